What follows belongs to an exercise in optimizing a design on an open flow for small area; a production flow would make more cautious choices. Where RTL was checked, it was by simulation tests only, not by an equivalence proof against the original. Order is by start time. A run may have started before the one above it ended, and the first run may already hold edits. The series may have gaps, and a smaller design here may also do less where the tests do not look. Function not checked in run 6: the RTL went through the layout flow alone. No driver is modelled on the clock port, so clocking that relies on it looks cheaper here than on a real chip. No activity file was given, so power comes from the tool's default toggle rates.

$ cat design/flow/run.sh
#!/bin/bash
# synth_recipe.tcl (not shown) runs the flow's synth.tcl, then flattens the netlist and writes it again
# the make line also repeats each setting of config.mk as NAME=value (left out here)
make -C /OpenROAD-flow-scripts/flow DESIGN_CONFIG=/design/flow/config.mk WORK_HOME=/design/flow/orfs CLKGATE_MAP_FILE= SYNTH_SCRIPT=/design/flow/synth_recipe.tcl finish
$ cat design/flow/config.mk
export PLATFORM = sky130hd
export DESIGN_NAME = reg_file_wb
export DESIGN_NICKNAME = reg_file_wb
export VERILOG_FILES = /design/flow/design.v
export SDC_FILE = /design/flow/constraint.sdc
export NUM_CORES = 4
export LEC_CHECK = 0
export CAP_MARGIN = 20
export CORE_MARGIN = 2
export CORE_UTILIZATION = 30
export SETUP_SLACK_MARGIN = 0.4
export SLEW_MARGIN = 20
export SYNTH_HIERARCHICAL = 1
export SYNTH_MINIMUM_KEEP_SIZE = 0
$ cat design/flow/design.v
module reg_scoreboard (
    input  logic        clk,
    input  logic        rst,
    input  logic [31:1] wsel,    
    input  logic [31:1] rsel,    
    input  logic [31:1] dec1,    
    input  logic [31:1] dec2,    
    input  logic        hit1,    
    input  logic        hit2,    
    input  logic        rhit1,   
    input  logic        rhit2,   
    output logic        Busy1,
    output logic        Busy2,
    output logic        Stall
);
    logic [31:1] r_pending;
    always_ff @(posedge clk or posedge rst) begin
        if (rst) begin
            r_pending <= '0;
        end else begin
            r_pending <= rsel | (r_pending & ~wsel);
        end
    end
    logic w_p1;
    logic w_p2;
    reg_file_rdbit u_p1 (.sel({dec1, 1'b0}), .d({r_pending, 1'b0}), .y(w_p1));
    reg_file_rdbit u_p2 (.sel({dec2, 1'b0}), .d({r_pending, 1'b0}), .y(w_p2));
    assign Busy1 = w_p1 && !(hit1 && !rhit1);
    assign Busy2 = w_p2 && !(hit2 && !rhit2);
    assign Stall = Busy1 | Busy2;
endmodule
module reg_file_wb (
    input  logic        clk,
    input  logic        rst,
    input  logic        RegWrite,
    input  logic [4:0]  A3,
    input  logic [31:0] WD3,
    input  logic [4:0]  A1,
    input  logic [4:0]  A2,
    output logic [31:0] RD1,
    output logic [31:0] RD2,
    input  logic        Reserve,
    input  logic [4:0]  ARes,
    output logic        Busy1,
    output logic        Busy2,
    output logic        Stall
);
    logic [31:0] r_regs [1:31];
    logic [31:1] r_valid;
    logic [31:1] w_wsel;     
    logic [31:1] w_rsel;     
    logic [31:1] w_dec1;     
    logic [31:1] w_dec2;
    logic [31:0] w_sel1;     
    logic [31:0] w_sel2;
    logic        w_hit1;     
    logic        w_hit2;
    always_comb begin
        for (int i = 1; i < 32; i++) begin
            w_wsel[i] = RegWrite && (A3 == 5'(i));
            w_rsel[i] = Reserve && (ARes == 5'(i));
            w_dec1[i] = !rst && (A1 == 5'(i));
            w_dec2[i] = !rst && (A2 == 5'(i));
        end
    end
    always_ff @(posedge clk) begin
        for (int i = 1; i < 32; i++) begin
            if (w_wsel[i]) r_regs[i] <= WD3;
        end
    end
    always_ff @(posedge clk or posedge rst) begin
        if (rst) begin
            r_valid <= '0;
        end else begin
            r_valid <= r_valid | w_wsel;
        end
    end
    assign w_hit1 = !rst && RegWrite && (A1 == A3) && (A1 != 5'd0);
    assign w_hit2 = !rst && RegWrite && (A2 == A3) && (A2 != 5'd0);
    assign w_sel1 = {w_dec1 & r_valid & {31{!w_hit1}}, w_hit1};
    assign w_sel2 = {w_dec2 & r_valid & {31{!w_hit2}}, w_hit2};
    for (genvar b = 0; b < 32; b++) begin : g_bit
        logic [31:0] w_col;
        assign w_col[0] = WD3[b];
        for (genvar i = 1; i < 32; i++) begin : g_row
            assign w_col[i] = r_regs[i][b];
        end
        reg_file_rdbit u_rd1 (.sel(w_sel1), .d(w_col), .y(RD1[b]));
        reg_file_rdbit u_rd2 (.sel(w_sel2), .d(w_col), .y(RD2[b]));
    end
    reg_scoreboard u_scoreboard (
        .clk    (clk),
        .rst    (rst),
        .wsel   (w_wsel),
        .rsel   (w_rsel),
        .dec1   (w_dec1),
        .dec2   (w_dec2),
        .hit1   (w_hit1),
        .hit2   (w_hit2),
        .rhit1  (Reserve && (ARes == A1)),
        .rhit2  (Reserve && (ARes == A2)),
        .Busy1  (Busy1),
        .Busy2  (Busy2),
        .Stall  (Stall)
    );
endmodule
module reg_file_rdbit (
    input  logic [31:0] sel,
    input  logic [31:0] d,
    output logic        y
);
    logic [10:0] w_n;
    for (genvar k = 0; k < 10; k++) begin : g_ao
        reg_file_ao222 u_ao (
            .s0(sel[3*k]), .d0(d[3*k]), .s1(sel[3*k+1]), .d1(d[3*k+1]),
            .s2(sel[3*k+2]), .d2(d[3*k+2]), .y_n(w_n[k])
        );
    end
    reg_file_ao22 u_ao_last (
        .s0(sel[30]), .d0(d[30]), .s1(sel[31]), .d1(d[31]), .y_n(w_n[10])
    );
    assign y = ~&w_n;
endmodule
module reg_file_ao222 (
    input  logic s0, d0, s1, d1, s2, d2,
    output logic y_n
);
    assign y_n = ~((s0 & d0) | (s1 & d1) | (s2 & d2));
endmodule
module reg_file_ao22 (
    input  logic s0, d0, s1, d1,
    output logic y_n
);
    assign y_n = ~((s0 & d0) | (s1 & d1));
endmodule
$ cat design/flow/constraint.sdc
create_clock -name core_clock -period 6.5 [get_ports {clk}]
set_input_delay 1.3000 -clock core_clock [delete_from_list [all_inputs] [get_ports {clk}]]
set_output_delay 1.3000 -clock core_clock [all_outputs]
set_load 0.01 [all_outputs]
==> results.toml, run 1 <==
[worst_setup_path]
endpoint_kind = "output pin"
critPathTopFamily = "simple AND/OR/NAND/NOR gates"
startpoint_type = "primary input"
worstPathMaxFanout = 11
required_ns = 5.20
cpPeakStageDelay_ns = 0.68
crit_buf_inv = 4
cp_common_cell = "clkdlybuf4s50_1"
crit_slowest_cell = "nor2_1"
crit_type = "primary input to output pin"
path_cells = "clkdlybuf4s50_1 > buf_6 > buf_4 > or2_2 > nor2_1 > and3b_2 > a222oi_1 > nand4_1 > or3_4 > clkdlybuf4s50_1"
cp.arrival_ns = 4.94

[placement]
dp_slack_ns = -0.116
port_buffers = 122
gp_congestion = 0.940
postPlaceCellArea_mm2 = 0.0498
dp_hpwl_um = 107000

[cts]
clock_sinks = 1054
root_buffer = "clkbuf_16"
path_clk_slew_ns = 0.06
holdBufCountCts = 0
cts_buffer_depth = 3
clk_latency_ns = 0.68
cts_tree = "done"
htree_levels = 3
cts_buffers = 105

[yosys]
synth_top_cell_by_area = "edfxtp_1"
synthMostInstantiatedCell = "edfxtp_1"
ys_seq_area_frac = 0.731
yosysWarnings = 9
netlist_instances = 2524
yosys-top-cells-count = "edfxtp_1, a222oi_1, nor2_1"
synth_ff_type = "edfxtp_1"
ys_top_cells_by_area = "edfxtp_1, a222oi_1, dfrtp_1"
syn-cell-area_mm2 = 0.0429
ys_types = 36
ys_ff_latch = 1054
synth_enable_flop_cells = 992
postSynth.asyncResetShare = 0.0588
avgSynthCellArea_um2 = 17.0
synth_top_area_frac = 0.694

[timing]
worstMarginPinSlew_ns = 1.21
fmax_ghz = 0.160
setup_slack_ns = 0.257
fin_hold_ws_ns = 0.501
fin_crit_sh = 0.961
tns_ns = 0
hold_viol = 0
period_needed_ns = 6.24
rsz0062_at_grt = "true"
setup_viol = 0
fin_skew_ns = 0
drv_slew = 0
slew_headroom = 0.188

[layout]
final_cell_area_mm2 = 0.0546
fill_cells = 13000
fin_nets = 3098
syn_to_final_growth_pct = 27.3
drive_gt1_frac = 0.222

[die]
rows = 138
die_w_um = 382
core_area_mm2 = 0.142
io_pins = 123
die_h_um = 382
initial_utilization = 0.303
dieArea_mm2 = 0.146

[detailed_routing]
ant_nets = 0
routed-via-count = 33800
wire_per_inst_um = 35.0
wirelength_um = 176000
remaining_drc_errors = 0
viasPerCell = 6.72
firstDrtPassIters = 14
drt-initial-drc-count = 8716

[job]
maxCapViolations = 0

[grt]
antenna_found_initial = 14
grt_pass1_wl_um = 240000
use_met2 = 0.341
grt_start_max_net_pins = 34
grt_pass1_vias = 32300
grt_busiest_layer = "met2"
grt_usage = 0.230
use_met1 = 0.302
globalRouteOverflowTotal = 0
grt_util_met3 = 0.0814

[pwr]
p_leak_uw = 0.0178
ir_worst_vdd_mv = 0.229
p_per_area_mw_per_mm2 = 269

[hold_path]
hold_class = "flop to flop"

[status]
status = "finished clean"
==> metal layers <==
layer  vias up  part of all wire
met5         -                 0
met4         0             0.049
met3       548              0.17
met2      3338              0.43
met1     16800              0.35
li1      13100                 -
==> kinds of logic (layout without fill, tap and decap cells) <==
family / after synthesis / after routing / synth area share
simple gates: 612 / 614 / 0.0790
xor+xnor: 18 / 18 / 0.00368
other cells: 1 / 11 / 0.0000874
buf+inv: 76 / 674 / 0.00718
flops: 1054 / 1054 / 0.731
compound gates: 763 / 763 / 0.179
==> metrics by stage <==
stage | std cells | util | power [uW]
3_3_place_gp | 4747 | 0.351 | 8670
6_report | 5024 | 0.385 | 14700
4_1_cts | 4988 | 0.382 | 14700
5_1_grt | 5017 | 0.385 | 15000
3_5_place_dp | 4749 | 0.351 | 8690
2_1_floorplan | 2527 | - | 8130
==> final timing paths <==
kind / startpoint / to / slack [ns] / cells past startpoint
worst max-delay path: A1[1] / RD1[22] / 0.26 / 10
worst min-delay path: r_valid[8]$_DFF_PP0_ / r_valid[8]$_DFF_PP0_ / 0.50 / 1
worst max register to register: r_valid[28]$_DFF_PP0_ / r_valid[28]$_DFF_PP0_ / 5.52 / 1
worst min register to register: r_valid[8]$_DFF_PP0_ / r_valid[8]$_DFF_PP0_ / 0.50 / 1
max in group asynchronous: rst / u_scoreboard.r_pending[1]$_DFF_PP0_ / 4.98 / 4
min in group asynchronous: rst / r_valid[3]$_DFF_PP0_ / 1.12 / 3
==> registers in the layout (all words and copies together), names as in the netlist <==
signal and cells:
r_valid 31, u_scoreboard.r_pending 31, r_regs 992
==> Yosys stat by module (local to each module, per instance) <==
module | cells | flops+latches | area [um^2] | copies in the design
reg_file_ao222 | 1 | 0 | 10.0 | 660
reg_file_rdbit | 4 | 0 | 23.8 | 66
reg_file_ao22 | 1 | 0 | 12.5 | 66
reg_file_wb | 1434 | 1023 | 32700 | 1
reg_scoreboard | 100 | 31 | 1170 | 1
==> cells in the final DEF, fill, tap and decap left out, types with 21 or more instances in the layout <==
cell             synthesis  layout
edfxtp_1               992     992
a222oi_1               660     660
buf_4                    2     201
nand4_1                134     134
clkbuf_16                0     105
nor2_1                 135      96
nand3_1                 91      91
buf_12                   0      77
a22oi_2                 66      66
dfrtp_1                 62      62
clkdlybuf4s50_1          0      59
nand2_1                 43      43
nor2_4                   0      37
inv_1                   36      36
or3_4                    0      35
or3_1                   66      31
a21o_1                  31      31
dlygate4sd2_1            0      30
dlymetal6s2s_1           0      28
buf_6                    1      28
clkinv_1                 0      26
clkinv_2                 0      21
==> report_power, final <==
| part | internal (uW) | switching (uW) |
|---|---|---|
| sequential | 7590 | 122 |
| combinational | 355 | 535 |
| clock | 3410 | 2670 |
| total | 11400 | 3320 |
==> what timing repair did <==
item | in CTS | in global routing
setup endpoints to repair | 64 | 51
setup buffers | 40 | 27
cloned | 7 | 0
gates resized for setup | 108 | 67
pin swaps | 115 | 90
==> final cells by class <==
class	instances	area [um^2]	share of cell area
clock buffer	125	2700	0.0495
inverter	36	135	0.00247
timing repair buffer	446	5080	0.0930
clock inverter	67	668	0.0122
sequential	1054	31300	0.574
multi-input combinational	1399	12300	0.225
antenna	7	17.5	0.000321
tap	1890	2360	0.0433
==> inputs of run 2 (changes only) <==
==> design/flow/flow/run.sh (new file) <==
#!/bin/bash
# Own layout flow: the standard ORFS flow with three changes, all made
# through ORFS's own variables appended to config.mk:
#   * the port buffers are buf_2 instead of the default pick;
#   * clock tree synthesis without dummy loads, using larger sink clusters;
#   * every combinational gate set to its smallest size before placement;
#   * a power (size) recovery pass after clock tree synthesis, which
#     downsizes gates that have timing slack to spare.
# Each tool's full output is kept under orfs/logs (ORFS) and in flow_*.log here.
set -euo pipefail
here=$(pwd)
cat >> config.mk <<EOF
export BUFFER_PORTS_ARGS = -buffer_cell sky130_fd_sc_hd__buf_2
export CTS_ARGS = -sink_clustering_enable -repair_clock_nets -dont_use_dummy_load -buf_list {sky130_fd_sc_hd__clkbuf_8 sky130_fd_sc_hd__clkbuf_16} -sink_clustering_size 24 -sink_clustering_max_diameter 50
export POST_CTS_TCL = $here/flow/post_cts.tcl
export PRE_GLOBAL_PLACE_TCL = $here/flow/pre_place.tcl
EOF
bash standard.sh > flow_standard.log 2>&1
==> design/flow/flow/post_cts.tcl (new file) <==
# Downsize gates with spare slack, keeping the setup margin, then make sure
# the placement is still legal.
log_cmd repair_timing -recover_power 100 -setup_margin 0.4
detailed_placement
check_placement -verbose
==> design/flow/flow/pre_place.tcl (new file) <==
# Synthesis sizes gates without knowing their loads. Before placement, set
# every combinational gate to its smallest drive strength; the placement and
# timing repair that follow size up again only what the layout needs.
set n 0
foreach inst [get_cells *] {
  set ref [get_property $inst ref_name]
  if {![regexp {^sky130_fd_sc_hd__(.+)_([0-9]+)$} $ref -> base size]} { continue }
  if {[regexp {^(df|edf|sdf|dl|conb|tap|fill|decap|diode|clk)} $base]} { continue }
  set best ""
  set best_area [get_property [get_lib_cells */$ref] area]
  foreach s {0 1 2} {
    if {$s >= $size} { break }
    set cand [get_lib_cells -quiet */sky130_fd_sc_hd__${base}_$s]
    if {$cand eq ""} { continue }
    set a [get_property $cand area]
    if {$a < $best_area} { set best sky130_fd_sc_hd__${base}_$s; set best_area $a }
  }
  if {$best ne ""} {
    replace_cell $inst $best
    incr n
  }
}
puts "pre_place: downsized $n gates"
==> design/flow/standard.sh (new file) <==
#!/bin/bash
# synth_recipe.tcl (not shown) runs the flow's synth.tcl, then flattens the netlist and writes it again
# the make line also repeats each setting of config.mk as NAME=value (left out here)
make -C /OpenROAD-flow-scripts/flow DESIGN_CONFIG=/design/flow/config.mk WORK_HOME=/design/flow/orfs CLKGATE_MAP_FILE= SYNTH_SCRIPT=/design/flow/synth_recipe.tcl "${@:-finish}"
--- a/design/flow/config.mk
+++ b/design/flow/config.mk
@@ -9,4 +9,4 @@
 export CORE_MARGIN = 2
-export CORE_UTILIZATION = 30
-export SETUP_SLACK_MARGIN = 0.4
+export CORE_UTILIZATION = 55
+export SETUP_SLACK_MARGIN = 0.1
 export SLEW_MARGIN = 20
@@ -14 +14,5 @@
 export SYNTH_MINIMUM_KEEP_SIZE = 0
+export BUFFER_PORTS_ARGS = -buffer_cell sky130_fd_sc_hd__buf_2
+export CTS_ARGS = -sink_clustering_enable -repair_clock_nets -dont_use_dummy_load -buf_list {sky130_fd_sc_hd__clkbuf_8 sky130_fd_sc_hd__clkbuf_16} -sink_clustering_size 24 -sink_clustering_max_diameter 50
+export POST_CTS_TCL = /design/flow/flow/post_cts.tcl
+export PRE_GLOBAL_PLACE_TCL = /design/flow/flow/pre_place.tcl
removed: design/flow/run.sh
==> run 2 against run 1 <==
Compared with the run above: still clean on timing, DRC and antenna; clock power down 19%; clock-buffer cell count shrank 27; register-to-register slack gained 0.14 ns; worst hold slack lost 0.0068 ns; sequential cell count is the same; first-iteration DRC count grew 8.2%; die area fell by 45%; critical path depth grew 1; synthesized cell count stayed put; combinational power down 17%; fmax is 1.5% lower; critical path type unchanged; critical endpoint is now RD1[13]; largest cell class unchanged.
==> results.toml, run 2 <==
[status]
status = "finished clean"

[timing]
slew_headroom = 0.132
fmax_ghz = 0.158
hold_viol = 0
period_needed_ns = 6.34
fin_hold_ws_ns = 0.494
tns_ns = 0
rsz0062_at_grt = "false"
setup_viol = 0
worstMarginPinSlew_ns = 1.29
fin_skew_ns = 0
setup_slack_ns = 0.164
drv_slew = 0
fin_crit_sh = 0.975

[detailed_routing]
drt-initial-drc-count = 9429
remaining_drc_errors = 0
viasPerCell = 8.57
routed-via-count = 33900
wire_per_inst_um = 45.7
wirelength_um = 181000
firstDrtPassIters = 14
ant_nets = 0

[yosys]
synth_top_cell_by_area = "edfxtp_1"
postSynth.asyncResetShare = 0.0588
ys_top_cells_by_area = "edfxtp_1, a222oi_1, dfrtp_1"
synth-compound-area-share = 0.179
synth_enable_flop_cells = 992
ys_seq_area_frac = 0.731
syn-cell-area_mm2 = 0.0429
yosysWarnings = 9
synth_comb_area_leader = "compound AO/OA/AOI/OAI gates"
ys_types = 36
yosys-top-cells-count = "edfxtp_1, a222oi_1, nor2_1"
synth_top_area_frac = 0.694
synth-xor-area-share = 0.00368
synth_ff_type = "edfxtp_1"
synthMostInstantiatedCell = "edfxtp_1"
ys_ff_latch = 1054
avgSynthCellArea_um2 = 17.0
netlist_instances = 2524
synth_mux_area_frac = 0
synth-simple-area-share = 0.0790
synth_adder_area_share = 0

[grt]
grt_pass1_vias = 32300
grt_usage = 0.440
grt_pass1_wl_um = 246000
globalRouteOverflowTotal = 0
grt_start_max_net_pins = 35
antenna_found_initial = 8

[placement]
port_buffers = 122
gp_congestion = 0.962
dp_slack_ns = 0.497
postPlaceCellArea_mm2 = 0.0463
dp_hpwl_um = 106000

[pwr]
p_seq_frac = 0.576
p_leak_uw = 0.0158
net-switching-power_uw = 2940
intPower_uw = 10400
ir_worst_vdd_mv = 0.222
p_per_area_mw_per_mm2 = 271
clkPwrFrac = 0.369
swShare = 0.220
combPwrFrac = 0.055

[layout]
top_regs = "r_regs x992, r_valid x31, u_scoreboard.r_pending x31"
final_common_cell = "edfxtp_1"
drive_gt1_frac = 0.165
fin_nets = 2966
final_cell_area_mm2 = 0.0494
syn_to_final_growth_pct = 15.1
largest_register = "r_regs"
layout_common_cells = "edfxtp_1, a222oi_1, nand4_1, buf_4"
largest_reg_flops = 992

[job]
maxCapViolations = 0

[cts]
cts_tree = "done"
clock_sinks = 1054
path_clk_slew_ns = 0.06
clk_latency_ns = 0.66

[worst_setup_path]
endpoint_kind = "output pin"
worstPathMaxFanout = 20
rrSetupSlack_ns = 5.66
cp.arrival_ns = 5.04
startpoint_type = "primary input"
required_ns = 5.20
crit_type = "primary input to output pin"

[die]
die_h_um = 283
dieArea_mm2 = 0.0802
initial_utilization = 0.555
die_w_um = 283
rows = 102
core_area_mm2 = 0.0773
io_pins = 123

[hold_path]
hold_class = "flop to flop"
run 2: cell counts after synthesis:
No cell type changed its count.
run 2: worst max-delay path: stages:
cell	delay [ns]
buf_2	0.16
or4_1	0.54
a21oi_1	0.19
nor4_2	0.10
buf_12	0.17
nor3_2	0.83
clkbuf_2	0.71
a222oi_1	0.26
nand4_1	0.22
or3_1	0.24
clkbuf_1	0.26
run 2: worst paths after layout:
| kind | endpoint | start | depth (start not counted) |
|---|---|---|---|
| setup / recovery | RD1[13] | A1[1] | 11 |
| setup reg to reg | r_valid[13]$_DFF_PP0_ | r_valid[13]$_DFF_PP0_ | 1 |
| min in group asynchronous | r_valid[14]$_DFF_PP0_ | rst | 3 |
| hold / removal | r_valid[6]$_DFF_PP0_ | r_valid[6]$_DFF_PP0_ | 1 |
| hold reg to reg | r_valid[6]$_DFF_PP0_ | r_valid[6]$_DFF_PP0_ | 1 |
| max in group asynchronous | u_scoreboard.r_pending[7]$_DFF_PP0_ | rst | 2 |
run 2: kinds of logic (layout without fill, tap and decap cells):
| logic type | Yosys count | count (layout) |
|---|---|---|
| DFF | 1054 | 1054 |
| AOI/OAI and AO/OA | 763 | 763 |
| and+or+nand+nor | 612 | 612 |
| buffers and inverters | 76 | 457 |
| xor gates and xnor gates | 18 | 18 |
| other | 1 | 13 |
run 2: power by group through the flow:
stage	Clock [uW]	Combinational (uW)	Sequential (uW)
final	4940	741	7710
after global routing	5200	763	7720
after detailed placement	0	715	7840
after floorplan	0	327	7800
after global placement	0	700	7830
run 2: cell type report:
class / instances / area (um^2)
diodes: 9 / 22.5
inverters: 36 / 135
multi-input cells: 1397 / 11400
well taps: 1040 / 1300
flip-flops and latches: 1054 / 31300
clock buffers: 98 / 2450
fillers: 5611 / 28000
repair buffers: 323 / 2730
run 2: routing by layer:
layer,vias up,GRT usage,share of wire
li1,12700,-,-
met1,16700,0.564,0.32
met2,3718,0.643,0.43
met3,790,0.157,0.18
met4,6,0.267,0.069
met5,-,0,0.00019
run 2: through the flow:
step           power [uW]  std cells  utilization
6_report            13400       3957        0.638
5_1_grt             13700       3950        0.638
3_3_place_gp         8530       3812        0.598
3_5_place_dp         8560       3814        0.598
2_1_floorplan        8130       2527            -
run 2: per-module statistics from Yosys, one instance, submodules excluded:
| module | cells inside | area, um^2 |
|---|---|---|
| reg_file_ao222 | 1 | 10.0 |
| reg_file_rdbit | 4 | 23.8 |
| reg_scoreboard | 100 | 1170 |
| reg_file_ao22 | 1 | 12.5 |
| reg_file_wb | 1434 | 32700 |
==> inputs of run 3 (changes only) <==
==> design/flow/run.sh (new file) <==
#!/bin/bash
# synth_recipe.tcl (not shown) runs the flow's synth.tcl, then flattens the netlist and writes it again
# the make line also repeats each setting of config.mk as NAME=value (left out here)
make -C /OpenROAD-flow-scripts/flow DESIGN_CONFIG=/design/flow/config.mk WORK_HOME=/design/flow/orfs CLKGATE_MAP_FILE= SYNTH_SCRIPT=/design/flow/synth_recipe.tcl finish
==> design/flow/config.mk (replaced) <==
export PLATFORM = sky130hd
export DESIGN_NAME = reg_file_wb
export DESIGN_NICKNAME = reg_file_wb
export VERILOG_FILES = /design/flow/design.v
export SDC_FILE = /design/flow/constraint.sdc
export NUM_CORES = 4
export LEC_CHECK = 0
export CAP_MARGIN = 20
export CORE_MARGIN = 2
export CORE_UTILIZATION = 55
export CTS_BUF_LIST = sky130_fd_sc_hd__clkbuf_4 sky130_fd_sc_hd__clkbuf_8
export CTS_CLUSTER_DIAMETER = 50
export CTS_CLUSTER_SIZE = 20
export SETUP_SLACK_MARGIN = 0.1
export SLEW_MARGIN = 20
export SYNTH_HIERARCHICAL = 1
export SYNTH_MINIMUM_KEEP_SIZE = 0
removed: design/flow/flow/run.sh
removed: design/flow/flow/post_cts.tcl
removed: design/flow/flow/pre_place.tcl
removed: design/flow/standard.sh
==> run 3 against run 2 <==
Compared with the run above: total power shrank 1.6%; sequential power about the same; via count is 0.33% higher; highest routed layer unchanged; sequential cell count did not move; combinational power increased by 18%; still clean on timing, DRC and antenna; non-clock buffer count grew 96.
==> results.toml, run 3 <==
[pwr]
p_per_area_mw_per_mm2 = 256
p_leak_uw = 0.0166
ir_worst_vdd_mv = 0.197
power.total_uw = 13200

[cts]
cts_tree = "done"
path_clk_slew_ns = 0.08
cts_buffers = 104
holdBufCountCts = 0
clock_sinks = 1054
clk_latency_ns = 0.74
root_buffer = "clkbuf_8"
htree_levels = 3
cts_buffer_depth = 3

[job]
maxCapViolations = 0

[detailed_routing]
routed-via-count = 34000
wirelength_um = 175000
wire_per_inst_um = 42.1
remaining_drc_errors = 0
firstDrtPassIters = 13
drt-initial-drc-count = 8817
ant_nets = 0
viasPerCell = 8.20

[worst_setup_path]
worstPathMaxFanout = 12
crit_slowest_cell = "nor3_4"
cp.arrival_ns = 5.15
path_cells = "clkdlybuf4s50_1 > or4_1 > a21oi_1 > nor4_4 > buf_12 > buf_4 > nor3_4 > buf_4 > a222oi_1 > nand4_1 > or3_1 > clkdlybuf4s50_1"
crit_type = "primary input to output pin"
startpoint_type = "primary input"
cpPeakStageDelay_ns = 0.65
endpoint_kind = "output pin"
crit_buf_inv = 5
required_ns = 5.20
critPathTopFamily = "simple AND/OR/NAND/NOR gates"

[yosys]
synth-compound-area-share = 0.179
synth_ff_type = "edfxtp_1"
ys_top_cells_by_area = "edfxtp_1, a222oi_1, dfrtp_1"
synthMostInstantiatedCell = "edfxtp_1"
ys_seq_area_frac = 0.731
netlist_instances = 2524
synth_top_area_frac = 0.694
postSynth.asyncResetShare = 0.0588
synth_comb_area_leader = "compound AO/OA/AOI/OAI gates"
yosysWarnings = 9
avgSynthCellArea_um2 = 17.0
synth_enable_flop_cells = 992
ys_ff_latch = 1054
synth-simple-area-share = 0.0790
synth_top_cell_by_area = "edfxtp_1"
synth_adder_area_share = 0
synth-xor-area-share = 0.00368
syn-cell-area_mm2 = 0.0429
synth_mux_area_frac = 0
yosys-top-cells-count = "edfxtp_1, a222oi_1, nor2_1"
ys_types = 36

[grt]
grt_pass1_vias = 33100
grt_start_max_net_pins = 35
grt_usage = 0.424
grt_pass1_wl_um = 242000
antenna_found_initial = 8
globalRouteOverflowTotal = 0

[timing]
fin_skew_ns = 0
rsz0062_at_grt = "false"
period_needed_ns = 6.45
worstMarginPinSlew_ns = 1.24
hold_viol = 0
fin_hold_ws_ns = 0.506
setup_viol = 0
slew_headroom = 0.171
drv_slew = 0
fin_crit_sh = 0.992
setup_slack_ns = 0.0516
fmax_ghz = 0.155

[layout]
final_common_cell = "edfxtp_1"
largest_reg_flops = 992
top_regs = "r_regs x992, r_valid x31, u_scoreboard.r_pending x31"
final_cell_area_mm2 = 0.0516
largest_register = "r_regs"
drive_gt1_frac = 0.220
layout_common_cells = "edfxtp_1, a222oi_1, buf_4, nand4_1, clkbuf_8"
syn_to_final_growth_pct = 20.2
utilization = 0.667
fin_nets = 3069
fill_cells = 5377

[die]
dieArea_mm2 = 0.0802
die_h_um = 283
rows = 102
core_area_mm2 = 0.0773
die_w_um = 283
initial_utilization = 0.555
io_pins = 123

[placement]
dp_slack_ns = -0.258
port_buffers = 122
postPlaceCellArea_mm2 = 0.0487
gp_congestion = 0.935
dp_hpwl_um = 110000

[hold_path]
hold_class = "flop to flop"

[status]
status = "finished clean"
## run 3: cell type report
type	instances	area, um^2	share of cell area
tap	1040	1300	0.0252
clock buffer	107	1450	0.0282
antenna	7	17.5	0.000340
sequential	1054	31300	0.608
timing repair buffer	419	4290	0.0832
clock inverter	87	907	0.0176
multi-input combinational	1398	12100	0.235
inverter	36	135	0.00262
## run 3: through the flow
step | std cells | setup TNS, ns
2_1_floorplan | 2527 | 0
3_3_place_gp | 3916 | -3.13
3_5_place_dp | 3917 | -3.19
4_1_cts | 4131 | 0
5_1_grt | 4144 | 0
6_report | 4148 | 0
## run 3: report_power, final
group	switching [uW]	leakage [uW]	total [uW]	internal, uW
Combinational	537	0.00574	878	341
Clock	2760	0.00118	4600	1850
Sequential	118	0.00966	7700	7580
## run 3: cells by family (layout without fill, tap and decap cells)
logic type / after synthesis / after routing
flops: 1054 / 1054
compound gates: 763 / 763
simple gates: 612 / 613
buf+inv: 76 / 649
xor+xnor: 18 / 18
other cells: 1 / 11
## run 3: final timing paths
path / end / slack (ns) / startpoint / cells after the start
hold reg to reg: r_valid[18]$_DFF_PP0_ / 0.51 / r_valid[18]$_DFF_PP0_ / 1
hold / removal: r_valid[18]$_DFF_PP0_ / 0.51 / r_valid[18]$_DFF_PP0_ / 1
setup reg to reg: r_valid[29]$_DFF_PP0_ / 5.62 / r_valid[29]$_DFF_PP0_ / 2
max in group asynchronous: r_valid[7]$_DFF_PP0_ / 5.00 / rst / 3
min in group asynchronous: u_scoreboard.r_pending[14]$_DFF_PP0_ / 1.05 / rst / 3
setup / recovery: RD1[22] / 0.05 / A1[1] / 12
## run 3: metal layers
layer,global-route usage,vias to the layer above,wire (um)
li1,-,13000,-
met1,0.567,16800,58800
met2,0.637,3508,76900
met3,0.121,690,28500
met4,0.218,2,10500
met5,0,-,10
## run 3: repair_timing
action | CTS | global route
setup buffers | 20 | 8
setup endpoints to repair | 58 | 51
cloned | 0 | 1
pin swaps | 48 | 25
resized for setup | 39 | 22
## run 3: modules after synthesis, one instance, submodules excluded
module / flip-flops and latches / area, um^2
reg_file_rdbit: 0 / 23.8
reg_file_ao22: 0 / 12.5
reg_scoreboard: 31 / 1170
reg_file_ao222: 0 / 10.0
reg_file_wb: 1023 / 32700
==> inputs of run 4 (changes only) <==
==> design/flow/flow/run.sh (new file) <==
#!/bin/bash
# Own layout flow: the standard ORFS flow with these changes, all made
# through ORFS's own variables appended to config.mk:
#   * the port buffers are buf_2 instead of the default pick;
#   * clock tree synthesis without dummy loads, using larger sink clusters;
#   * every combinational gate set to its smallest size before placement;
#   * gain-based buffering before the resize step (placement not timing-driven);
#   * a power (size) recovery pass after clock tree synthesis, which
#     downsizes gates that have timing slack to spare.
# Each tool's full output is kept under orfs/logs (ORFS) and in flow_*.log here.
set -euo pipefail
here=$(pwd)
cat >> config.mk <<EOF
export BUFFER_PORTS_ARGS = -buffer_cell sky130_fd_sc_hd__buf_2
export CTS_ARGS = -sink_clustering_enable -repair_clock_nets -dont_use_dummy_load -buf_list {sky130_fd_sc_hd__clkbuf_8 sky130_fd_sc_hd__clkbuf_16} -sink_clustering_size 28 -sink_clustering_max_diameter 80
export POST_CTS_TCL = $here/flow/post_cts.tcl
export PRE_GLOBAL_PLACE_TCL = $here/flow/pre_place.tcl
export PRE_RESIZE_TCL = $here/flow/pre_resize.tcl
EOF
bash standard.sh > flow_standard.log 2>&1
==> design/flow/flow/post_cts.tcl (new file) <==
# Downsize gates with spare slack, keeping the setup margin, then make sure
# the placement is still legal.
log_cmd repair_timing -recover_power 100 -setup_margin 0.4
detailed_placement
check_placement -verbose
==> design/flow/flow/pre_place.tcl (new file) <==
# Synthesis sizes gates without knowing their loads. Before placement, set
# every combinational gate to its smallest drive strength; the placement and
# timing repair that follow size up again only what the layout needs.
set n 0
foreach inst [get_cells *] {
  set ref [get_property $inst ref_name]
  if {![regexp {^sky130_fd_sc_hd__(.+)_([0-9]+)$} $ref -> base size]} { continue }
  if {[regexp {^(df|edf|sdf|dl|conb|tap|fill|decap|diode|clk)} $base]} { continue }
  set best ""
  set best_area [get_property [get_lib_cells */$ref] area]
  foreach s {0 1 2} {
    if {$s >= $size} { break }
    set cand [get_lib_cells -quiet */sky130_fd_sc_hd__${base}_$s]
    if {$cand eq ""} { continue }
    set a [get_property $cand area]
    if {$a < $best_area} { set best sky130_fd_sc_hd__${base}_$s; set best_area $a }
  }
  if {$best ne ""} {
    replace_cell $inst $best
    incr n
  }
}
puts "pre_place: downsized $n gates"
==> design/flow/flow/pre_resize.tcl (new file) <==
# Repair slew, capacitance and fanout with gain-based buffering before ORFS's
# own repair_design pass, which then finds little or nothing left to fix.
set_dont_use $::env(DONT_USE_CELLS)
estimate_parasitics -placement
log_cmd repair_design -buffer_gain 4.0 -cap_margin $::env(CAP_MARGIN) -slew_margin $::env(SLEW_MARGIN) -verbose
==> design/flow/standard.sh (new file) <==
#!/bin/bash
# synth_recipe.tcl (not shown) runs the flow's synth.tcl, then flattens the netlist and writes it again
# the make line also repeats each setting of config.mk as NAME=value (left out here)
make -C /OpenROAD-flow-scripts/flow DESIGN_CONFIG=/design/flow/config.mk WORK_HOME=/design/flow/orfs CLKGATE_MAP_FILE= SYNTH_SCRIPT=/design/flow/synth_recipe.tcl "${@:-finish}"
--- a/design/flow/config.mk
+++ b/design/flow/config.mk
@@ -10,5 +10,3 @@
 export CORE_UTILIZATION = 55
-export CTS_BUF_LIST = sky130_fd_sc_hd__clkbuf_4 sky130_fd_sc_hd__clkbuf_8
-export CTS_CLUSTER_DIAMETER = 50
-export CTS_CLUSTER_SIZE = 20
+export GPL_TIMING_DRIVEN = 0
 export SETUP_SLACK_MARGIN = 0.1
@@ -17 +15,6 @@
 export SYNTH_MINIMUM_KEEP_SIZE = 0
+export BUFFER_PORTS_ARGS = -buffer_cell sky130_fd_sc_hd__buf_2
+export CTS_ARGS = -sink_clustering_enable -repair_clock_nets -dont_use_dummy_load -buf_list {sky130_fd_sc_hd__clkbuf_8 sky130_fd_sc_hd__clkbuf_16} -sink_clustering_size 28 -sink_clustering_max_diameter 80
+export POST_CTS_TCL = /design/flow/flow/post_cts.tcl
+export PRE_GLOBAL_PLACE_TCL = /design/flow/flow/pre_place.tcl
+export PRE_RESIZE_TCL = /design/flow/flow/pre_resize.tcl
removed: design/flow/run.sh
==> run 4 against run 3 <==
Compared with the run above: synthesized cell count is the same; the flow now stops in placement repair; synthesized area is the same.
==> results.toml, run 4 <==
[status]
status = "stopped before the end"
stop_stage = "placement repair"
firstError = "[ERROR EST-0104] inconsistent parasitics state"

[yosys]
ys_types = 36
synth_enable_flop_cells = 992
synthMostInstantiatedCell = "edfxtp_1"
synth_comb_area_leader = "compound AO/OA/AOI/OAI gates"
yosysWarnings = 9
syn-cell-area_mm2 = 0.0429
ys_seq_area_frac = 0.731
ys_top_cells_by_area = "edfxtp_1, a222oi_1, dfrtp_1"
synth_top_area_frac = 0.694
postSynth.asyncResetShare = 0.0588
synth_adder_area_share = 0
synth_top_cell_by_area = "edfxtp_1"
netlist_instances = 2524
synth-simple-area-share = 0.0790
avgSynthCellArea_um2 = 17.0
ys_ff_latch = 1054
yosys-top-cells-count = "edfxtp_1, a222oi_1, nor2_1"
synth-xor-area-share = 0.00368
synth_mux_area_frac = 0
synth-compound-area-share = 0.179
synth_ff_type = "edfxtp_1"

[die]
initial_utilization = 0.555
rows = 102
die_h_um = 283
io_pins = 123
die_w_um = 283

[placement]
gp_congestion = 0.922
port_buffers = 109
-- run 4: cell counts after synthesis --
No cell type changed its count.
-- run 4: through the flow --
stage             instance area (um^2)  hold WS (ns)  total power [uW]
floorplan                        43000         0.440              8130
global placement                 44300         0.461              8480
-- run 4: worst max-delay path by stage --
stage / start / slack, ns / cells past startpoint / endpoint
3_3_place_gp: rst / -7.90 / 11 / RD2[29]
2_1_floorplan: rst / 0.16 / 9 / RD2[0]
-- run 4: kinds of logic after synthesis --
kind of cell | after synthesis
simple gates | 612
other cells | 1
compound gates | 763
flops | 1054
xor+xnor | 18
buf+inv | 76
-- run 4: Yosys stat by module (local to each module, per instance) --
module / cells inside / copies in the design / flip-flops and latches
reg_file_wb: 1434 / 1 / 1023
reg_file_ao222: 1 / 660 / 0
reg_file_ao22: 1 / 66 / 0
reg_file_rdbit: 4 / 66 / 0
reg_scoreboard: 100 / 1 / 31
-- run 4: power groups by stage --
stage / clock, uW / sequential, uW / combinational, uW
floorplan: 0 / 7800 / 327
global placement: 0 / 7830 / 652
==> inputs of run 5 (changes only) <==
--- a/design/flow/flow/run.sh
+++ b/design/flow/flow/run.sh
@@ -1,3 +1,3 @@
 #!/bin/bash
-# Own layout flow: the standard ORFS flow with these changes, all made
+# Own layout flow: the standard ORFS flow with three changes, all made
 # through ORFS's own variables appended to config.mk:
@@ -6,3 +6,2 @@
 #   * every combinational gate set to its smallest size before placement;
-#   * gain-based buffering before the resize step (placement not timing-driven);
 #   * a power (size) recovery pass after clock tree synthesis, which
@@ -17,3 +16,2 @@
 export PRE_GLOBAL_PLACE_TCL = $here/flow/pre_place.tcl
-export PRE_RESIZE_TCL = $here/flow/pre_resize.tcl
 EOF
--- a/design/flow/config.mk
+++ b/design/flow/config.mk
@@ -10,3 +10,2 @@
 export CORE_UTILIZATION = 55
-export GPL_TIMING_DRIVEN = 0
 export SETUP_SLACK_MARGIN = 0.1
@@ -19,2 +18 @@
 export PRE_GLOBAL_PLACE_TCL = /design/flow/flow/pre_place.tcl
-export PRE_RESIZE_TCL = /design/flow/flow/pre_resize.tcl
removed: design/flow/flow/pre_resize.tcl
==> run 5 against run 4 <==
Compared with the run above: the run now finishes clean; synthesized area is the same; synthesized cell count stayed put.
==> results.toml, run 5 <==
[detailed_routing]
remaining_drc_errors = 0
viasPerCell = 8.58
top_layer_used = "met5"
firstDrtPassIters = 14
routedLengthMet1_um = 58000
ant_nets = 0
met3_length_um = 31300
wire_per_inst_um = 45.9
wl_met2_um = 78600
wirelength_um = 179000
drt-initial-drc-count = 9117
routed-via-count = 33500

[timing]
drv_slew = 0
worstMarginPinSlew_ns = 1.23
fin_hold_ws_ns = 0.492
setup_viol = 0
period_needed_ns = 6.29
slew_headroom = 0.176
tns_ns = 0
fin_crit_sh = 0.968
hold_viol = 0
rsz0062_at_grt = "false"
fin_skew_ns = 0
fmax_ghz = 0.159

[grt]
grt_pass1_wl_um = 244000
grt_usage = 0.435
grt_pass1_vias = 31900
globalRouteOverflowTotal = 0
antenna_found_initial = 9
grt_start_max_net_pins = 35

[die]
dieArea_mm2 = 0.0802
rows = 102
die_w_um = 283
io_pins = 123
core_area_mm2 = 0.0773
initial_utilization = 0.555
die_h_um = 283

[worst_setup_path]
crit_slowest_cell = "nor3_2"
worstPathMaxFanout = 20
cpPeakStageDelay_ns = 0.78
path_cells = "buf_2 > or4_1 > a21oi_1 > nor4_2 > buf_12 > nor3_2 > clkbuf_2 > a222oi_1 > nand4_1 > or3_1 > clkbuf_1"
critPathTopFamily = "simple AND/OR/NAND/NOR gates"
endpoint_kind = "output pin"
r2r_end = "r_valid[31]$_DFF_PP0_"
r2r_cells = 1
crit_type = "primary input to output pin"
cp.arrival_ns = 4.99
crit_buf_inv = 4
startpoint_type = "primary input"
rrSetupSlack_ns = 5.66
rr_startpoint = "r_valid[31]$_DFF_PP0_"
required_ns = 5.20

[layout]
syn_to_final_growth_pct = 12.2
final_cells = 3904
utilization = 0.622
fin_nets = 2917
layout_common_cells = "edfxtp_1, a222oi_1, nand4_1, buf_4, nor2_1"
largest_reg_flops = 992
drive_gt1_frac = 0.150
top_regs = "r_regs x992, r_valid x31, u_scoreboard.r_pending x31"
final_common_cell = "edfxtp_1"
largest_register = "r_regs"

[pwr]
ir_worst_vdd_mv = 0.208
p_per_area_mw_per_mm2 = 245
p_leak_uw = 0.0152

[yosys]
ys_top_cells_by_area = "edfxtp_1, a222oi_1, dfrtp_1"
netlist_instances = 2524
ys_types = 36
ys_seq_area_frac = 0.731
postSynth.asyncResetShare = 0.0588
synth_ff_type = "edfxtp_1"
avgSynthCellArea_um2 = 17.0
synth_top_cell_by_area = "edfxtp_1"
synthMostInstantiatedCell = "edfxtp_1"
yosysWarnings = 9
yosys-top-cells-count = "edfxtp_1, a222oi_1, nor2_1"
synth_enable_flop_cells = 992
synth_top_area_frac = 0.694
syn-cell-area_mm2 = 0.0429
ys_ff_latch = 1054

[hold_path]
hold_class = "flop to flop"
hold-path-endpoint = "r_valid[6]$_DFF_PP0_"
hold_depth = 1
hp-start = "r_valid[6]$_DFF_PP0_"

[placement]
placed_cells = 3814
port_buffers = 122
gp_congestion = 0.962
dp_hpwl_um = 106000

[job]
maxCapViolations = 0

[cts]
clock_sinks = 1054
path_clk_slew_ns = 0.05
clk_latency_ns = 0.61
cts_tree = "done"

[status]
status = "finished clean"
## run 5: layout make-up
type | instances | area (um^2)
fillers | 5715 | 29200
flip-flops and latches | 1054 | 31300
repair buffers | 324 | 2750
clock buffers | 48 | 1200
well taps | 1040 | 1300
inverters | 36 | 135
diodes | 5 | 12.5
multi-input cells | 1397 | 11400
## run 5: logic make-up after synthesis
kind of cell	Yosys count	share of synthesized area
compound gates	763	0.179
xor+xnor	18	0.00368
buf+inv	76	0.00718
flops	1054	0.731
other cells	1	0.0000874
simple gates	612	0.0790
## run 5: stage by stage
stage	area, um^2	total power, uW	setup WS (ns)
floorplan	43000	8130	0.165
global placement	46200	8530	0.424
detailed placement	46300	8560	0.497
global route	48100	12000	0.246
finish	48100	11800	0.206
## run 5: where the power goes
part           internal [uW]  leakage (uW)  switching, uW  total (uW)
clock                   1320      0.000592           2040        3360
sequential              7580       0.00966            118        7700
combinational            223       0.00496            515         738
total                   9130        0.0152           2670       11800
## run 5: modules after synthesis (local to each module, per instance)
module | times used | flip-flops and latches
reg_file_ao22 | 66 | 0
reg_file_rdbit | 66 | 0
reg_file_ao222 | 660 | 0
reg_file_wb | 1 | 1023
reg_scoreboard | 1 | 31
## run 5: worst max-delay path by stage
stage	from	endpoint	slack [ns]	depth (start not counted)
after global placement	A2[1]	RD2[30]	0.42	11
after global routing	A1[2]	RD1[13]	0.25	11
after floorplan	rst	RD2[0]	0.16	9
after detailed placement	A1[2]	RD1[16]	0.50	12
final	A1[1]	RD1[13]	0.21	11
## run 5: routing by layer
metal,global-route usage,up-vias
li1,-,12600
met2,0.641,3695
met5,0,-
met4,0.255,12
met3,0.153,685
met1,0.559,16600
==> inputs of run 6 (changes only) <==
--- a/design/flow/design.v
+++ b/design/flow/design.v
@@ -47,5 +47,8 @@
 );
-    logic [31:0] r_regs [1:31];
+    logic [31:0] w_rq [1:31];    
+    logic [31:1] w_we [4];       
     logic [31:1] r_valid;
     logic [31:1] w_wsel;     
+    logic [7:0]  w_whi_n;    
+    logic [3:0]  w_wlo_n;    
     logic [31:1] w_rsel;     
@@ -59,3 +62,2 @@
         for (int i = 1; i < 32; i++) begin
-            w_wsel[i] = RegWrite && (A3 == 5'(i));
             w_rsel[i] = Reserve && (ARes == 5'(i));
@@ -65,7 +67,21 @@
     end
-    always_ff @(posedge clk) begin
-        for (int i = 1; i < 32; i++) begin
-            if (w_wsel[i]) r_regs[i] <= WD3;
+    for (genvar k = 0; k < 8; k++) begin : g_whi
+        assign w_whi_n[k] = !(RegWrite && (A3[4:2] == 3'(k)));
+    end
+    for (genvar k = 0; k < 4; k++) begin : g_wlo
+        assign w_wlo_n[k] = !(A3[1:0] == 2'(k));
+    end
+    for (genvar g = 0; g < 4; g++) begin : g_byte
+        logic [7:0] r_q [1:31];
+        for (genvar i = 1; i < 32; i++) begin : g_row
+            reg_file_nor2 u_wdec (.a_n(w_whi_n[i / 4]), .b_n(w_wlo_n[i % 4]), .y(w_we[g][i]));
+            assign w_rq[i][8*g +: 8] = r_q[i];
+        end
+        always_ff @(posedge clk) begin
+            for (int i = 1; i < 32; i++) begin
+                if (w_we[g][i]) r_q[i] <= WD3[8*g +: 8];
+            end
         end
     end
+    assign w_wsel = w_we[0];
     always_ff @(posedge clk or posedge rst) begin
@@ -85,3 +101,3 @@
         for (genvar i = 1; i < 32; i++) begin : g_row
-            assign w_col[i] = r_regs[i][b];
+            assign w_col[i] = w_rq[i][b];
         end
@@ -135 +151,7 @@
 endmodule
+module reg_file_nor2 (
+    input  logic a_n, b_n,
+    output logic y
+);
+    assign y = ~(a_n | b_n);
+endmodule
==> run 6 against run 5 <==
Compared with the run above: largest cell class unchanged; first-iteration DRC count grew 0.66%; highest routed layer unchanged; critical endpoint is now RD2[31]; register-to-register slack lost 0.09 ns; synthesized area grew 1.4%.
==> results.toml, run 6 <==
[status]
status = "finished clean"

[die]
rows = 103
die_h_um = 285
core_area_mm2 = 0.0786
initial_utilization = 0.553
dieArea_mm2 = 0.0813
io_pins = 123
die_w_um = 285

[yosys]
syn-cell-area_mm2 = 0.0435
yosys-top-cells-count = "edfxtp_1, a222oi_1, nor2_1"
avgSynthCellArea_um2 = 16.4
synth_ff_type = "edfxtp_1"
synth_top_area_frac = 0.685
netlist_instances = 2658
yosysWarnings = 19
ys_seq_area_frac = 0.721
ys_ff_latch = 1054
synth_enable_flop_cells = 992
postSynth.asyncResetShare = 0.0588
ys_types = 38
synth_top_cell_by_area = "edfxtp_1"
synthMostInstantiatedCell = "edfxtp_1"
ys_top_cells_by_area = "edfxtp_1, a222oi_1, dfrtp_1"

[hold_path]
hp-start = "u_scoreboard.r_pending[16]$_DFF_PP0_"
hold_class = "flop to flop"
hold_depth = 1
hold-path-endpoint = "u_scoreboard.r_pending[16]$_DFF_PP0_"

[layout]
layout_common_cells = "edfxtp_1, a222oi_1, nor2_1, nand4_1, nand3_1"
final_cell_area_mm2 = 0.0483
largest_reg_flops = 992
largest_register = "g_byte.r_q"
final_common_cell = "edfxtp_1"
fin_nets = 2998
top_regs = "g_byte.r_q x992, r_valid x31, u_scoreboard.r_pending x31"
fill_cells = 5881
drive_gt1_frac = 0.123
final_cells = 3994
syn_to_final_growth_pct = 11.1

[timing]
worstMarginPinSlew_ns = 1.21
period_needed_ns = 6.36
rsz0062_at_grt = "false"
slew_headroom = 0.191
setup_viol = 0
drv_slew = 0
fmax_ghz = 0.157
fin_skew_ns = 0
tns_ns = 0
fin_crit_sh = 0.979
hold_viol = 0

[grt]
grt_start_max_net_pins = 34
globalRouteOverflowTotal = 0
grt_usage = 0.400
grt_pass1_vias = 32200
grt_pass1_wl_um = 232000
antenna_found_initial = 4

[detailed_routing]
routed-via-count = 33200
wirelength_um = 167000
viasPerCell = 8.32
drt-initial-drc-count = 9177
ant_nets = 0
wire_per_inst_um = 41.9
remaining_drc_errors = 0
firstDrtPassIters = 13

[cts]
cts_tree = "done"
clock_sinks = 1054
path_clk_slew_ns = 0.04
clk_latency_ns = 0.65

[worst_setup_path]
crit_type = "primary input to output pin"
crit_buf_inv = 3
crit_slowest_cell = "o21ai_4"
r2r_end = "r_valid[1]$_DFF_PP0_"
cp.arrival_ns = 5.06
path_cells = "buf_2 > nor4_1 > o21ai_4 > a311oi_2 > buf_4 > a222oi_1 > nand4_1 > or3_1 > clkbuf_1"
worstPathMaxFanout = 19
cpPeakStageDelay_ns = 0.89
required_ns = 5.20
critPathTopFamily = "compound AO/OA/AOI/OAI gates"
rrSetupSlack_ns = 5.57
r2r_cells = 1
endpoint_kind = "output pin"
startpoint_type = "primary input"
rr_startpoint = "r_valid[1]$_DFF_PP0_"

[placement]
placed_cells = 3935
gp_congestion = 0.927
postPlaceCellArea_mm2 = 0.0471
dp_hpwl_um = 106000
port_buffers = 122

[pwr]
power.total_uw = 11900
p_leak_uw = 0.0150
p_per_area_mw_per_mm2 = 246
ir_worst_vdd_mv = 0.269

[job]
maxCapViolations = 0
==> run 6: changes by cell type after synthesis, sizes merged, moves of 7 or more <==
cell    delta
a211oi    +16
a311oi    +21
a31oi     +25
buf        +7
nand2     +17
nand3      +7
nor2      +76
nor3      -28
nor4b     -13
==> run 6: cell type report <==
cell class,instances,area [um^2],area share
flip-flops and latches,1054,31300,0.649
multi-input cells,1522,12400,0.257
repair buffers,280,1870,0.0387
well taps,1050,1310,0.0272
clock buffers,48,1200,0.0249
inverters,36,135,0.00280
diodes,4,10.0,0.000207
==> run 6: stage by stage <==
| stage | setup WS [ns] | utilization | hold WS (ns) |
|---|---|---|---|
| final | 0.136 | 0.614 | 0.518 |
| after global routing | 0.133 | 0.614 | 0.537 |
| after detailed placement | 0.442 | 0.600 | 0.486 |
| after global placement | 0.486 | 0.599 | 0.484 |
| after floorplan | 0.237 | - | 0.460 |
==> run 6: logic make-up (layout without fill, tap and decap cells) <==
| group | count (synthesis) | in the layout | share of synthesized area |
|---|---|---|---|
| simple gates | 678 | 678 | 0.0800 |
| xor+xnor | 18 | 18 | 0.00363 |
| flops | 1054 | 1054 | 0.721 |
| compound gates | 822 | 822 | 0.187 |
| buf+inv | 85 | 364 | 0.00809 |
| other cells | 1 | 8 | 0.0000863 |
==> run 6: per-module statistics from Yosys (local to each module, per instance) <==
module          cells inside  flip-flops and latches  cell area, um^2
reg_file_wb             1444                    1023            32800
reg_file_ao22              1                       0             12.5
reg_file_ao222             1                       0             10.0
reg_scoreboard           100                      31             1170
reg_file_nor2              1                       0             3.75
reg_file_rdbit             4                       0             23.8
==> run 6: how the worst max path moves through the flow <==
| stage | slack [ns] | depth (start not counted) | endpoint | start |
|---|---|---|---|---|
| after global placement | 0.49 | 10 | RD2[9] | A2[0] |
| final | 0.14 | 9 | RD2[31] | A2[0] |
| after floorplan | 0.24 | 8 | RD1[0] | A3[3] |
| after global routing | 0.13 | 9 | RD2[31] | A2[0] |
| after detailed placement | 0.44 | 10 | RD2[9] | A2[0] |
==> run 6: metal layers <==
layer	vias to the layer above	part of all wire	global-route usage
met3	504	0.16	0.110
met2	3131	0.45	0.605
met4	4	0.053	0.188
li1	13000	-	-
met1	16600	0.34	0.545
met5	-	0.00015	0
==> run 6: power breakdown <==
part	switching, uW	internal [uW]	leakage [uW]	total, uW
clock network	1990	1320	0.000592	3320
registers	158	7580	0.00967	7740
logic	570	235	0.00474	805
total	2720	9140	0.0150	11900
==> inputs of run 7 (changes only) <==
--- a/design/flow/design.v
+++ b/design/flow/design.v
@@ -47,8 +47,5 @@
 );
-    logic [31:0] w_rq [1:31];    
-    logic [31:1] w_we [4];       
+    logic [31:0] r_regs [1:31];
     logic [31:1] r_valid;
     logic [31:1] w_wsel;     
-    logic [7:0]  w_whi_n;    
-    logic [3:0]  w_wlo_n;    
     logic [31:1] w_rsel;     
@@ -62,2 +59,3 @@
         for (int i = 1; i < 32; i++) begin
+            w_wsel[i] = RegWrite && (A3 == 5'(i));
             w_rsel[i] = Reserve && (ARes == 5'(i));
@@ -67,21 +65,7 @@
     end
-    for (genvar k = 0; k < 8; k++) begin : g_whi
-        assign w_whi_n[k] = !(RegWrite && (A3[4:2] == 3'(k)));
-    end
-    for (genvar k = 0; k < 4; k++) begin : g_wlo
-        assign w_wlo_n[k] = !(A3[1:0] == 2'(k));
-    end
-    for (genvar g = 0; g < 4; g++) begin : g_byte
-        logic [7:0] r_q [1:31];
-        for (genvar i = 1; i < 32; i++) begin : g_row
-            reg_file_nor2 u_wdec (.a_n(w_whi_n[i / 4]), .b_n(w_wlo_n[i % 4]), .y(w_we[g][i]));
-            assign w_rq[i][8*g +: 8] = r_q[i];
-        end
-        always_ff @(posedge clk) begin
-            for (int i = 1; i < 32; i++) begin
-                if (w_we[g][i]) r_q[i] <= WD3[8*g +: 8];
-            end
+    always_ff @(posedge clk) begin
+        for (int i = 1; i < 32; i++) begin
+            if (w_wsel[i]) r_regs[i] <= WD3;
         end
     end
-    assign w_wsel = w_we[0];
     always_ff @(posedge clk or posedge rst) begin
@@ -101,3 +85,3 @@
         for (genvar i = 1; i < 32; i++) begin : g_row
-            assign w_col[i] = w_rq[i][b];
+            assign w_col[i] = r_regs[i][b];
         end
@@ -151,7 +135 @@
 endmodule
-module reg_file_nor2 (
-    input  logic a_n, b_n,
-    output logic y
-);
-    assign y = ~(a_n | b_n);
-endmodule
--- a/design/flow/config.mk
+++ b/design/flow/config.mk
@@ -9,3 +9,3 @@
 export CORE_MARGIN = 2
-export CORE_UTILIZATION = 55
+export CORE_UTILIZATION = 62
 export SETUP_SLACK_MARGIN = 0.1
==> run 7 against run 6 <==
Compared with the run above: still clean on timing, DRC and antenna; global-route usage up 8.4 points; synthesized cell count decreased by 5.0%; total power fell by 1.3%; utilization increased by 8.4 points; critical path type unchanged; first-iteration DRC count up 2.3%.
==> results.toml, run 7 <==
[status]
status = "finished clean"

[worst_setup_path]
endpoint_kind = "output pin"
cp_common_cell = "clkbuf_1"
crit_slowest_cell = "clkbuf_2"
crit_end = "RD2[9]"
critical_path_depth = 12
path_cells = "clkbuf_1 > inv_1 > nand2_1 > nor4_2 > buf_12 > clkbuf_2 > nor4b_2 > buf_4 > a222oi_1 > nand4_1 > or3_1 > clkbuf_1"
cpPeakStageDelay_ns = 0.51
worstPathMaxFanout = 24
required_ns = 5.20
rrSetupSlack_ns = 5.65
r2r_cells = 1
rr_startpoint = "r_valid[4]$_DFF_PP0_"
cp.arrival_ns = 5.06
critPathTopFamily = "buffers and inverters"
crit_buf_inv = 6
crit_type = "primary input to output pin"
cp-startpoint = "rst"
startpoint_type = "primary input"
r2r_end = "r_valid[4]$_DFF_PP0_"

[pwr]
net-switching-power_uw = 2610
p_seq_frac = 0.657
swShare = 0.223
ir_worst_vdd_mv = 0.305
power.total_uw = 11700
p_per_area_mw_per_mm2 = 245
combPwrFrac = 0.062
intPower_uw = 9100
p_leak_uw = 0.0151
clkPwrFrac = 0.281

[die]
initial_utilization = 0.625
rows = 96
die_h_um = 267
core_area_mm2 = 0.0686
io_pins = 123
dieArea_mm2 = 0.0713
die_w_um = 267

[layout]
top_regs = "r_regs x992, r_valid x31, u_scoreboard.r_pending x31"
layout_common_cells = "edfxtp_1, a222oi_1, nand4_1, buf_4, nor2_1"
largest_register = "r_regs"
utilization = 0.698
drive_gt1_frac = 0.145
largest_reg_flops = 992
fin_nets = 2905
final_cell_area_mm2 = 0.0479
final_cells = 3789
syn_to_final_growth_pct = 11.6
final_common_cell = "edfxtp_1"

[timing]
fin_skew_ns = 0
drv_slew = 0
worstMarginPinSlew_ns = 1.26
tns_ns = 0
period_needed_ns = 6.36
slew_headroom = 0.163
fmax_ghz = 0.157
fin_crit_sh = 0.978
rsz0062_at_grt = "false"
hold_viol = 0
setup_viol = 0

[grt]
grt_start_max_net_pins = 35
grt_pass1_vias = 32900
antenna_found_initial = 18
globalRouteOverflowTotal = 0
grt_usage = 0.484
grt_pass1_wl_um = 238000

[placement]
gp_congestion = 0.941
port_buffers = 122
postPlaceCellArea_mm2 = 0.0460
dp_hpwl_um = 102000
placed_cells = 3691

[yosys]
synth_top_area_frac = 0.694
yosys-top-cells-count = "edfxtp_1, a222oi_1, nor2_1"
ys_types = 36
synth_top_cell_by_area = "edfxtp_1"
ys_top_cells_by_area = "edfxtp_1, a222oi_1, dfrtp_1"
yosysWarnings = 9
postSynth.asyncResetShare = 0.0588
synth_ff_type = "edfxtp_1"
syn-cell-area_mm2 = 0.0429
synth_enable_flop_cells = 992
ys_seq_area_frac = 0.731
synthMostInstantiatedCell = "edfxtp_1"
avgSynthCellArea_um2 = 17.0
ys_ff_latch = 1054
netlist_instances = 2524

[detailed_routing]
firstDrtPassIters = 22
remaining_drc_errors = 0
wire_per_inst_um = 45.9
wl_met2_um = 74000
routed-via-count = 33700
met3_length_um = 33200
drt-initial-drc-count = 9385
ant_nets = 0
top_layer_used = "met5"
viasPerCell = 8.91
routedLengthMet1_um = 52100
wirelength_um = 174000

[job]
maxCapViolations = 0

[hold_path]
hold_class = "flop to flop"

[cts]
cts_tree = "done"
clock_sinks = 1054
clk_latency_ns = 0.65
path_clk_slew_ns = 0.11
run 7: how the worst min path moves through the flow:
stage	start	endpoint	slack (ns)	depth (start not counted)
after global placement	r_valid[21]$_DFF_PP0_	r_valid[21]$_DFF_PP0_	0.46	1
after global routing	r_valid[23]$_DFF_PP0_	r_valid[23]$_DFF_PP0_	0.52	1
after detailed placement	r_valid[21]$_DFF_PP0_	r_valid[21]$_DFF_PP0_	0.47	1
after floorplan	r_valid[9]$_DFF_PP0_	r_valid[9]$_DFF_PP0_	0.44	1
final	r_valid[21]$_DFF_PP0_	r_valid[21]$_DFF_PP0_	0.51	1
run 7: per-stage QoR:
step	hold slack (ns)	setup slack [ns]
global placement	0.464	0.429
floorplan	0.440	0.165
finish	0.508	0.142
global route	0.522	0.127
detailed placement	0.473	0.362
run 7: routing by layer:
layer / vias to the layer above / track usage
li1: 12500 / -
met4: 14 / 0.340
met1: 16200 / 0.582
met5: - / 0.00832
met2: 3978 / 0.702
met3: 1000 / 0.212
run 7: cells by family (layout without fill, tap and decap cells):
family	Yosys count	after routing	synth area share
DFF	1054	1054	0.731
AOI/OAI and AO/OA	763	763	0.179
and+or+nand+nor	612	612	0.0790
buffers and inverters	76	396	0.00718
xor gates and xnor gates	18	18	0.00368
other	1	15	0.0000874
run 7: layout make-up:
class	instances	area [um^2]
multi-input combinational	1397	11400
inverter	36	135
fill	4585	20700
antenna	11	27.5
timing repair buffer	313	2620
sequential	1054	31300
clock buffer	47	1180
tap	931	1160
run 7: power groups by stage:
stage | Clock (uW) | Combinational, uW | Sequential (uW)
after floorplan | 0 | 327 | 7800
after global placement | 0 | 677 | 7830
after detailed placement | 0 | 692 | 7840
after global routing | 3470 | 745 | 7710
final | 3290 | 725 | 7700
run 7: modules after synthesis (local to each module, per instance):
module | times used | cell area, um^2 | flops+latches
reg_file_wb | 1 | 32700 | 1023
reg_file_ao22 | 66 | 12.5 | 0
reg_file_ao222 | 660 | 10.0 | 0
reg_file_rdbit | 66 | 23.8 | 0
reg_scoreboard | 1 | 1170 | 31
==> inputs of run 8 (changes only) <==
--- a/design/flow/design.v
+++ b/design/flow/design.v
@@ -47,5 +47,8 @@
 );
-    logic [31:0] r_regs [1:31];
+    logic [31:0] w_rq [1:31];    
+    logic [31:1] w_we [4];       
     logic [31:1] r_valid;
     logic [31:1] w_wsel;     
+    logic [7:0]  w_whi_n;    
+    logic [3:0]  w_wlo_n;    
     logic [31:1] w_rsel;     
@@ -53,4 +56,8 @@
     logic [31:1] w_dec2;
-    logic [31:0] w_sel1;     
-    logic [31:0] w_sel2;
+    logic [7:0]  w_hi1;      
+    logic [3:0]  w_lo1;      
+    logic [7:0]  w_hi2;
+    logic [3:0]  w_lo2;
+    logic [31:0] w_sel1 [2];     
+    logic [31:0] w_sel2 [2];
     logic        w_hit1;     
@@ -59,3 +66,2 @@
         for (int i = 1; i < 32; i++) begin
-            w_wsel[i] = RegWrite && (A3 == 5'(i));
             w_rsel[i] = Reserve && (ARes == 5'(i));
@@ -65,7 +71,21 @@
     end
-    always_ff @(posedge clk) begin
-        for (int i = 1; i < 32; i++) begin
-            if (w_wsel[i]) r_regs[i] <= WD3;
+    for (genvar k = 0; k < 8; k++) begin : g_whi
+        assign w_whi_n[k] = !(RegWrite && (A3[4:2] == 3'(k)));
+    end
+    for (genvar k = 0; k < 4; k++) begin : g_wlo
+        assign w_wlo_n[k] = !(A3[1:0] == 2'(k));
+    end
+    for (genvar g = 0; g < 4; g++) begin : g_byte
+        logic [7:0] r_q [1:31];
+        for (genvar i = 1; i < 32; i++) begin : g_row
+            reg_file_nor2 u_wdec (.a_n(w_whi_n[i / 4]), .b_n(w_wlo_n[i % 4]), .y(w_we[g][i]));
+            assign w_rq[i][8*g +: 8] = r_q[i];
+        end
+        always_ff @(posedge clk) begin
+            for (int i = 1; i < 32; i++) begin
+                if (w_we[g][i]) r_q[i] <= WD3[8*g +: 8];
+            end
         end
     end
+    assign w_wsel = w_we[0];
     always_ff @(posedge clk or posedge rst) begin
@@ -79,4 +99,18 @@
     assign w_hit2 = !rst && RegWrite && (A2 == A3) && (A2 != 5'd0);
-    assign w_sel1 = {w_dec1 & r_valid & {31{!w_hit1}}, w_hit1};
-    assign w_sel2 = {w_dec2 & r_valid & {31{!w_hit2}}, w_hit2};
+    for (genvar k = 0; k < 8; k++) begin : g_rhi
+        assign w_hi1[k] = !rst && !w_hit1 && (A1[4:2] == 3'(k));
+        assign w_hi2[k] = !rst && !w_hit2 && (A2[4:2] == 3'(k));
+    end
+    for (genvar k = 0; k < 4; k++) begin : g_rlo
+        assign w_lo1[k] = (A1[1:0] == 2'(k));
+        assign w_lo2[k] = (A2[1:0] == 2'(k));
+    end
+    for (genvar h = 0; h < 2; h++) begin : g_half
+        assign w_sel1[h][0] = w_hit1;
+        assign w_sel2[h][0] = w_hit2;
+        for (genvar i = 1; i < 32; i++) begin : g_row
+            reg_file_and3 u_sel1 (.a(w_hi1[i / 4]), .b(w_lo1[i % 4]), .c(r_valid[i]), .y(w_sel1[h][i]));
+            reg_file_and3 u_sel2 (.a(w_hi2[i / 4]), .b(w_lo2[i % 4]), .c(r_valid[i]), .y(w_sel2[h][i]));
+        end
+    end
     for (genvar b = 0; b < 32; b++) begin : g_bit
@@ -85,6 +119,6 @@
         for (genvar i = 1; i < 32; i++) begin : g_row
-            assign w_col[i] = r_regs[i][b];
+            assign w_col[i] = w_rq[i][b];
         end
-        reg_file_rdbit u_rd1 (.sel(w_sel1), .d(w_col), .y(RD1[b]));
-        reg_file_rdbit u_rd2 (.sel(w_sel2), .d(w_col), .y(RD2[b]));
+        reg_file_rdbit u_rd1 (.sel(w_sel1[b / 16]), .d(w_col), .y(RD1[b]));
+        reg_file_rdbit u_rd2 (.sel(w_sel2[b / 16]), .d(w_col), .y(RD2[b]));
     end
@@ -135 +169,13 @@
 endmodule
+module reg_file_nor2 (
+    input  logic a_n, b_n,
+    output logic y
+);
+    assign y = ~(a_n | b_n);
+endmodule
+module reg_file_and3 (
+    input  logic a, b, c,
+    output logic y
+);
+    assign y = a & b & c;
+endmodule
--- a/design/flow/config.mk
+++ b/design/flow/config.mk
@@ -9,3 +9,3 @@
 export CORE_MARGIN = 2
-export CORE_UTILIZATION = 62
+export CORE_UTILIZATION = 55
 export SETUP_SLACK_MARGIN = 0.1
==> run 8 against run 7 <==
Compared with the run above: still clean; synthesized area up 1.2%; first-iteration DRC count is 16% lower; total power grew 0.74%; clock power about the same; sequential cell count stayed put; routed wire length down 10%; sequential share of layout area up 1.7 points; via count down 4.3%; critical endpoint is now RD2[31].
==> results.toml, run 8 <==
[job]
maxCapViolations = 0

[worst_setup_path]
crit_type = "primary input to output pin"
crit_buf_inv = 3
cp_common_cell = "clkbuf_1"
required_ns = 5.20
cp.arrival_ns = 5.06
critPathTopFamily = "simple AND/OR/NAND/NOR gates"
endpoint_kind = "output pin"
path_cells = "clkbuf_1 > nor2b_1 > nor3_1 > clkbuf_1 > a21oi_1 > and3_1 > a222oi_1 > nand4_1 > or3_1 > clkbuf_1"
startpoint_type = "primary input"
crit_slowest_cell = "a21oi_1"
cpPeakStageDelay_ns = 0.97
worstPathMaxFanout = 16

[cts]
cts_tree = "done"
clk_latency_ns = 0.66
clock_sinks = 1054
path_clk_slew_ns = 0.07

[timing]
hold_viol = 0
period_needed_ns = 6.36
drv_slew = 0
tns_ns = 0
fin_crit_sh = 0.978
slew_headroom = 0.194
fin_skew_ns = 0
fin_hold_ws_ns = 0.517
setup_viol = 0
rsz0062_at_grt = "false"
worstMarginPinSlew_ns = 1.21
fmax_ghz = 0.157

[die]
die_w_um = 285
dieArea_mm2 = 0.0812
io_pins = 123
rows = 103
die_h_um = 285
core_area_mm2 = 0.0786
initial_utilization = 0.552

[grt]
grt_busiest_layer = "met2"
grt_usage = 0.374
globalRouteOverflowTotal = 0
grt_start_max_net_pins = 34
grt_util_met3 = 0.0661
grt_pass1_wl_um = 219000
antenna_found_initial = 1
use_met2 = 0.609
grt_pass1_vias = 30900
use_met1 = 0.461

[yosys]
ys_types = 37
ys_ff_latch = 1054
synthMostInstantiatedCell = "edfxtp_1"
synth_ff_type = "edfxtp_1"
yosys-top-cells-count = "edfxtp_1, a222oi_1, nor2_1"
netlist_instances = 2633
avgSynthCellArea_um2 = 16.5
postSynth.asyncResetShare = 0.0588
yosysWarnings = 23
syn-cell-area_mm2 = 0.0434
synth_top_cell_by_area = "edfxtp_1"
synth_top_area_frac = 0.686
synth_enable_flop_cells = 992
ys_top_cells_by_area = "edfxtp_1, a222oi_1, dfrtp_1"
ys_seq_area_frac = 0.722

[placement]
gp_congestion = 0.959
postPlaceCellArea_mm2 = 0.0455
port_buffers = 122
dp_hpwl_um = 107000

[layout]
layout_common_cells = "edfxtp_1, a222oi_1, nor2_1, nand4_1, and3_1"
top_regs = "g_byte.r_q x992, r_valid x31, u_scoreboard.r_pending x31"
largest_reg_flops = 992
final_cell_area_mm2 = 0.0467
fin_nets = 2929
fill_cells = 6076
syn_to_final_growth_pct = 7.45
final_common_cell = "edfxtp_1"
largest_register = "g_byte.r_q"
utilization = 0.594
drive_gt1_frac = 0.0770

[detailed_routing]
viasPerCell = 8.23
remaining_drc_errors = 0
wirelength_um = 156000
ant_nets = 0
routed-via-count = 32300
wire_per_inst_um = 39.8
firstDrtPassIters = 16
drt-initial-drc-count = 7890

[pwr]
ir_worst_vdd_mv = 0.282
p_per_area_mw_per_mm2 = 253
p_leak_uw = 0.0152

[status]
status = "finished clean"

[hold_path]
hold_class = "flop to flop"
## run 8: changes by cell type after synthesis, moves of 9 or more
| cell | previous run | this run |
|---|---|---|
| and3_1 | 2 | 127 |
| nand2_1 | 43 | 22 |
| nand2b_1 | 19 | 10 |
| nor4b_2 | 14 | 0 |
| a31oi_1 | 0 | 9 |
| or2_1 | 20 | 3 |
| nor3_1 | 41 | 0 |
| clkbuf_1 | 31 | 13 |
| nand3_1 | 91 | 78 |
| nor2_1 | 135 | 224 |
| or2_2 | 15 | 32 |
## run 8: kinds of logic after synthesis
logic type / count (synthesis) / synth area share
AND/OR/NAND/NOR: 720 / 0.0885
buffers and inverters: 63 / 0.00668
flip-flops: 1054 / 0.722
other: 1 / 0.0000864
XOR/XNOR: 18 / 0.00363
AO/OA/AOI/OAI: 777 / 0.179
## run 8: final timing paths
path / startpoint / to / slack, ns / depth (start not counted)
min in group asynchronous: rst / r_valid[26]$_DFF_PP0_ / 0.76 / 3
worst max register to register: r_valid[11]$_DFF_PP0_ / r_valid[11]$_DFF_PP0_ / 5.56 / 1
worst max-delay path: A3[4] / RD2[31] / 0.14 / 10
worst min-delay path: u_scoreboard.r_pending[27]$_DFF_PP0_ / u_scoreboard.r_pending[27]$_DFF_PP0_ / 0.52 / 1
worst min register to register: u_scoreboard.r_pending[27]$_DFF_PP0_ / u_scoreboard.r_pending[27]$_DFF_PP0_ / 0.52 / 1
max in group asynchronous: rst / u_scoreboard.r_pending[19]$_DFF_PP0_ / 5.23 / 4
## run 8: modules after synthesis, one instance, submodules excluded
module	flops+latches	cells inside	cell area (um^2)
reg_scoreboard	31	100	1170
reg_file_nor2	0	1	3.75
reg_file_wb	1023	1295	32000
reg_file_rdbit	0	4	23.8
reg_file_and3	0	1	6.26
reg_file_ao22	0	1	12.5
reg_file_ao222	0	1	10.0
## run 8: per-stage QoR
stage	worst slack, ns	instances	total power (uW)
2_1_floorplan	1.87	2636	8150
3_3_place_gp	0.346	3867	8610
3_5_place_dp	0.448	3867	8640
5_1_grt	0.0498	3921	12100
6_report	0.144	3923	11800
## run 8: per-layer routing
metal | share of wire | vias up
li1 | - | 12800
met2 | 0.48 | 2690
met3 | 0.11 | 478
met4 | 0.080 | 2
met5 | 0.00019 | -
met1 | 0.33 | 16400
## run 8: cell type report
cell class,instances,area [um^2],area share
multi-input cells,1519,11500,0.246
diodes,2,5.00,0.000107
inverters,41,159,0.00341
repair buffers,210,1210,0.0260
clock buffers,47,1180,0.0252
well taps,1050,1310,0.0282
flip-flops and latches,1054,31300,0.672
## run 8: power by group
part / switching [uW] / internal, uW
logic: 546 / 216
registers: 172 / 7580
clock network: 1980 / 1300
total: 2700 / 9100
==> inputs of run 9 (changes only) <==
--- a/design/flow/config.mk
+++ b/design/flow/config.mk
@@ -9,3 +9,3 @@
 export CORE_MARGIN = 2
-export CORE_UTILIZATION = 55
+export CORE_UTILIZATION = 62
 export SETUP_SLACK_MARGIN = 0.1
==> run 9 against run 8 <==
Compared with the run above: synthesized cell count did not move; sequential power barely moved; critical path depth did not move; via count rose by 2.5%; utilization rose by 7.9 points; design area rose by 0.36%; routed wire length rose by 0.22%; fmax rose by 1.1%; combinational power rose by 2%; clock-buffer cell count rose by 1; worst hold slack improved by 0.0033 ns; clock skew did not move.
==> results.toml, run 9 <==
[status]
status = "finished clean"

[timing]
worstMarginPinSlew_ns = 1.20
hold_viol = 0
setup_viol = 0
drv_slew = 0
rsz0062_at_grt = "false"
setup_slack_ns = 0.211
fin_skew_ns = 0
tns_ns = 0
fin_crit_sh = 0.967
period_needed_ns = 6.29
fmax_ghz = 0.159
slew_headroom = 0.195

[grt]
antenna_found_initial = 6
grt_pass1_wl_um = 220000
grt_util_met3 = 0.0922
grt_usage = 0.429
grt_pass1_vias = 30900
use_met1 = 0.560
globalRouteOverflowTotal = 0
grt_busiest_layer = "met2"
grt_start_max_net_pins = 34
use_met2 = 0.646

[yosys]
synth-xor-area-share = 0.00363
ys_top_cells_by_area = "edfxtp_1, a222oi_1, dfrtp_1"
ys_types = 37
synth_comb_area_leader = "compound AO/OA/AOI/OAI gates"
synth-simple-area-share = 0.0885
synth_adder_area_share = 0
synth_top_cell_by_area = "edfxtp_1"
postSynth.asyncResetShare = 0.0588
synth_top_area_frac = 0.686
synth_ff_type = "edfxtp_1"
syn-cell-area_mm2 = 0.0434
synth-compound-area-share = 0.179
ys_seq_area_frac = 0.722
netlist_instances = 2633
ys_ff_latch = 1054
synth_enable_flop_cells = 992
synthMostInstantiatedCell = "edfxtp_1"
yosys-top-cells-count = "edfxtp_1, a222oi_1, nor2_1"
yosysWarnings = 23
avgSynthCellArea_um2 = 16.5
synth_mux_area_frac = 0

[detailed_routing]
routed-via-count = 33100
viasPerCell = 8.62
drt-initial-drc-count = 9978
firstDrtPassIters = 12
remaining_drc_errors = 0
ant_nets = 0
wire_per_inst_um = 40.8
wirelength_um = 157000

[cts]
path_clk_slew_ns = 0.08
cts_tree = "done"
clock_sinks = 1054
clk_latency_ns = 0.61

[worst_setup_path]
crit_type = "primary input to output pin"
r2r_cells = 1
cp.arrival_ns = 4.99
required_ns = 5.20
endpoint_kind = "output pin"
startpoint_type = "primary input"
crit_slowest_cell = "a222oi_1"
worstPathMaxFanout = 16
critical_path_depth = 10
critPathTopFamily = "simple AND/OR/NAND/NOR gates"
crit_buf_inv = 3
path_cells = "clkbuf_1 > nor2b_1 > nor3_1 > clkbuf_2 > a31oi_1 > and3_1 > a222oi_1 > nand4_1 > or3_1 > buf_2"
cpPeakStageDelay_ns = 0.79

[layout]
antennaDiodeCount = 0
layout_common_cells = "edfxtp_1, a222oi_1, nor2_1, nand4_1, and3_1"
syn_to_final_growth_pct = 7.85
top_regs = "g_byte.r_q x992, r_valid x31, u_scoreboard.r_pending x31"
largest_register = "g_byte.r_q"
largest_reg_flops = 992
drive_gt1_frac = 0.0920
final_cells = 3843
fin_nets = 2961
final_common_cell = "edfxtp_1"

[pwr]
p_leak_uw = 0.0154
ir_worst_vdd_mv = 0.265
p_per_area_mw_per_mm2 = 252

[die]
die_h_um = 269
io_pins = 123
die_w_um = 269
initial_utilization = 0.623
dieArea_mm2 = 0.0722
core_area_mm2 = 0.0697
rows = 97

[placement]
placed_cells = 3786
dp_slack_ns = 0.537
dp_hpwl_um = 105000
gp_congestion = 1.05
port_buffers = 122

[job]
maxCapViolations = 0

[hold_path]
hold_depth = 1
hold_class = "flop to flop"
==> run 9: per-stage QoR <==
| step | instance area [um^2] | util | total power [uW] | hold slack, ns |
|---|---|---|---|---|
| after global placement | 45500 | 0.654 | 8580 | 0.485 |
| after floorplan | 43400 | - | 8150 | 0.469 |
| after detailed placement | 45600 | 0.654 | 8610 | 0.496 |
| after global routing | 46800 | 0.672 | 12000 | 0.542 |
| final | 46800 | 0.672 | 11800 | 0.520 |
==> run 9: where the power goes <==
part           internal (uW)  switching (uW)
combinational            221             555
sequential              7590             142
clock                   1320            1970
==> run 9: final timing paths <==
| path | slack [ns] | end | startpoint |
|---|---|---|---|
| worst max-delay path | 0.21 | RD2[21] | A3[4] |
| worst max register to register | 5.62 | r_valid[11]$_DFF_PP0_ | r_valid[11]$_DFF_PP0_ |
| worst min-delay path | 0.52 | u_scoreboard.r_pending[21]$_DFF_PP0_ | u_scoreboard.r_pending[21]$_DFF_PP0_ |
| worst min register to register | 0.52 | u_scoreboard.r_pending[21]$_DFF_PP0_ | u_scoreboard.r_pending[21]$_DFF_PP0_ |
| max in group asynchronous | 5.22 | u_scoreboard.r_pending[12]$_DFF_PP0_ | rst |
| min in group asynchronous | 0.63 | u_scoreboard.r_pending[8]$_DFF_PP0_ | rst |
==> run 9: kinds of logic (layout without fill, tap and decap cells) <==
kind of cell    after synthesis  count (layout)
compound gates              777             777
other cells                   1               4
buf+inv                      63             330
xor+xnor                     18              18
flops                      1054            1054
simple gates                720             720
==> run 9: layout make-up <==
type / instances / area (um^2)
clock buffers: 48 / 1200
repair buffers: 241 / 1480
flip-flops and latches: 1054 / 31300
fillers: 4915 / 22800
well taps: 940 / 1180
inverters: 41 / 159
multi-input cells: 1519 / 11500
==> run 9: metal layers <==
layer,vias up,share of wire
li1,12800,-
met1,16200,0.32
met2,3458,0.44
met5,-,0.00019
met3,614,0.15
met4,4,0.092
==> run 9: Yosys stat by module, one instance, submodules excluded <==
module / area (um^2) / flip-flops and latches / cells inside
reg_file_wb: 32000 / 1023 / 1295
reg_scoreboard: 1170 / 31 / 100
reg_file_rdbit: 23.8 / 0 / 4
reg_file_ao22: 12.5 / 0 / 1
reg_file_ao222: 10.0 / 0 / 1
reg_file_and3: 6.26 / 0 / 1
reg_file_nor2: 3.75 / 0 / 1
==> inputs of run 10 (changes only) <==
--- a/design/flow/flow/run.sh
+++ b/design/flow/flow/run.sh
@@ -13,3 +13,3 @@
 export BUFFER_PORTS_ARGS = -buffer_cell sky130_fd_sc_hd__buf_2
-export CTS_ARGS = -sink_clustering_enable -repair_clock_nets -dont_use_dummy_load -buf_list {sky130_fd_sc_hd__clkbuf_8 sky130_fd_sc_hd__clkbuf_16} -sink_clustering_size 28 -sink_clustering_max_diameter 80
+export CTS_ARGS = -sink_clustering_enable -repair_clock_nets -dont_use_dummy_load -buf_list {sky130_fd_sc_hd__clkbuf_8 sky130_fd_sc_hd__clkbuf_16} -sink_clustering_size 31 -sink_clustering_max_diameter 100
 export POST_CTS_TCL = $here/flow/post_cts.tcl
--- a/design/flow/config.mk
+++ b/design/flow/config.mk
@@ -9,3 +9,3 @@
 export CORE_MARGIN = 2
-export CORE_UTILIZATION = 62
+export CORE_UTILIZATION = 55
 export SETUP_SLACK_MARGIN = 0.1
@@ -15,3 +15,3 @@
 export BUFFER_PORTS_ARGS = -buffer_cell sky130_fd_sc_hd__buf_2
-export CTS_ARGS = -sink_clustering_enable -repair_clock_nets -dont_use_dummy_load -buf_list {sky130_fd_sc_hd__clkbuf_8 sky130_fd_sc_hd__clkbuf_16} -sink_clustering_size 28 -sink_clustering_max_diameter 80
+export CTS_ARGS = -sink_clustering_enable -repair_clock_nets -dont_use_dummy_load -buf_list {sky130_fd_sc_hd__clkbuf_8 sky130_fd_sc_hd__clkbuf_16} -sink_clustering_size 31 -sink_clustering_max_diameter 100
 export POST_CTS_TCL = /design/flow/flow/post_cts.tcl
==> run 10 against run 9 <==
Compared with the run above: design area is 0.74% lower; die area is 13% higher; sequential share of layout area is 0.50 points higher; critical endpoint is now RD1[29]; worst hold slack better by 0.0075 ns; synthesized area stayed put; register-to-register slack worse by 0.05 ns; utilization is 8.1 points lower; highest routed layer is now met4.
==> results.toml, run 10 <==
[timing]
fin_hold_ws_ns = 0.528
setup_viol = 0
fin_skew_ns = 0
period_needed_ns = 6.32
tns_ns = 0
hold_viol = 0
worstMarginPinSlew_ns = 1.18
fmax_ghz = 0.158
drv_slew = 0
slew_headroom = 0.213
fin_crit_sh = 0.972
rsz0062_at_grt = "false"

[yosys]
yosys-top-cells-count = "edfxtp_1, a222oi_1, nor2_1"
netlist_instances = 2633
ys_top_cells_by_area = "edfxtp_1, a222oi_1, dfrtp_1"
synth_ff_type = "edfxtp_1"
avgSynthCellArea_um2 = 16.5
synthMostInstantiatedCell = "edfxtp_1"
synth_top_cell_by_area = "edfxtp_1"
ys_types = 37
synth_top_area_frac = 0.686
ys_ff_latch = 1054
yosysWarnings = 23
ys_seq_area_frac = 0.722
postSynth.asyncResetShare = 0.0588
syn-cell-area_mm2 = 0.0434
synth_enable_flop_cells = 992

[die]
io_pins = 123
core_area_mm2 = 0.0786
rows = 103
die_w_um = 285
initial_utilization = 0.552
dieArea_mm2 = 0.0812
die_h_um = 285

[detailed_routing]
routed-via-count = 32000
wire_per_inst_um = 39.6
wirelength_um = 155000
remaining_drc_errors = 0
drt-initial-drc-count = 7467
ant_nets = 0
viasPerCell = 8.17
firstDrtPassIters = 12

[pwr]
swShare = 0.229
intPower_uw = 8920
ir_worst_vdd_mv = 0.268
net-switching-power_uw = 2650
p_leak_uw = 0.0151
p_per_area_mw_per_mm2 = 249
combPwrFrac = 0.066
clkPwrFrac = 0.264
p_seq_frac = 0.670

[placement]
gp_congestion = 0.959
dp_hpwl_um = 107000
port_buffers = 122

[layout]
largest_register = "g_byte.r_q"
final_common_cell = "edfxtp_1"
syn_to_final_growth_pct = 7.04
layout_common_cells = "edfxtp_1, a222oi_1, nor2_1, nand4_1, and3_1"
regArea_mm2 = 0.0313
drive_gt1_frac = 0.0751
fin_nets = 2922
multi_input_area_mm2 = 0.0115
fill_cells = 6105
top_regs = "g_byte.r_q x992, r_valid x31, u_scoreboard.r_pending x31"
largest_reg_flops = 992

[worst_setup_path]
path_cells = "clkbuf_1 > xor2_1 > nor3_1 > buf_4 > a21oi_1 > clkbuf_1 > and3_1 > a222oi_1 > nand4_1 > or3_1 > clkbuf_1"
startpoint_type = "primary input"
worstPathMaxFanout = 16
crit_type = "primary input to output pin"
endpoint_kind = "output pin"
crit_slowest_cell = "and3_1"
crit_buf_inv = 4
cpPeakStageDelay_ns = 0.87
cp_common_cell = "clkbuf_1"
critPathTopFamily = "simple AND/OR/NAND/NOR gates"
cp.arrival_ns = 5.02
required_ns = 5.20

[hold_path]
hold_class = "flop to flop"

[cts]
clk_latency_ns = 0.61
path_clk_slew_ns = 0.11
clock_sinks = 1054
cts_tree = "done"

[grt]
grt_usage = 0.372
grt_pass1_vias = 30900
globalRouteOverflowTotal = 0
grt_pass1_wl_um = 218000
grt_start_max_net_pins = 34
antenna_found_initial = 2

[status]
status = "finished clean"

[job]
maxCapViolations = 0
[run 10: cell count changes in the layout (fill, tap and decap cells not counted), sizes merged]
cell | previous run | this run
buf | 123 | 92
clkbuf | 166 | 158
diode | 0 | 2
[run 10: kinds of logic after synthesis]
logic type / count (synthesis) / share of synthesized area
DFF: 1054 / 0.722
AOI/OAI and AO/OA: 777 / 0.179
and+or+nand+nor: 720 / 0.0885
buffers and inverters: 63 / 0.00668
xor gates and xnor gates: 18 / 0.00363
other: 1 / 0.0000864
[run 10: per-module statistics from Yosys, one instance, submodules excluded]
module | flops+latches | area [um^2] | times used | cells inside
reg_file_and3 | 0 | 6.26 | 124 | 1
reg_file_ao22 | 0 | 12.5 | 66 | 1
reg_file_ao222 | 0 | 10.0 | 660 | 1
reg_file_nor2 | 0 | 3.75 | 124 | 1
reg_file_rdbit | 0 | 23.8 | 66 | 4
reg_file_wb | 1023 | 32000 | 1 | 1295
reg_scoreboard | 31 | 1170 | 1 | 100
[run 10: layout make-up]
cell class,count,share of cell area
clock buffer,40,0.0215
timing repair buffer,210,0.0260
sequential,1054,0.674
multi-input combinational,1519,0.247
inverter,41,0.00342
tap,1050,0.0283
antenna,2,0.000108
[run 10: metal layers]
metal	up-vias	global-route usage	wire, um
met5	-	0	0
met4	0	0.252	12600
met3	473	0.0611	17200
met2	2637	0.609	74500
met1	16100	0.458	50900
li1	12700	-	-
[run 10: power groups by stage]
| stage | clock, uW | sequential [uW] | combinational (uW) |
|---|---|---|---|
| 3_3_place_gp | 0 | 7890 | 725 |
| 2_1_floorplan | 0 | 7820 | 338 |
| 3_5_place_dp | 0 | 7900 | 740 |
| 6_report | 3050 | 7760 | 759 |
| 5_1_grt | 3260 | 7770 | 785 |
[run 10: final timing paths]
path                                                 startpoint                                   end  slack, ns  cells after the start
min in group asynchronous                                   rst  u_scoreboard.r_pending[24]$_DFF_PP0_       0.76                      3
setup reg to reg                          r_valid[11]$_DFF_PP0_                 r_valid[11]$_DFF_PP0_       5.57                      1
hold / removal             u_scoreboard.r_pending[25]$_DFF_PP0_  u_scoreboard.r_pending[25]$_DFF_PP0_       0.53                      1
setup / recovery                                          A3[1]                               RD1[29]       0.18                     11
max in group asynchronous                                   rst                  r_valid[3]$_DFF_PP0_       5.26                      4
hold reg to reg            u_scoreboard.r_pending[25]$_DFF_PP0_  u_scoreboard.r_pending[25]$_DFF_PP0_       0.53                      1
[run 10: metrics by stage]
stage / instances / power [uW] / utilization / cell area, um^2 / setup slack (ns)
2_1_floorplan: 2636 / 8150 / - / 43400 / 1.87
3_3_place_gp: 3867 / 8610 / 0.578 / 45500 / 0.346
3_5_place_dp: 3867 / 8640 / 0.579 / 45500 / 0.448
5_1_grt: 3914 / 11800 / 0.591 / 46500 / 0.0646
6_report: 3916 / 11600 / 0.591 / 46500 / 0.185

-- re-timing with driven ports --
In the flow no input, the clock included, has a driving cell. The finished layouts below were timed again as built, in two steps.
Step 1 assumes that a clkbuf_16 drives the clock port and a buf_2 every other input.
Step 2 moves the port delays by t, midway between the first and last clock arrival at a register: inputs arrive t later, outputs are due t later. That takes back most of the time a late clock gives input paths.
Three values: ideal ports, drivers, drivers and shift; two values: the first two.
| run | t (ns) | setup slack, ns | worst slew at a driven data input, ns | pins driven straight from the clock port |
|---|---|---|---|---|
| run 1 | 0.780 | 0.257 / 0.235 / 0.235 | 0.11 | 1 |
| run 2 | 0.720 | 0.164 / 0.144 / 0.144 | 0.16 | 1 |
| run 3 | 0.824 | 0.052 / 0.029 / 0.029 | 0.16 | 1 |
| run 5 | 0.700 | 0.206 / 0.187 / 0.187 | 0.16 | 1 |
| run 6 | 0.689 | 0.136 / 0.116 / 0.116 | 0.11 | 1 |
| run 7 | 0.714 | 0.142 / 0.120 / 0.120 | 0.17 | 1 |
| run 8 | 0.695 | 0.144 / 0.118 / 0.118 | 0.07 | 1 |
| run 9 | 0.688 | 0.211 / 0.189 / 0.189 | 0.04 | 1 |
| run 10 | 0.681 | 0.185 / 0.163 / 0.163 | 0.07 | 1 |
After both steps setup and hold are still met in every run listed. The setup slack of run 8, which loses most, moves by -0.026 ns with the drivers and by -0.026 ns with both steps.
